Source: an optimization exercise on an open RTL-to-GDS flow (aim: small area and a short achievable clock period). Production flows keep margins and buffers that such runs may drop.
The RTL was checked by simulation tests, not by an equivalence proof against the original design.
The runs stand in the order in which they began. Some may have run side by side, so a run need not build on the results above it, and the first need not be the original design.
The series may have gaps, and a smaller design here may also do less where the tests do not look.
Power and IR drop assume default switching activity.

===== design/flow/run.sh =====
#!/bin/bash
# synth_recipe.tcl (not shown) runs the flow's synth.tcl, then flattens the netlist and writes it again
# the make line also repeats each setting of config.mk as NAME=value (left out here)
make -C /OpenROAD-flow-scripts/flow DESIGN_CONFIG=/design/flow/config.mk WORK_HOME=/design/flow/orfs CLKGATE_MAP_FILE= SYNTH_SCRIPT=/design/flow/synth_recipe.tcl finish

===== design/flow/config.mk =====
export PLATFORM = sky130hd
export DESIGN_NAME = stall_mem_resp
export DESIGN_NICKNAME = stall_mem_resp
export VERILOG_FILES = /design/flow/design.v
export SDC_FILE = /design/flow/constraint.sdc
export NUM_CORES = 4
export LEC_CHECK = 0
export CAP_MARGIN = 20
export CORE_MARGIN = 2
export CORE_UTILIZATION = 45
export SLEW_MARGIN = 20
export SYNTH_MEMORY_MAX_BITS = 8192

===== design/flow/constraint.sdc =====
create_clock -name core_clock -period 5.0 [get_ports {clk}]
set_input_delay 1.0000 -clock core_clock [delete_from_list [all_inputs] [get_ports {clk}]]
set_output_delay 1.0000 -clock core_clock [all_outputs]
set_load 0.01 [all_outputs]

===== design/flow/design.v =====
package mem_defs;
  localparam int WORD_W = 16;
endpackage
module mem_word_array
#(
  parameter int DEPTH_LOG2 = 8
) (
  input  logic                        clk,
  input  logic                        wfire,
  input  logic [DEPTH_LOG2-1:0]       idx,
  input  logic [mem_defs::WORD_W-1:0] wdata,
  output logic [mem_defs::WORD_W-1:0] rdata
);
  localparam int W    = mem_defs::WORD_W;
  localparam int N    = 2**DEPTH_LOG2;
  localparam int LO_B = DEPTH_LOG2 / 2;
  localparam int HI_B = DEPTH_LOG2 - LO_B;
  localparam int NLO  = 2**LO_B;
  localparam int NHI  = 2**HI_B;
  logic [NLO-1:0] lo_q;
  logic [NHI-1:0] hi_q;
  logic [N-1:0]   sel, we;
  logic [N*W-1:0] mem;
  logic [W-1:0]   rmux;
  always_ff @(posedge clk) begin
    for (int j = 0; j < NLO; j++) lo_q[j] <= (idx[LO_B-1:0] == LO_B'(j));
    for (int i = 0; i < NHI; i++) hi_q[i] <= (idx[DEPTH_LOG2-1:LO_B] == HI_B'(i));
  end
  for (genvar w = 0; w < N; w++) begin : g_word
    assign sel[w] = hi_q[w / NLO] & lo_q[w % NLO];
    assign we[w]  = sel[w] & wfire;
    always_ff @(posedge clk) begin
      if (we[w]) mem[w*W +: W] <= wdata;
    end
  end
  always_comb begin
    rmux = '0;
    for (int w = 0; w < N; w++) rmux = rmux | (mem[w*W +: W] & {W{sel[w]}});
  end
  always_ff @(posedge clk) rdata <= rmux;
endmodule
module stall_mem_resp
#(
  parameter int DEPTH_LOG2 = 8,
  parameter int LATENCY    = 4
) (
  input  logic              clk,
  input  logic              rst,
  input  logic [15:0]       addr,
  input  logic [15:0]       data_in,
  input  logic              rd,
  input  logic              wr,
  output logic [15:0]       data_out,
  output logic              done,
  output logic              stall,
  output logic              err
);
  localparam int CW = 2;   
  localparam logic [CW-1:0] CNT_LAST = CW'(LATENCY - 1);
  logic [CW-1:0]               cnt;
  logic                        take, illegal, last;
  logic                        wfire;
  logic                        op_wr_q;
  logic [DEPTH_LOG2-1:0]       idx_q;
  logic [mem_defs::WORD_W-1:0] wdata_q;
  logic [mem_defs::WORD_W-1:0] mem_rdata;
  if (DEPTH_LOG2 + 1 < 16) begin : g_alias
    logic unused_hi;
    assign unused_hi = ^addr[15:DEPTH_LOG2+1];
  end
  assign illegal = (rd & wr) | addr[0];
  assign take    = ~stall & (rd | wr) & ~illegal;
  assign last    = stall & (cnt == CNT_LAST);
  always_ff @(posedge clk or negedge rst) begin
    if (!rst) begin
      cnt      <= '0;
      stall    <= 1'b0;
      done     <= 1'b0;
      err      <= 1'b0;
      wfire    <= 1'b0;
      data_out <= '0;
    end else begin
      cnt   <= stall ? cnt + CW'(1) : '0;
      stall <= take | (stall & ~last);
      done  <= last;
      err   <= ~stall & (rd | wr) & illegal;
      wfire <= stall & (cnt == CW'(LATENCY - 2)) & op_wr_q;
      if (last & ~op_wr_q) data_out <= mem_rdata;
    end
  end
  always_ff @(posedge clk) begin
    if (take) begin
      idx_q   <= addr[DEPTH_LOG2:1];
      wdata_q <= data_in;
      op_wr_q <= wr;
    end
  end
  mem_word_array #(
    .DEPTH_LOG2(DEPTH_LOG2)
  ) u_array (
    .clk   (clk),
    .wfire (wfire),
    .idx   (idx_q),
    .wdata (wdata_q),
    .rdata (mem_rdata)
  );
endmodule

==> results of run 1 <==
power breakdown:
part           internal, mW  leakage (nW)  total [mW]  switching, mW
logic                 0.743          11.2        3.06           2.32
clock network          18.1          6.68        31.4           13.3
registers              39.1          37.7        39.6          0.424
total                  58.0          55.6        74.0           16.1
layer usage:
metal | vias to the layer above | wire [um] | GRT usage | share of wire
met3 | 1012 | 61810 | 0.06474 | 0.13
li1 | 36650 | - | - | -
met1 | 46600 | 184700 | 0.3834 | 0.38
met4 | 16 | 24060 | 0.1218 | 0.049
met2 | 6409 | 216600 | 0.4077 | 0.44
met5 | - | 112 | 0 | 0.00023
worst max-delay path: stages (launching register included):
cell	delay (ns)
dfxtp_4	0.61
and2_1	0.68
a22oi_1	0.31
nand4_1	0.15
nor4_1	0.88
nand4_1	0.68
or4_1	0.68
final cells by class:
class	count	area, um2
sequential	4191	125400
multi-input combinational	3730	26340
antenna	33	82.58
clock buffer	515	11020
inverter	16	60.06
clock inverter	259	2686
tap	4557	5702
timing repair buffer	420	3830
fill	27160	167300
state kept, by name, summed over array words and instances (netlist names), 2 cells and up:
name / flops
u_array.rdata: 16
cnt: 2
u_array.lo_q: 16
u_array.mem: 4096
data_out: 16
wdata_q: 16
u_array.hi_q: 16
idx_q: 8
path summary, 6_finish.rpt:
check                      slack, ns  cells past startpoint               end
min in group core_clock         0.48                      1            cnt[0]
setup reg to reg                0.83                      6  u_array.rdata[6]
setup / recovery                0.83                      6  u_array.rdata[6]
hold reg to reg                 0.48                      1            cnt[0]
max in group asynchronous       4.22                      1             wfire
hold / removal                  0.13                      1             stall
Yosys cell counts, types with 33 or more instances:
cell      number
a21oi_1       33
a221oi_1     143
a222oi_1     175
a22o_1       516
a22oi_1      887
a32oi_1       72
and2_1       110
and3_1       316
buf_1         58
buf_2         90
clkbuf_1     527
dfxtp_1       48
edfxtp_1    4121
nand2_1      162
nand3_1      492
nand4_1      292
nor2_1        50
nor3_1        41
nor4_1        63
o21ai_0       90
o22ai_1       35
or4_1         48
kinds of logic (layout without fill, tap and decap cells):
logic type	after synthesis	in the layout	synth area share
muxes	16	16	0.001165
DFF	4191	4191	0.8103
AOI/OAI and AO/OA	2084	2084	0.1099
adders and majority gates	2	2	0.0001618
xor gates and xnor gates	1	1	0.00005667
buffers and inverters	723	1210	0.01972
other	0	33	0
and+or+nand+nor	1627	1627	0.05876
==> results.py, run 1 <==
metrics = {
    "status": {
        "status": "no timing/DRC/antenna violations",
    },
    "pwr": {
        "cellLeakagePower_nw": 55.59,
        "finalPower_mw": 74.03,
        "powerDensity_nw_per_um2": 422.8,
        "peakVddDrop_v": 0.0003312,
    },
    "sta": {
        "fin_tns_setup_ns": 0,
        "period_share": 0.8331,
        "hold_viol": 0,
        "timing.hold.ws_ns": 0.1306,
        "final-setup-viol-count": 0,
        "worst_pin_slew_ns": 1.302,
        "worst_slack_ns": 0.8344,
        "layout_min_cycle_time_ns": 4.166,
        "rsz0062_at_grt": "no",
        "skew_ns": 0.07747,
        "slew_headroom": 0.1322,
        "fmax_mhz": 240.1,
        "drv_slew": 0,
    },
    "synthesis": {
        "yosysWarnings": 2,
        "async_reset_ff_frac": 0.005249,
        "ys_ff_latch": 4191,
        "ys_seq_area_frac": 0.8103,
        "synth_area_leader_cell": "edfxtp_1",
        "syn-instance-count": 8644,
        "synth_nets": 8682,
        "synthFlopType": "edfxtp_1",
        "ys_top_cells_by_area": "edfxtp_1 (80%), a22oi_1 (4.3%), a22o_1 (2.9%)",
        "synth_top_area_share": 0.8005,
        "syn_area_um2": 154600,
        "synth_cell_types": 49,
        "synth_edf_count": 4121,
        "avgSynthCellArea_um2": 17.88,
    },
    "drt": {
        "wirelength_um": 487300,
        "drtIter0Drc": 15740,
        "routedWlPerCell_um": 35.51,
        "drtPass1Iterations": 10,
        "via_per_inst": 6.609,
        "ant_nets": 0,
        "vias": 90690,
        "drc": 0,
    },
    "place": {
        "placed_cells": 12910,
        "io_buffers": 47,
        "place_area_um2": 161200,
        "dp_hpwl_um": 298100,
        "place_ws_ns": 1.070,
        "routabilityCongestion": 0.9648,
    },
    "floorplan": {
        "die_w_um": 590.1,
        "initial_utilization": 0.4514,
        "ioPinCount": 55,
        "core_area_um2": 342400,
        "die_h_um": 590.1,
        "num_rows": 215,
        "dieArea_um2": 348200,
    },
    "worst_setup_path": {
        "end_kind": "register",
        "path_class": "reg2reg",
        "start_kind": "register",
        "cp_max_fo": 35,
        "r2r-start": "u_array.hi_q[3]",
        "cp.required_ns": 5.86,
        "cp.arrival_ns": 5.02,
        "worstSetupStartpoint": "u_array.hi_q[3]",
    },
    "clock_tree": {
        "cts.htree.levels": 5,
        "cts_buffer_depth": 4,
        "cts_root_buffer": "clkbuf_16",
        "clock_latency_ns": 1.00,
        "hold_buffers": 0,
        "post_cts_buffers": 0,
        "cts_tree": "done",
        "path_clk_slew_ns": 0.06,
        "cts.sinks": 4191,
        "ctsResizeCount": 0,
        "cts_buffers": 418,
    },
    "final_layout": {
        "fin_nets": 8815,
        "layout_common_cells": "edfxtp_1 (4121), a22oi_1 (887), a22o_1 (516)",
        "stdcell_area_um2": 175100,
        "final_util": 0.5113,
        "fin_cells": 13720,
        "area_growth_pct": 13.27,
        "drive_gt1_frac": 0.1181,
        "mostFrequentLayoutCell": "edfxtp_1",
    },
    "global_routing": {
        "grt_max_degree": 194,
        "grtUsageTotal": 0.2733,
        "grt_pass1_wl_um": 671100,
        "gr-total-overflow": 0,
        "grt_antenna_before_repair": 48,
        "grt_pass1_vias": 85350,
    },
    "job": {
        "drv_cap": 0,
    },
    "min_path": {
        "hp-class": "in2async",
    },
}
==> inputs of run 2 (changes only) <==
==> design/flow/design.v (replaced) <==
package mem_defs;
  localparam int WORD_W = 16;
endpackage
module mem_g_nand2 (input logic a, b, output logic y);
  assign y = ~(a & b);
endmodule
module mem_g_nor2 (input logic a, b, output logic y);
  assign y = ~(a | b);
endmodule
module mem_g_nand3 (input logic a, b, c, output logic y);
  assign y = ~(a & b & c);
endmodule
module mem_g_nand4 (input logic a, b, c, d, output logic y);
  assign y = ~(a & b & c & d);
endmodule
module mem_g_a222oi (input logic a1, a2, b1, b2, c1, c2, output logic y);
  assign y = ~((a1 & a2) | (b1 & b2) | (c1 & c2));
endmodule
module mem_g_a22o (input logic a1, a2, b1, b2, output logic x);
  assign x = (a1 & a2) | (b1 & b2);
endmodule
module mem_store
#(
  parameter int N = 256,
  parameter int W = 16
) (
  input  logic           clk,
  input  logic [N-1:0]   we,
  input  logic [N-1:0]   wen,
  input  logic [W-1:0]   wdata,
  output logic [N*W-1:0] q
);
  logic [N*W-1:0] d;
  for (genvar w = 0; w < N; w++) begin : g_word
    for (genvar b = 0; b < W; b++) begin : g_bit
      mem_g_a22o u_d (.a1(we[w]), .a2(wdata[b]), .b1(wen[w]), .b2(q[w*W+b]), .x(d[w*W+b]));
    end
  end
  always_ff @(posedge clk) q <= d;
endmodule
module mem_rq64
(
  input  logic [63:0] sel,
  input  logic [63:0] q,
  output logic        y
);
  logic [21:0] l1;
  logic [5:0]  l2;
  logic [2:0]  l3;
  for (genvar k = 0; k < 21; k++) begin : g_l1
    mem_g_a222oi u (.a1(sel[3*k]),   .a2(q[3*k]),
                    .b1(sel[3*k+1]), .b2(q[3*k+1]),
                    .c1(sel[3*k+2]), .c2(q[3*k+2]), .y(l1[k]));
  end
  mem_g_nand2 u_l1b (.a(sel[63]), .b(q[63]), .y(l1[21]));
  for (genvar k = 0; k < 5; k++) begin : g_l2
    mem_g_nand4 u (.a(l1[4*k]), .b(l1[4*k+1]), .c(l1[4*k+2]), .d(l1[4*k+3]), .y(l2[k]));
  end
  mem_g_nand2 u_l2b (.a(l1[20]), .b(l1[21]), .y(l2[5]));
  for (genvar k = 0; k < 3; k++) begin : g_l3
    mem_g_nor2 u (.a(l2[2*k]), .b(l2[2*k+1]), .y(l3[k]));
  end
  mem_g_nand3 u_l4 (.a(l3[0]), .b(l3[1]), .c(l3[2]), .y(y));
endmodule
module mem_word_array
#(
  parameter int DEPTH_LOG2 = 8
) (
  input  logic                        clk,
  input  logic                        rst,
  input  logic                        wfire_d,
  input  logic [DEPTH_LOG2-1:0]       idx,
  input  logic [mem_defs::WORD_W-1:0] wdata,
  output logic [mem_defs::WORD_W-1:0] rdata
);
  localparam int W    = mem_defs::WORD_W;
  localparam int N    = 2**DEPTH_LOG2;    
  localparam int LO_B = DEPTH_LOG2 / 2;
  localparam int HI_B = DEPTH_LOG2 - LO_B;
  localparam int NLO  = 2**LO_B;
  localparam int NHI  = 2**HI_B;
  localparam int G    = N / 64;
  logic [NLO-1:0] lo_n, lo;
  logic [NHI-1:0] hi_n, hiw, hiw_n;
  logic [N-1:0]   sel, we, wen;
  logic [N*W-1:0] q;
  logic [G*W-1:0] part, part_q;
  always_ff @(posedge clk) begin
    for (int j = 0; j < NLO; j++) lo_n[j] <= (idx[LO_B-1:0] != LO_B'(j));
    for (int i = 0; i < NHI; i++) hi_n[i] <= (idx[DEPTH_LOG2-1:LO_B] != HI_B'(i));
  end
  assign lo = ~lo_n;
  always_ff @(posedge clk or negedge rst) begin
    if (!rst) begin
      hiw   <= '0;
      hiw_n <= '1;
    end else begin
      hiw   <= ~hi_n & {NHI{wfire_d}};
      hiw_n <= hi_n | {NHI{~wfire_d}};
    end
  end
  for (genvar w = 0; w < N; w++) begin : g_dec
    mem_g_nor2  u_sel (.a(hi_n[w / NLO]), .b(lo_n[w % NLO]), .y(sel[w]));
    mem_g_nor2  u_we  (.a(hiw_n[w / NLO]), .b(lo_n[w % NLO]), .y(we[w]));
    mem_g_nand2 u_wen (.a(hiw[w / NLO]), .b(lo[w % NLO]), .y(wen[w]));
  end
  mem_store #(.N(N), .W(W)) u_store (
    .clk(clk), .we(we), .wen(wen), .wdata(wdata), .q(q)
  );
  for (genvar g = 0; g < G; g++) begin : g_quarter
    for (genvar b = 0; b < W; b++) begin : g_bit
      logic [63:0] qb;
      for (genvar k = 0; k < 64; k++) begin : g_k
        assign qb[k] = q[(g*64+k)*W + b];
      end
      mem_rq64 u_rq (.sel(sel[g*64 +: 64]), .q(qb), .y(part[g*W + b]));
    end
  end
  always_ff @(posedge clk) part_q <= part;
  always_comb begin
    rdata = '0;
    for (int g = 0; g < G; g++) rdata = rdata | part_q[g*W +: W];
  end
endmodule
module stall_mem_resp
#(
  parameter int DEPTH_LOG2 = 8,
  parameter int LATENCY    = 4
) (
  input  logic              clk,
  input  logic              rst,
  input  logic [15:0]       addr,
  input  logic [15:0]       data_in,
  input  logic              rd,
  input  logic              wr,
  output logic [15:0]       data_out,
  output logic              done,
  output logic              stall,
  output logic              err
);
  localparam int CW = 2;   
  localparam logic [CW-1:0] CNT_LAST = CW'(LATENCY - 1);
  logic [CW-1:0]               cnt;
  logic                        take, illegal, last;
  logic                        wfire_d;
  logic                        op_wr_q;
  logic [DEPTH_LOG2-1:0]       idx_q;
  logic [mem_defs::WORD_W-1:0] wdata_q;
  logic [mem_defs::WORD_W-1:0] mem_rdata;
  if (DEPTH_LOG2 + 1 < 16) begin : g_alias
    logic unused_hi;
    assign unused_hi = ^addr[15:DEPTH_LOG2+1];
  end
  assign illegal = (rd & wr) | addr[0];
  assign take    = ~stall & (rd | wr) & ~illegal;
  assign last    = stall & (cnt == CNT_LAST);
  assign wfire_d = stall & (cnt == CW'(LATENCY - 2)) & op_wr_q;
  always_ff @(posedge clk or negedge rst) begin
    if (!rst) begin
      cnt      <= '0;
      stall    <= 1'b0;
      done     <= 1'b0;
      err      <= 1'b0;
      data_out <= '0;
    end else begin
      cnt   <= stall ? cnt + CW'(1) : '0;
      stall <= take | (stall & ~last);
      done  <= last;
      err   <= ~stall & (rd | wr) & illegal;
      if (last & ~op_wr_q) data_out <= mem_rdata;
    end
  end
  always_ff @(posedge clk) begin
    if (take) begin
      idx_q   <= addr[DEPTH_LOG2:1];
      wdata_q <= data_in;
      op_wr_q <= wr;
    end
  end
  mem_word_array #(
    .DEPTH_LOG2(DEPTH_LOG2)
  ) u_array (
    .clk     (clk),
    .rst     (rst),
    .wfire_d (wfire_d),
    .idx   (idx_q),
    .wdata (wdata_q),
    .rdata (mem_rdata)
  );
endmodule
--- a/design/flow/config.mk
+++ b/design/flow/config.mk
@@ -8,5 +8,10 @@
 export CAP_MARGIN = 20
 export CORE_MARGIN = 2
-export CORE_UTILIZATION = 45
+export CORE_UTILIZATION = 65
+export CTS_CLUSTER_DIAMETER = 100
+export CTS_CLUSTER_SIZE = 30
+export SETUP_SLACK_MARGIN = 2.5
 export SLEW_MARGIN = 20
-export SYNTH_MEMORY_MAX_BITS = 8192
+export SYNTH_HIERARCHICAL = 1
+export SYNTH_MINIMUM_KEEP_SIZE = 0
+export TNS_END_PERCENT = 5
==> run 2 against run 1 <==
Net effect:
- critical path depth rose by 1
- synthesized cell count rose by 31%
- final cell count rose by 8.4%
- routed wire length rose by 9.5%
- core utilization rose by 20 points
- clock-buffer cell count fell by 302
- highest routed layer unchanged
==> results.py, run 2 <==
metrics = {
    "global_routing": {
        "grt_max_degree": 171,
        "grtUsageTotal": 0.4488,
        "grt_pass1_wl_um": 764500,
        "gr-total-overflow": 0,
        "grt_pass1_vias": 112200,
        "grt_antenna_before_repair": 43,
    },
    "worst_setup_path": {
        "path_class": "reg2reg",
        "slowest_delay_ns": 0.93,
        "reg2regPathDepth": 7,
        "cp_slowest_cell": "a222oi_1",
        "cp_max_fo": 16,
        "r2r-start": "u_array.lo_n[8]",
        "cp.required_ns": 5.75,
        "crit_top_cell": "nor2_2",
        "end_kind": "register",
        "path_cells": "buf_12 -> buf_4 -> nor2_2 -> a222oi_1 -> nand4_1 -> nor2_2 -> nand3_1",
        "start_kind": "register",
        "r2r_slack_ns": 2.21,
        "rr_endpoint": "u_array.part_q[38]",
        "cp.arrival_ns": 3.54,
    },
    "drt": {
        "drc": 0,
        "vias": 123200,
        "routedWlPerCell_um": 35.87,
        "via_per_inst": 8.279,
        "drtIter0Drc": 28690,
        "ant_nets": 0,
        "drtPass1Iterations": 17,
        "wirelength_um": 533600,
    },
    "synthesis": {
        "synth_top_cells_by_count": "dfxtp_1 (4192), a22o_1 (4096), a222oi_1 (1344)",
        "synth_area_leader_cell": "dfxtp_1",
        "synth_edf_count": 25,
        "synthFlopType": "dfxtp_1",
        "synth-simple-area-share": 0.04981,
        "async_reset_ff_frac": 0.01241,
        "synth_mux_area_frac": 0.001524,
        "ys_ff_latch": 4270,
        "synth_top_area_share": 0.5874,
        "synth_nets": 11360,
        "synth_comb_area_leader": "compound AO/OA/AOI/OAI gates",
        "syn-instance-count": 11320,
        "ys_seq_area_frac": 0.6021,
        "synth.most_common_cell": "dfxtp_1",
        "synth_xor_area_frac": 0.00006130,
        "synth_cell_types": 34,
        "yosysWarnings": 9,
        "syn_area_um2": 142900,
        "ys_top_cells_by_area": "dfxtp_1 (59%), a22o_1 (25%), a222oi_1 (9.4%)",
        "synth-compound-area-share": 0.3454,
        "synthAdderAreaFrac": 0.0001752,
        "avgSynthCellArea_um2": 12.62,
    },
    "final_layout": {
        "area_growth_pct": 9.842,
        "regArea_um2": 86130,
        "fin_nets": 11950,
        "multi_input_area_um2": 57990,
        "top_regs": "u_array.u_store.q x4096, u_array.part_q x64",
        "mostFrequentLayoutCell": "dfxtp_1",
        "largest_reg_flops": 4096,
        "top_register": "u_array.u_store.q",
        "n_fill_cell": 15240,
        "drive_gt1_frac": 0.09430,
        "layout_common_cells": "dfxtp_1 (4161), a22o_1 (4096), a222oi_1 (1344)",
    },
    "sta": {
        "final-setup-viol-count": 0,
        "drv_slew": 0,
        "layout_min_cycle_time_ns": 2.792,
        "timing.hold.ws_ns": 0.1735,
        "period_share": 0.5583,
        "fmax_mhz": 358.2,
        "hold_viol": 0,
        "fin_tns_setup_ns": 0,
        "rsz0062_at_grt": "yes",
        "worst_pin_slew_ns": 1.249,
        "worst_slack_ns": 2.208,
        "skew_ns": 0.03753,
        "slew_headroom": 0.1674,
    },
    "min_path": {
        "hp-class": "in2async",
    },
    "clock_tree": {
        "path_clk_slew_ns": 0.11,
        "cts_tree": "done",
        "cts_buffer_depth": 3,
        "hold_buffers": 0,
        "cts.htree.levels": 4,
        "clock_latency_ns": 0.90,
        "cts_buffers": 160,
        "cts.sinks": 4270,
        "cts_root_buffer": "clkbuf_16",
    },
    "floorplan": {
        "die_w_um": 472.8,
        "die_h_um": 472.8,
        "core_area_um2": 219100,
        "num_rows": 172,
        "initial_utilization": 0.6521,
        "ioPinCount": 55,
        "dieArea_um2": 223600,
    },
    "pwr": {
        "peakVddDrop_v": 0.0003608,
        "cellLeakagePower_nw": 70.65,
        "seq_power_share": 0.638,
        "switchingPower_mw": 15.73,
        "swShare": 0.2530,
        "comb_power_share": 0.093,
        "powerDensity_nw_per_um2": 396.1,
        "finalPower_mw": 62.16,
        "p_int_mw": 46.44,
        "power.share.clock": 0.269,
    },
    "place": {
        "routabilityCongestion": 0.9307,
        "dp_hpwl_um": 308200,
        "io_buffers": 47,
        "place_ws_ns": 1.689,
    },
    "status": {
        "status": "no timing/DRC/antenna violations",
    },
    "job": {
        "drv_cap": 0,
    },
}
==> run 2: changes by cell type after synthesis, sizes merged, moves of 428 or more <==
| cell | delta |
|---|---|
| a222oi | +1169 |
| a22o | +3580 |
| a22oi | -887 |
| clkbuf | -519 |
| dfxtp | +4144 |
| edfxtp | -4096 |
| nand3 | -428 |
| nor2 | +654 |
==> run 2: cells by family after synthesis <==
| group | Yosys count |
|---|---|
| adder cells (fa/ha/maj) | 2 |
| XOR/XNOR | 1 |
| multiplexers | 16 |
| flip-flops | 4270 |
| buffers and inverters | 30 |
| AND/OR/NAND/NOR | 1560 |
| AO/OA/AOI/OAI | 5443 |
==> run 2: cell type report <==
| type | instances | share of cell area |
|---|---|---|
| inverters | 17 | 0.0005342 |
| multi-input cells | 7022 | 0.3696 |
| repair buffers | 437 | 0.02856 |
| diodes | 44 | 0.0007016 |
| well taps | 2871 | 0.02289 |
| clock buffers | 213 | 0.02867 |
| flip-flops and latches | 4270 | 0.5489 |
| clock inverters | 3 | 0.0002153 |
==> run 2: worst max-delay path by stage <==
stage | from | to
3_3_place_gp | u_array.lo_n[6] | u_array.part_q[46]
3_5_place_dp | u_array.lo_n[13] | u_array.part_q[47]
5_1_grt | u_array.lo_n[8] | u_array.part_q[38]
2_1_floorplan | wdata_q[0] | u_array.u_store.q[0]
6_report | u_array.lo_n[8] | u_array.part_q[38]
4_1_cts | data_out[0] | data_out[0]
==> run 2: modules after synthesis, one instance, submodules excluded, a selection <==
module | cells inside | copies in the design | flops+latches
stall_mem_resp | 79 | 1 | 46
mem_g_a22o | 1 | 4096 | 0
mem_g_nor2 | 1 | 704 | 0
mem_g_nand4 | 1 | 320 | 0
mem_g_nand3 | 1 | 64 | 0
mem_g_nand2 | 1 | 384 | 0
mem_g_a222oi | 1 | 1344 | 0
==> run 2: per-stage QoR <==
step	cell area [um2]	utilization	cells
floorplan	142900	-	11320
global placement	148900	0.6796	14440
detailed placement	149400	0.6820	14480
CTS	155800	0.7110	14790
global route	156800	0.7159	14840
finish	156900	0.7163	14880
==> run 2: worst max-delay path, delay by kind of cell (launching register included) <==
kind	cells	cell delay, ns
AOI/OAI and AO/OA	1	0.93
and+or+nand+nor	4	0.86
DFF	1	0.45
buffers and inverters	2	0.41
==> run 2: repair_timing <==
action / in CTS / in global routing
pin swaps: 114 / 44
resized for setup: 327 / 55
cloned: 3 / 3
setup buffers: 94 / 30
hold endpoints to repair: 0 / 0
setup endpoints to repair: 2700 / 1534
==> run 2: power groups by stage <==
stage | registers [mW] | clock network [mW] | logic, mW
final | 39.7 | 16.7 | 5.78
after floorplan | 40.0 | 0 | 2.88
after global placement | 40.1 | 0 | 5.00
after detailed placement | 40.3 | 0 | 5.22
after CTS | 39.5 | 16.6 | 5.49
after global routing | 39.9 | 17.9 | 5.94
==> run 2: per-layer routing <==
layer | vias to the layer above | global-route usage | routed length, um
li1 | 50010 | - | -
met1 | 60920 | 0.6047 | 197700
met2 | 10490 | 0.6232 | 221000
met3 | 1686 | 0.1465 | 78000
met4 | 52 | 0.2748 | 36400
met5 | - | 0 | 521
==> inputs of run 3 (changes only) <==
--- a/design/flow/design.v
+++ b/design/flow/design.v
@@ -88,7 +88,7 @@
   always_ff @(posedge clk) begin
     for (int j = 0; j < NLO; j++) lo_n[j] <= (idx[LO_B-1:0] != LO_B'(j));
+    for (int j = 0; j < NLO; j++) lo[j]   <= (idx[LO_B-1:0] == LO_B'(j));
     for (int i = 0; i < NHI; i++) hi_n[i] <= (idx[DEPTH_LOG2-1:LO_B] != HI_B'(i));
   end
-  assign lo = ~lo_n;
   always_ff @(posedge clk or negedge rst) begin
     if (!rst) begin
@@ -139,8 +139,6 @@
   output logic              err
 );
-  localparam int CW = 2;   
-  localparam logic [CW-1:0] CNT_LAST = CW'(LATENCY - 1);
-  logic [CW-1:0]               cnt;
-  logic                        take, illegal, last;
+  logic [LATENCY-1:0]          ph;
+  logic                        busy, take, illegal, last;
   logic                        wfire_d;
   logic                        op_wr_q;
@@ -152,11 +150,12 @@
     assign unused_hi = ^addr[15:DEPTH_LOG2+1];
   end
+  assign busy    = |ph;
   assign illegal = (rd & wr) | addr[0];
-  assign take    = ~stall & (rd | wr) & ~illegal;
-  assign last    = stall & (cnt == CNT_LAST);
-  assign wfire_d = stall & (cnt == CW'(LATENCY - 2)) & op_wr_q;
+  assign take    = ~busy & (rd | wr) & ~illegal;
+  assign last    = ph[LATENCY-1];
+  assign wfire_d = ph[LATENCY-2] & op_wr_q;
   always_ff @(posedge clk or negedge rst) begin
     if (!rst) begin
-      cnt      <= '0;
+      ph       <= '0;
       stall    <= 1'b0;
       done     <= 1'b0;
@@ -164,8 +163,8 @@
       data_out <= '0;
     end else begin
-      cnt   <= stall ? cnt + CW'(1) : '0;
-      stall <= take | (stall & ~last);
+      ph    <= {ph[LATENCY-2:0], take};
+      stall <= take | (|ph[LATENCY-2:0]);
       done  <= last;
-      err   <= ~stall & (rd | wr) & illegal;
+      err   <= ~busy & (rd | wr) & illegal;
       if (last & ~op_wr_q) data_out <= mem_rdata;
     end
@@ -184,7 +183,7 @@
     .rst     (rst),
     .wfire_d (wfire_d),
-    .idx   (idx_q),
-    .wdata (wdata_q),
-    .rdata (mem_rdata)
+    .idx     (idx_q),
+    .wdata   (wdata_q),
+    .rdata   (mem_rdata)
   );
 endmodule
==> design/flow/flow/run.sh (new file) <==
#!/bin/bash
# Layout flow: the standard ORFS flow (standard.sh, run stage by stage)
# with one change: the port buffers are plain buf_6 cells. By default ORFS
# picks a delay cell (clkdlybuf4s50_1) for them, and with the platform's
# MATCH_CELL_FOOTPRINT the resizer cannot swap it for a faster buffer later.
# Each stage's make output goes to its own log in this folder; ORFS's own
# per-step logs stay under orfs/logs.
set -euo pipefail
export BUFFER_PORTS_ARGS="-buffer_cell sky130_fd_sc_hd__buf_6"
for stage in synth floorplan place cts route finish; do
  bash standard.sh "$stage" > "make_${stage}.log" 2>&1
done
test -f out/final.def
==> design/flow/standard.sh (new file) <==
#!/bin/bash
# synth_recipe.tcl (not shown) runs the flow's synth.tcl, then flattens the netlist and writes it again
# the make line also repeats each setting of config.mk as NAME=value (left out here)
make -C /OpenROAD-flow-scripts/flow DESIGN_CONFIG=/design/flow/config.mk WORK_HOME=/design/flow/orfs CLKGATE_MAP_FILE= SYNTH_SCRIPT=/design/flow/synth_recipe.tcl "${@:-finish}"
--- a/design/flow/config.mk
+++ b/design/flow/config.mk
@@ -11,5 +11,5 @@
 export CTS_CLUSTER_DIAMETER = 100
 export CTS_CLUSTER_SIZE = 30
-export SETUP_SLACK_MARGIN = 2.5
+export SETUP_SLACK_MARGIN = 2.6
 export SLEW_MARGIN = 20
 export SYNTH_HIERARCHICAL = 1
removed: design/flow/run.sh
==> run 3 against run 2 <==
Net effect:
- still clean on timing, DRC and antenna
- power fell by 1.1%
- core utilization increased by 0.44 points
- combinational power decreased by 15%
- critical path type unchanged
- largest cell class unchanged
==> results.py, run 3 <==
metrics = {
    "worst_setup_path": {
        "cp_max_fo": 16,
        "cp_slowest_cell": "dfxtp_2",
        "path_buf_inv": 1,
        "end_kind": "register",
        "slowest_delay_ns": 1.15,
        "path_cells": "buf_4 -> nand2_1 -> a22o_1",
        "path_class": "reg2reg",
        "cp.arrival_ns": 3.39,
        "crit_family": "flip-flops",
        "start_kind": "register",
        "cp.required_ns": 5.76,
    },
    "global_routing": {
        "grt_antenna_before_repair": 38,
        "grt_pass1_wl_um": 757500,
        "gr-total-overflow": 0,
        "grt_max_degree": 171,
        "grt_pass1_vias": 112100,
        "grtUsageTotal": 0.4430,
    },
    "final_layout": {
        "multi_input_area_um2": 58070,
        "top_register": "u_array.u_store.q",
        "drive_gt1_frac": 0.1012,
        "fin_nets": 12030,
        "area_growth_pct": 10.36,
        "mostFrequentLayoutCell": "dfxtp_1",
        "n_fill_cell": 15180,
        "final_util": 0.7207,
        "stdcell_area_um2": 158200,
        "layout_common_cells": "dfxtp_1 (4160), a22o_1 (4096), a222oi_1 (1344)",
        "top_regs": "u_array.u_store.q x4096, u_array.part_q x64",
        "regArea_um2": 86570,
        "largest_reg_flops": 4096,
    },
    "sta": {
        "period_share": 0.5256,
        "final-setup-viol-count": 0,
        "fin_tns_setup_ns": 0,
        "layout_min_cycle_time_ns": 2.628,
        "slew_headroom": 0.04035,
        "worst_pin_slew_ns": 1.439,
        "hold_viol": 0,
        "worst_slack_ns": 2.372,
        "rsz0062_at_grt": "yes",
        "drv_slew": 0,
        "fmax_mhz": 380.5,
        "skew_ns": 0.03591,
    },
    "floorplan": {
        "core_area_um2": 219500,
        "num_rows": 172,
        "initial_utilization": 0.6530,
        "ioPinCount": 55,
        "dieArea_um2": 224300,
        "die_w_um": 473.6,
        "die_h_um": 473.6,
    },
    "synthesis": {
        "syn_area_um2": 143300,
        "synth_top_area_share": 0.5877,
        "synth_nets": 11380,
        "synth_top_cells_by_count": "dfxtp_1 (4208), a22o_1 (4096), a222oi_1 (1344)",
        "synth.most_common_cell": "dfxtp_1",
        "ys_ff_latch": 4288,
        "ys_seq_area_frac": 0.6026,
        "synth_area_leader_cell": "dfxtp_1",
        "ys_top_cells_by_area": "dfxtp_1 (59%), a22o_1 (25%), a222oi_1 (9.4%)",
        "synthFlopType": "dfxtp_1",
        "synth_cell_types": 37,
        "synth_edf_count": 25,
        "async_reset_ff_frac": 0.01283,
        "avgSynthCellArea_um2": 12.64,
        "syn-instance-count": 11340,
        "yosysWarnings": 9,
    },
    "pwr": {
        "seq_power_share": 0.648,
        "comb_power_share": 0.080,
        "finalPower_mw": 61.51,
        "cellLeakagePower_nw": 71.13,
        "power.share.clock": 0.272,
        "p_int_mw": 46.37,
        "powerDensity_nw_per_um2": 388.8,
        "peakVddDrop_v": 0.0003250,
        "swShare": 0.2462,
        "switchingPower_mw": 15.14,
    },
    "clock_tree": {
        "cts_root_buffer": "clkbuf_16",
        "cts.sinks": 4288,
        "cts.htree.levels": 4,
        "hold_buffers": 0,
        "path_clk_slew_ns": 0.12,
        "cts_buffers": 160,
        "cts_buffer_depth": 3,
        "cts_tree": "done",
        "clock_latency_ns": 0.89,
    },
    "drt": {
        "wirelength_um": 536600,
        "drtPass1Iterations": 14,
        "vias": 124000,
        "drc": 0,
        "drtIter0Drc": 29640,
        "routedWlPerCell_um": 35.88,
        "ant_nets": 0,
        "via_per_inst": 8.294,
    },
    "place": {
        "dp_hpwl_um": 304000,
        "io_buffers": 47,
        "place_ws_ns": 1.459,
        "place_area_um2": 149900,
        "routabilityCongestion": 0.9316,
    },
    "status": {
        "status": "no timing/DRC/antenna violations",
    },
    "job": {
        "drv_cap": 0,
    },
    "min_path": {
        "hp-class": "in2async",
    },
}
run 3: through the flow:
step,hold slack (ns),instances
6_report,0.2116,14960
5_1_grt,0.2199,14910
4_1_cts,0.1782,14760
3_5_place_dp,0.3860,14490
3_3_place_gp,0.3770,14450
2_1_floorplan,0.3691,11340
run 3: per-module statistics from Yosys, one instance, submodules excluded, a selection:
module | area, um2 | flops+latches
mem_g_nand2 | 3.754 | 0
mem_g_a222oi | 10.01 | 0
stall_mem_resp | 1645 | 48
mem_g_nor2 | 3.754 | 0
mem_g_nand4 | 6.256 | 0
mem_g_a22o | 8.758 | 0
mem_g_nand3 | 5.005 | 0
run 3: layer usage:
layer / up-vias / part of all wire / GRT usage
met3: 1719 / 0.15 / 0.1337
met1: 61300 / 0.37 / 0.6050
met5: - / 0.00039 / 0
li1: 50230 / - / -
met2: 10770 / 0.41 / 0.6182
met4: 28 / 0.068 / 0.2614
run 3: what timing repair did:
action / CTS / global route
cloned: 1 / 10
endpoints found under the setup margin: 181 / 462
endpoints found under the hold margin: 0 / 0
gates resized for setup: 150 / 132
setup buffers: 70 / 127
pin swaps: 86 / 120
run 3: power groups by stage:
stage / clock network (mW) / logic, mW / registers (mW)
2_1_floorplan: 0 / 2.72 / 39.9
3_3_place_gp: 0 / 4.23 / 40.2
3_5_place_dp: 0 / 4.45 / 40.4
4_1_cts: 16.6 / 4.62 / 39.6
5_1_grt: 17.8 / 5.11 / 40.0
6_report: 16.7 / 4.92 / 39.8
run 3: kinds of logic (layout without fill, tap and decap cells):
group / count (synthesis) / in the layout / share of synthesized area
AO/OA/AOI/OAI: 5443 / 5443 / 0.3442
flip-flops: 4288 / 4288 / 0.6026
AND/OR/NAND/NOR: 1574 / 1575 / 0.05059
buffers and inverters: 21 / 712 / 0.0009427
multiplexers: 16 / 16 / 0.001519
XOR/XNOR: 1 / 1 / 0.00006111
other: 0 / 51 / 0
run 3: layout make-up:
class	count	share of cell area
Multi-Input combinational cell	7035	0.3670
Clock buffer	202	0.02812
Sequential cell	4288	0.5472
Antenna cell	51	0.0008067
Timing Repair Buffer	508	0.03402
Clock inverter	2	0.0001107
Tap cell	2871	0.02271
run 3: path summary, 6_finish.rpt:
path / startpoint / endpoint / slack (ns) / depth (start not counted)
max in group asynchronous: rst / data_out[9] / 4.13 / 1
worst min-delay path: rst / u_array.hiw[14] / 0.21 / 1
min in group core_clock: data_in[8] / wdata_q[8] / 0.28 / 1
worst max register to register: u_array.lo[6] / u_array.u_store.q[2656] / 2.37 / 3
worst max-delay path: u_array.lo[6] / u_array.u_store.q[2656] / 2.37 / 3
worst min register to register: ph[0] / ph[1] / 0.41 / 0
==> inputs of run 4 (changes only) <==
--- a/design/flow/design.v
+++ b/design/flow/design.v
@@ -19,4 +19,20 @@
 module mem_g_a22o (input logic a1, a2, b1, b2, output logic x);
   assign x = (a1 & a2) | (b1 & b2);
+endmodule
+module mem_wpre
+#(
+  parameter int B = 4
+) (
+  input  logic            clk,
+  input  logic [B-1:0]    idx,
+  output logic [2**B-1:0] sel,
+  output logic [2**B-1:0] sel_n
+);
+  always_ff @(posedge clk) begin
+    for (int j = 0; j < 2**B; j++) begin
+      sel[j]   <= (idx == B'(j));
+      sel_n[j] <= (idx != B'(j));
+    end
+  end
 endmodule
 module mem_store
@@ -81,5 +97,5 @@
   localparam int NHI  = 2**HI_B;
   localparam int G    = N / 64;
-  logic [NLO-1:0] lo_n, lo;
+  logic [NLO-1:0] lo_n, lo_w, lo_wn;
   logic [NHI-1:0] hi_n, hiw, hiw_n;
   logic [N-1:0]   sel, we, wen;
@@ -88,7 +104,7 @@
   always_ff @(posedge clk) begin
     for (int j = 0; j < NLO; j++) lo_n[j] <= (idx[LO_B-1:0] != LO_B'(j));
-    for (int j = 0; j < NLO; j++) lo[j]   <= (idx[LO_B-1:0] == LO_B'(j));
     for (int i = 0; i < NHI; i++) hi_n[i] <= (idx[DEPTH_LOG2-1:LO_B] != HI_B'(i));
   end
+  mem_wpre #(.B(LO_B)) u_wpre (.clk(clk), .idx(idx[LO_B-1:0]), .sel(lo_w), .sel_n(lo_wn));
   always_ff @(posedge clk or negedge rst) begin
     if (!rst) begin
@@ -102,6 +118,6 @@
   for (genvar w = 0; w < N; w++) begin : g_dec
     mem_g_nor2  u_sel (.a(hi_n[w / NLO]), .b(lo_n[w % NLO]), .y(sel[w]));
-    mem_g_nor2  u_we  (.a(hiw_n[w / NLO]), .b(lo_n[w % NLO]), .y(we[w]));
-    mem_g_nand2 u_wen (.a(hiw[w / NLO]), .b(lo[w % NLO]), .y(wen[w]));
+    mem_g_nor2  u_we  (.a(hiw_n[w / NLO]), .b(lo_wn[w % NLO]), .y(we[w]));
+    mem_g_nand2 u_wen (.a(hiw[w / NLO]), .b(lo_w[w % NLO]), .y(wen[w]));
   end
   mem_store #(.N(N), .W(W)) u_store (
==> design/flow/flow/run.sh (replaced) <==
#!/bin/bash
# Layout flow: the standard ORFS flow (standard.sh, run stage by stage)
# with two changes:
#  - the port buffers are plain buf_6 cells. By default ORFS picks a delay
#    cell (clkdlybuf4s50_1) for them, and with the platform's
#    MATCH_CELL_FOOTPRINT the resizer cannot swap it for a faster buffer.
#  - before detailed placement, outpull.tcl moves each output's buffer and
#    the register driving it to the output's pin (detailed placement then
#    legalizes them), so the register-to-output path has no long wire.
# Each stage's make output goes to its own log in this folder; ORFS's own
# per-step logs stay under orfs/logs.
set -euo pipefail
export BUFFER_PORTS_ARGS="-buffer_cell sky130_fd_sc_hd__buf_6"
export PRE_DETAIL_PLACE_TCL="$PWD/flow/outpull.tcl"
for stage in synth floorplan place cts route finish; do
  bash standard.sh "$stage" > "make_${stage}.log" 2>&1
done
test -f out/final.def
==> design/flow/flow/outpull.tcl (new file) <==
# Before detailed placement: move each output port's buffer, and the
# flip-flop that drives it, to the port's pin, so that the register-to-output
# path has no long wire. Detailed placement then legalizes them.
set block [ord::get_db_block]
set core [$block getCoreArea]
proc clampx {v core} { return [expr {max([$core xMin], min($v, [$core xMax] - 20000))}] }
proc clampy {v core} { return [expr {max([$core yMin], min($v, [$core yMax] - 5440))}] }
proc driver_of {net} {
  foreach it [$net getITerms] {
    if {[$it isOutputSignal]} { return [$it getInst] }
  }
  return ""
}
set moved 0
foreach bt [$block getBTerms] {
  if {[$bt getIoType] != "OUTPUT"} { continue }
  set net [$bt getNet]
  if {$net == "NULL"} { continue }
  set bb [$bt getBBox]
  set x [clampx [expr {([$bb xMin] + [$bb xMax]) / 2}] $core]
  set y [clampy [expr {([$bb yMin] + [$bb yMax]) / 2}] $core]
  # walk back through single-input buffers to the first register
  set inst [driver_of $net]
  set hops 0
  while {$inst != "" && $hops < 4} {
    set m [$inst getMaster]
    $inst setLocation $x $y
    incr moved
    if {[$m isSequential]} { break }
    set a [$inst findITerm A]
    if {$a == "NULL" || ![string match "*buf*" [$m getName]]} { break }
    set inst [driver_of [$a getNet]]
    incr hops
  }
}
puts "outpull: moved $moved instances"
==> run 4 against run 3 <==
Net effect:
- final cell count about the same
- largest power group unchanged
- critical path type unchanged
- clock-buffer cell count down 3
- sequential share of layout area up 0.43 points
- setup slack lost 0.062 ns
- highest routed layer unchanged
- global-route usage grew 1.4 points
- synthesized cell count grew 0.32%
- clock power about the same
- sequential cell count up 16
- combinational power is 6.7% higher
- first-iteration DRC count grew 0.20%
==> results.py, run 4 <==
metrics = {
    "status": {
        "status": "no timing/DRC/antenna violations",
    },
    "worst_setup_path": {
        "path_class": "reg2reg",
        "cp_max_fo": 16,
        "worstSetupStartpoint": "u_array.lo_n[15]",
        "cp.arrival_ns": 3.46,
        "r2r_slack_ns": 2.31,
        "rr_endpoint": "u_array.part_q[12]",
        "r2r-start": "u_array.lo_n[15]",
        "end_kind": "register",
        "cp.required_ns": 5.77,
        "start_kind": "register",
        "reg2regPathDepth": 7,
    },
    "global_routing": {
        "grtUsageTotal": 0.4570,
        "gr-total-overflow": 0,
        "grt_pass1_vias": 113100,
        "grt_max_degree": 167,
        "grt_antenna_before_repair": 44,
        "grt_pass1_wl_um": 779000,
    },
    "final_layout": {
        "largest_reg_flops": 4096,
        "area_growth_pct": 9.513,
        "top_register": "u_array.u_store.q",
        "fin_nets": 11970,
        "mostFrequentLayoutCell": "dfxtp_1",
        "layout_common_cells": "dfxtp_1 (4160), a22o_1 (4096), a222oi_1 (1344)",
        "drive_gt1_frac": 0.09521,
        "top_regs": "u_array.u_store.q x4096, u_array.part_q x64",
    },
    "job": {
        "drv_cap": 0,
    },
    "synthesis": {
        "synth_mux_area_frac": 0.001513,
        "synth_comb_area_leader": "compound AO/OA/AOI/OAI gates",
        "syn_area_um2": 143900,
        "ys_top_cells_by_area": "dfxtp_1 (59%), a22o_1 (25%), a222oi_1 (9.4%)",
        "synth_cell_types": 39,
        "synth_edf_count": 25,
        "synth-simple-area-share": 0.05167,
        "avgSynthCellArea_um2": 12.64,
        "synth_xor_area_frac": 0.00006087,
        "ys_seq_area_frac": 0.6026,
        "synth-compound-area-share": 0.3430,
        "synthFlopType": "dfxtp_1",
        "synth_nets": 11420,
        "syn-instance-count": 11380,
        "synth.most_common_cell": "dfxtp_1",
        "synth_top_cells_by_count": "dfxtp_1 (4224), a22o_1 (4096), a222oi_1 (1344)",
        "synth_area_leader_cell": "dfxtp_1",
        "synth_top_area_share": 0.5877,
        "yosysWarnings": 10,
        "ys_ff_latch": 4304,
        "async_reset_ff_frac": 0.01278,
        "synthAdderAreaFrac": 0,
    },
    "sta": {
        "worst_pin_slew_ns": 1.329,
        "skew_ns": 0.02709,
        "timing.hold.ws_ns": 0.1859,
        "fmax_mhz": 371.7,
        "fin_tns_setup_ns": 0,
        "final-setup-viol-count": 0,
        "slew_headroom": 0.1142,
        "worst_slack_ns": 2.309,
        "hold_viol": 0,
        "rsz0062_at_grt": "yes",
        "period_share": 0.5381,
        "layout_min_cycle_time_ns": 2.691,
        "drv_slew": 0,
    },
    "min_path": {
        "hp-class": "in2async",
    },
    "pwr": {
        "swShare": 0.2479,
        "peakVddDrop_v": 0.0003439,
        "power.share.clock": 0.270,
        "seq_power_share": 0.645,
        "cellLeakagePower_nw": 70.62,
        "p_int_mw": 46.47,
        "switchingPower_mw": 15.31,
        "powerDensity_nw_per_um2": 392.1,
        "comb_power_share": 0.085,
    },
    "floorplan": {
        "dieArea_um2": 225100,
        "core_area_um2": 219900,
        "num_rows": 172,
        "die_h_um": 474.5,
        "initial_utilization": 0.6542,
        "die_w_um": 474.5,
        "ioPinCount": 55,
    },
    "clock_tree": {
        "hold_buffers": 0,
        "cts_buffers": 161,
        "cts_tree": "done",
        "cts_buffer_depth": 3,
        "clock_latency_ns": 0.88,
        "cts.htree.levels": 4,
        "cts.sinks": 4304,
        "path_clk_slew_ns": 0.12,
        "cts_root_buffer": "clkbuf_16",
    },
    "drt": {
        "wirelength_um": 545000,
        "routedWlPerCell_um": 36.41,
        "drtPass1Iterations": 13,
        "vias": 124200,
        "ant_nets": 0,
        "drtIter0Drc": 29700,
        "drc": 0,
        "via_per_inst": 8.299,
    },
    "place": {
        "io_buffers": 47,
        "dp_hpwl_um": 322200,
        "routabilityCongestion": 0.9414,
        "place_ws_ns": 1.630,
    },
}
-- run 4: changes by cell type after synthesis, sizes merged --
| cell | delta |
|---|---|
| nand4bb | +6 |
| or4 | +1 |
| or4b | +4 |
| nand4 | +1 |
| clkbuf | +1 |
| dfxtp | +16 |
| nor4bb | +3 |
| nand4b | +4 |
| buf | +3 |
| and4bb | -3 |
-- run 4: routing by layer --
metal | GRT usage | part of all wire
met1 | 0.6083 | 0.36
met2 | 0.6344 | 0.42
met3 | 0.1423 | 0.14
met4 | 0.3102 | 0.077
met5 | 0.001730 | 0.00041
-- run 4: Yosys stat by module (local to each module, per instance), a selection --
| module | cells | area [um2] | times used |
|---|---|---|---|
| mem_g_nor2 | 1 | 3.754 | 704 |
| mem_g_nand3 | 1 | 5.005 | 64 |
| mem_g_nand2 | 1 | 3.754 | 384 |
| mem_g_a222oi | 1 | 10.01 | 1344 |
| mem_g_a22o | 1 | 8.758 | 4096 |
| stall_mem_resp | 76 | 1645 | 1 |
| mem_g_nand4 | 1 | 6.256 | 320 |
-- run 4: metrics by stage --
step                area, um2  total power [mW]  utilization  instances
finish                 157600             61.78       0.7164      14970
global route           157500             63.29       0.7161      14940
CTS                    156300             61.27       0.7107      14890
detailed placement     150600             45.22       0.6847      14610
global placement       150000             44.71       0.6818      14560
floorplan              143900             42.78            -      11380
-- run 4: worst max-delay path, cell delays in order, from the launching register on --
cell	delay, ns
dfxtp_4	0.42
buf_12	0.14
nor2_1	0.05
buf_4	0.21
a222oi_1	0.75
nand4_1	0.55
nor2_2	0.33
nand3_1	0.11
-- run 4: timing repair --
action	CTS	global route
resized for setup	174	36
setup buffers	72	35
endpoints found under the setup margin	104	104
pin swaps	89	54
cloned	3	1
-- run 4: how the worst max path moves through the flow --
stage / to / slack [ns] / cells after the start
2_1_floorplan: u_array.u_store.q[0] / 0.33 / 1
3_3_place_gp: u_array.part_q[10] / 1.60 / 5
3_5_place_dp: u_array.part_q[15] / 1.63 / 6
4_1_cts: data_out[0] / 2.53 / 1
6_report: u_array.part_q[12] / 2.31 / 7
5_1_grt: u_array.part_q[52] / 2.44 / 7
-- run 4: power groups by stage --
stage	Sequential [mW]	Combinational, mW	Clock, mW
final	39.9	5.25	16.7
after detailed placement	40.5	4.68	0
after global routing	40.1	5.39	17.8
after global placement	40.3	4.38	0
after floorplan	40.1	2.73	0
after CTS	39.7	5.00	16.6
-- run 4: logic make-up (layout without fill, tap and decap cells) --
group / count (synthesis) / count (layout)
buffers and inverters: 25 / 620
AND/OR/NAND/NOR: 1590 / 1590
flip-flops: 4304 / 4304
XOR/XNOR: 1 / 1
multiplexers: 16 / 16
other: 0 / 37
AO/OA/AOI/OAI: 5443 / 5443
-- run 4: final cells by class --
cell class                 instances  area [um2]
sequential                      4304       86900
antenna                           37       92.59
fill                           15450       62370
clock buffer                     199        4342
clock inverter                     6       76.32
timing repair buffer             415        4242
multi-input combinational       7050       58210
tap                             2958        3701
==> inputs of run 5 (changes only) <==
--- a/design/flow/design.v
+++ b/design/flow/design.v
@@ -8,12 +8,9 @@
   assign y = ~(a | b);
 endmodule
-module mem_g_nand3 (input logic a, b, c, output logic y);
-  assign y = ~(a & b & c);
-endmodule
 module mem_g_nand4 (input logic a, b, c, d, output logic y);
   assign y = ~(a & b & c & d);
 endmodule
-module mem_g_a222oi (input logic a1, a2, b1, b2, c1, c2, output logic y);
-  assign y = ~((a1 & a2) | (b1 & b2) | (c1 & c2));
+module mem_g_o22ai (input logic a1, a2, b1, b2, output logic y);
+  assign y = ~((a1 | a2) & (b1 | b2));
 endmodule
 module mem_g_a22o (input logic a1, a2, b1, b2, output logic x);
@@ -57,25 +54,25 @@
 module mem_rq64
 (
-  input  logic [63:0] sel,
+  input  logic [63:0] seln,
   input  logic [63:0] q,
   output logic        y
 );
-  logic [21:0] l1;
-  logic [5:0]  l2;
-  logic [2:0]  l3;
-  for (genvar k = 0; k < 21; k++) begin : g_l1
-    mem_g_a222oi u (.a1(sel[3*k]),   .a2(q[3*k]),
-                    .b1(sel[3*k+1]), .b2(q[3*k+1]),
-                    .c1(sel[3*k+2]), .c2(q[3*k+2]), .y(l1[k]));
-  end
-  mem_g_nand2 u_l1b (.a(sel[63]), .b(q[63]), .y(l1[21]));
-  for (genvar k = 0; k < 5; k++) begin : g_l2
-    mem_g_nand4 u (.a(l1[4*k]), .b(l1[4*k+1]), .c(l1[4*k+2]), .d(l1[4*k+3]), .y(l2[k]));
-  end
-  mem_g_nand2 u_l2b (.a(l1[20]), .b(l1[21]), .y(l2[5]));
-  for (genvar k = 0; k < 3; k++) begin : g_l3
-    mem_g_nor2 u (.a(l2[2*k]), .b(l2[2*k+1]), .y(l3[k]));
-  end
-  mem_g_nand3 u_l4 (.a(l3[0]), .b(l3[1]), .c(l3[2]), .y(y));
+  logic [31:0] l1;
+  logic [15:0] l2;
+  logic [3:0]  l3;
+  logic [1:0]  l4;
+  for (genvar k = 0; k < 32; k++) begin : g_l1
+    mem_g_o22ai u (.a1(seln[2*k]), .a2(q[2*k]), .b1(seln[2*k+1]), .b2(q[2*k+1]), .y(l1[k]));
+  end
+  for (genvar k = 0; k < 16; k++) begin : g_l2
+    mem_g_nor2 u (.a(l1[2*k]), .b(l1[2*k+1]), .y(l2[k]));
+  end
+  for (genvar k = 0; k < 4; k++) begin : g_l3
+    mem_g_nand4 u (.a(l2[4*k]), .b(l2[4*k+1]), .c(l2[4*k+2]), .d(l2[4*k+3]), .y(l3[k]));
+  end
+  for (genvar k = 0; k < 2; k++) begin : g_l4
+    mem_g_nor2 u (.a(l3[2*k]), .b(l3[2*k+1]), .y(l4[k]));
+  end
+  mem_g_nand2 u_l5 (.a(l4[0]), .b(l4[1]), .y(y));
 endmodule
 module mem_word_array
@@ -97,12 +94,12 @@
   localparam int NHI  = 2**HI_B;
   localparam int G    = N / 64;
-  logic [NLO-1:0] lo_n, lo_w, lo_wn;
-  logic [NHI-1:0] hi_n, hiw, hiw_n;
-  logic [N-1:0]   sel, we, wen;
+  logic [NLO-1:0] lo_r, lo_w, lo_wn;
+  logic [NHI-1:0] hi, hiw, hiw_n;
+  logic [N-1:0]   seln, we, wen;
   logic [N*W-1:0] q;
   logic [G*W-1:0] part, part_q;
   always_ff @(posedge clk) begin
-    for (int j = 0; j < NLO; j++) lo_n[j] <= (idx[LO_B-1:0] != LO_B'(j));
-    for (int i = 0; i < NHI; i++) hi_n[i] <= (idx[DEPTH_LOG2-1:LO_B] != HI_B'(i));
+    for (int j = 0; j < NLO; j++) lo_r[j] <= (idx[LO_B-1:0] == LO_B'(j));
+    for (int i = 0; i < NHI; i++) hi[i]   <= (idx[DEPTH_LOG2-1:LO_B] == HI_B'(i));
   end
   mem_wpre #(.B(LO_B)) u_wpre (.clk(clk), .idx(idx[LO_B-1:0]), .sel(lo_w), .sel_n(lo_wn));
@@ -112,10 +109,10 @@
       hiw_n <= '1;
     end else begin
-      hiw   <= ~hi_n & {NHI{wfire_d}};
-      hiw_n <= hi_n | {NHI{~wfire_d}};
+      hiw   <= hi & {NHI{wfire_d}};
+      hiw_n <= ~(hi & {NHI{wfire_d}});
     end
   end
   for (genvar w = 0; w < N; w++) begin : g_dec
-    mem_g_nor2  u_sel (.a(hi_n[w / NLO]), .b(lo_n[w % NLO]), .y(sel[w]));
+    mem_g_nand2 u_sel (.a(hi[w / NLO]), .b(lo_r[w % NLO]), .y(seln[w]));
     mem_g_nor2  u_we  (.a(hiw_n[w / NLO]), .b(lo_wn[w % NLO]), .y(we[w]));
     mem_g_nand2 u_wen (.a(hiw[w / NLO]), .b(lo_w[w % NLO]), .y(wen[w]));
@@ -130,11 +127,11 @@
         assign qb[k] = q[(g*64+k)*W + b];
       end
-      mem_rq64 u_rq (.sel(sel[g*64 +: 64]), .q(qb), .y(part[g*W + b]));
+      mem_rq64 u_rq (.seln(seln[g*64 +: 64]), .q(qb), .y(part[g*W + b]));
     end
   end
   always_ff @(posedge clk) part_q <= part;
   always_comb begin
-    rdata = '0;
-    for (int g = 0; g < G; g++) rdata = rdata | part_q[g*W +: W];
+    rdata = '1;
+    for (int g = 0; g < G; g++) rdata = rdata & ~part_q[g*W +: W];
   end
 endmodule
==> run 5 against run 4 <==
Net effect:
- maximum frequency rose by 2.9%
- largest cell class unchanged
- still clean
- clock power is essentially flat
- synthesized cell count is 13% higher
- register-to-register slack improved by 0.08 ns
- global-route usage is 0.42 points lower
- hold slack better by 0.048 ns
- sequential share of layout area increased by 0.076 points
- area after synthesis rose by 1.5%
- final cell count increased by 8.7%
- sequential power barely moved
==> results.py, run 5 <==
metrics = {
    "sta": {
        "skew_ns": 0.03498,
        "slew_headroom": 0.1298,
        "fmax_mhz": 382.6,
        "final-setup-viol-count": 0,
        "hold_viol": 0,
        "layout_min_cycle_time_ns": 2.613,
        "drv_slew": 0,
        "period_share": 0.5227,
        "worst_slack_ns": 2.387,
        "timing.hold.ws_ns": 0.2340,
        "fin_tns_setup_ns": 0,
        "worst_pin_slew_ns": 1.305,
        "rsz0062_at_grt": "yes",
    },
    "drt": {
        "drtPass1Iterations": 14,
        "routedWlPerCell_um": 33.85,
        "wirelength_um": 550500,
        "vias": 127500,
        "drtIter0Drc": 20690,
        "via_per_inst": 7.842,
        "ant_nets": 0,
        "drc": 0,
    },
    "synthesis": {
        "synth_area_leader_cell": "dfxtp_1",
        "yosysWarnings": 10,
        "synth_cell_types": 38,
        "ys_top_cells_by_area": "dfxtp_1 (58%), a22o_1 (25%), o22ai_1 (8.8%)",
        "synth_top_area_share": 0.5792,
        "synth.most_common_cell": "dfxtp_1",
        "synth_edf_count": 25,
        "synth_top_cells_by_count": "dfxtp_1 (4224), a22o_1 (4096), o22ai_1 (2048)",
        "ys_ff_latch": 4304,
        "syn-instance-count": 12850,
        "synth_nets": 12890,
        "synthFlopType": "dfxtp_1",
        "async_reset_ff_frac": 0.01278,
        "syn_area_um2": 146000,
        "ys_seq_area_frac": 0.5939,
        "avgSynthCellArea_um2": 11.36,
    },
    "floorplan": {
        "initial_utilization": 0.6555,
        "core_area_um2": 222700,
        "num_rows": 173,
        "die_w_um": 477.9,
        "ioPinCount": 55,
        "die_h_um": 477.9,
        "dieArea_um2": 228400,
    },
    "final_layout": {
        "area_growth_pct": 7.736,
        "n_fill_cell": 16110,
        "top_regs": "u_array.u_store.q x4096, u_array.part_q x64",
        "stdcell_area_um2": 157300,
        "largest_reg_flops": 4096,
        "fin_nets": 13230,
        "drive_gt1_frac": 0.06199,
        "regArea_um2": 86870,
        "layout_common_cells": "dfxtp_1 (4160), a22o_1 (4096), o22ai_1 (2047)",
        "mostFrequentLayoutCell": "dfxtp_1",
        "multi_input_area_um2": 59910,
        "top_register": "u_array.u_store.q",
    },
    "place": {
        "place_ws_ns": 2.078,
        "io_buffers": 47,
        "routabilityCongestion": 0.9924,
        "place_area_um2": 151400,
        "dp_hpwl_um": 323400,
    },
    "worst_setup_path": {
        "endpoint": "u_array.u_store.q[1824]",
        "path_cells": "buf_4 -> nand2_1 -> a22o_1",
        "start_kind": "register",
        "rr_endpoint": "u_array.u_store.q[1824]",
        "cp_slowest_cell": "dfxtp_2",
        "cp_max_fo": 16,
        "path_class": "reg2reg",
        "cp.arrival_ns": 3.38,
        "r2r_slack_ns": 2.39,
        "crit_family": "flip-flops",
        "slowest_delay_ns": 1.03,
        "worst-path-stages": 3,
        "reg2regPathDepth": 3,
        "r2r-start": "u_array.u_wpre.sel[2]",
        "worstSetupStartpoint": "u_array.u_wpre.sel[2]",
        "end_kind": "register",
        "path_buf_inv": 1,
        "cp.required_ns": 5.77,
    },
    "clock_tree": {
        "cts_tree": "done",
        "cts_root_buffer": "clkbuf_16",
        "cts.htree.levels": 4,
        "cts.sinks": 4304,
        "hold_buffers": 0,
        "cts_buffer_depth": 3,
        "cts_buffers": 161,
        "clock_latency_ns": 0.90,
        "path_clk_slew_ns": 0.12,
    },
    "global_routing": {
        "grt_pass1_wl_um": 782600,
        "grt_antenna_before_repair": 42,
        "grt_pass1_vias": 115700,
        "grt_max_degree": 153,
        "gr-total-overflow": 0,
        "grtUsageTotal": 0.4528,
    },
    "pwr": {
        "powerDensity_nw_per_um2": 394.0,
        "peakVddDrop_v": 0.0003643,
        "cellLeakagePower_nw": 70.31,
        "finalPower_mw": 61.97,
    },
    "job": {
        "drv_cap": 0,
    },
    "min_path": {
        "hp-class": "in2async",
    },
    "status": {
        "status": "no timing/DRC/antenna violations",
    },
}
==> run 5: kinds of logic (layout without fill, tap and decap cells) <==
group	after synthesis	after routing	share of synthesized area
multiplexers	16	16	0.001491
XOR/XNOR	1	1	0.00006000
AND/OR/NAND/NOR	2358	2358	0.06953
other	0	45	0
AO/OA/AOI/OAI	6147	6147	0.3336
buffers and inverters	25	418	0.001448
flip-flops	4304	4304	0.5939
==> run 5: worst min path at each step <==
stage,endpoint,cells after the start
finish,u_array.hiw[2],1
global route,u_array.hiw[2],1
CTS,u_array.hiw[2],1
detailed placement,ph[2],0
global placement,ph[2],0
floorplan,ph[2],0
==> run 5: final cells by class <==
cell class,instances,area share
Clock buffer,206,0.02777
Sequential cell,4304,0.5523
Antenna cell,45,0.0007159
Tap cell,2975,0.02366
Clock inverter,5,0.0003261
Multi-Input combinational cell,8522,0.3808
Timing Repair Buffer,207,0.01440
==> run 5: report_power, final <==
part | total, mW | leakage [nW] | switching [mW] | internal, mW
Clock | 16.7 | 2.15 | 10.5 | 6.23
Sequential | 39.9 | 36.5 | 2.29 | 37.6
Combinational | 5.37 | 31.6 | 2.76 | 2.60
==> run 5: through the flow <==
| step | std cells | util |
|---|---|---|
| 3_5_place_dp | 15960 | 0.6796 |
| 2_1_floorplan | 12850 | - |
| 5_1_grt | 16220 | 0.7057 |
| 3_3_place_gp | 15950 | 0.6793 |
| 4_1_cts | 16200 | 0.7018 |
| 6_report | 16260 | 0.7062 |
==> run 5: modules after synthesis (local to each module, per instance), a selection <==
module,cell area [um2],cells inside
mem_g_a22o,8.758,1
mem_g_nand2,3.754,1
mem_g_nand4,6.256,1
mem_g_nor2,3.754,1
mem_g_o22ai,6.256,1
stall_mem_resp,1645,76
==> run 5: worst register-to-register path: cells and delay by family, from the launching register on <==
family / cells / cell delay [ns]
and+or+nand+nor: 1 / 0.52
DFF: 1 / 1.03
AOI/OAI and AO/OA: 1 / 0.37
buffers and inverters: 1 / 0.58
==> run 5: repair_timing <==
action / CTS / global route
setup buffers: 28 / 7
endpoints found under the setup margin: 83 / 354
pin swaps: 0 / 1
resized for setup: 90 / 101
hold endpoints to repair: 0 / 0
==> run 5: metal layers <==
| layer | global-route usage | vias to the layer above | share of wire |
|---|---|---|---|
| met5 | 0 | - | 0.00050 |
| met4 | 0.3262 | 34 | 0.080 |
| met3 | 0.1538 | 2089 | 0.14 |
| met2 | 0.6309 | 10220 | 0.41 |
| met1 | 0.5847 | 62400 | 0.37 |
| li1 | - | 52800 | - |
==> inputs of run 6 (changes only) <==
--- a/design/flow/design.v
+++ b/design/flow/design.v
@@ -16,4 +16,16 @@
 module mem_g_a22o (input logic a1, a2, b1, b2, output logic x);
   assign x = (a1 & a2) | (b1 & b2);
+endmodule
+module mem_rpre
+#(
+  parameter int B = 4
+) (
+  input  logic            clk,
+  input  logic [B-1:0]    idx,
+  output logic [2**B-1:0] sel
+);
+  always_ff @(posedge clk) begin
+    for (int j = 0; j < 2**B; j++) sel[j] <= (idx == B'(j));
+  end
 endmodule
 module mem_wpre
@@ -94,5 +106,7 @@
   localparam int NHI  = 2**HI_B;
   localparam int G    = N / 64;
-  logic [NLO-1:0] lo_r, lo_w, lo_wn;
+  logic [NLO-1:0] lo_r [2];
+  logic [NLO-1:0] lo_w [2];
+  logic [NLO-1:0] lo_wn [2];
   logic [NHI-1:0] hi, hiw, hiw_n;
   logic [N-1:0]   seln, we, wen;
@@ -100,8 +114,10 @@
   logic [G*W-1:0] part, part_q;
   always_ff @(posedge clk) begin
-    for (int j = 0; j < NLO; j++) lo_r[j] <= (idx[LO_B-1:0] == LO_B'(j));
-    for (int i = 0; i < NHI; i++) hi[i]   <= (idx[DEPTH_LOG2-1:LO_B] == HI_B'(i));
-  end
-  mem_wpre #(.B(LO_B)) u_wpre (.clk(clk), .idx(idx[LO_B-1:0]), .sel(lo_w), .sel_n(lo_wn));
+    for (int i = 0; i < NHI; i++) hi[i] <= (idx[DEPTH_LOG2-1:LO_B] == HI_B'(i));
+  end
+  for (genvar h = 0; h < 2; h++) begin : g_lpre
+    mem_rpre #(.B(LO_B)) u_r (.clk(clk), .idx(idx[LO_B-1:0]), .sel(lo_r[h]));
+    mem_wpre #(.B(LO_B)) u_w (.clk(clk), .idx(idx[LO_B-1:0]), .sel(lo_w[h]), .sel_n(lo_wn[h]));
+  end
   always_ff @(posedge clk or negedge rst) begin
     if (!rst) begin
@@ -114,7 +130,8 @@
   end
   for (genvar w = 0; w < N; w++) begin : g_dec
-    mem_g_nand2 u_sel (.a(hi[w / NLO]), .b(lo_r[w % NLO]), .y(seln[w]));
-    mem_g_nor2  u_we  (.a(hiw_n[w / NLO]), .b(lo_wn[w % NLO]), .y(we[w]));
-    mem_g_nand2 u_wen (.a(hiw[w / NLO]), .b(lo_w[w % NLO]), .y(wen[w]));
+    localparam int H = (w / NLO) / (NHI / 2);
+    mem_g_nand2 u_sel (.a(hi[w / NLO]), .b(lo_r[H][w % NLO]), .y(seln[w]));
+    mem_g_nor2  u_we  (.a(hiw_n[w / NLO]), .b(lo_wn[H][w % NLO]), .y(we[w]));
+    mem_g_nand2 u_wen (.a(hiw[w / NLO]), .b(lo_w[H][w % NLO]), .y(wen[w]));
   end
   mem_store #(.N(N), .W(W)) u_store (
==> run 6 against run 5 <==
Net effect:
- final cell count is 0.53% higher
- design area is 0.91% higher
- critical path depth is 4 higher
- still clean on timing, DRC and antenna
- maximum frequency is 2.7% lower
- via count is 0.78% lower
==> results.py, run 6 <==
metrics = {
    "clock_tree": {
        "cts_tree": "done",
        "cts_buffer_depth": 3,
        "cts.htree.levels": 4,
        "cts.sinks": 4352,
        "cts_buffers": 163,
        "clock_latency_ns": 0.88,
        "cts_root_buffer": "clkbuf_16",
        "path_clk_slew_ns": 0.11,
        "hold_buffers": 0,
    },
    "synthesis": {
        "ys_top_cells_by_area": "dfxtp_1 (58%), a22o_1 (24%), o22ai_1 (8.7%)",
        "syn_area_um2": 147700,
        "syn-instance-count": 12960,
        "synth_nets": 13000,
        "avgSynthCellArea_um2": 11.39,
        "synth_top_cells_by_count": "dfxtp_1 (4272), a22o_1 (4096), o22ai_1 (2048)",
        "ys_ff_latch": 4352,
        "synth_top_area_share": 0.5792,
        "synth_cell_types": 38,
        "synth_edf_count": 25,
        "async_reset_ff_frac": 0.01264,
        "ys_seq_area_frac": 0.5937,
        "synth_area_leader_cell": "dfxtp_1",
        "yosysWarnings": 14,
        "synthFlopType": "dfxtp_1",
        "synth.most_common_cell": "dfxtp_1",
    },
    "place": {
        "dp_hpwl_um": 327200,
        "routabilityCongestion": 0.9814,
        "io_buffers": 47,
    },
    "final_layout": {
        "drive_gt1_frac": 0.06346,
        "mostFrequentLayoutCell": "dfxtp_1",
        "area_growth_pct": 7.498,
        "largest_reg_flops": 4096,
        "top_register": "u_array.u_store.q",
        "top_regs": "u_array.u_store.q x4096, u_array.part_q x64",
        "fin_nets": 13340,
        "layout_common_cells": "dfxtp_1 (4230), a22o_1 (4096), o22ai_1 (2048)",
    },
    "min_path": {
        "hp-class": "in2async",
    },
    "sta": {
        "slew_headroom": 0.1148,
        "skew_ns": 0.03920,
        "layout_min_cycle_time_ns": 2.687,
        "worst_pin_slew_ns": 1.326,
        "timing.hold.ws_ns": 0.2336,
        "drv_slew": 0,
        "rsz0062_at_grt": "yes",
        "fmax_mhz": 372.2,
        "hold_viol": 0,
        "final-setup-viol-count": 0,
        "period_share": 0.5374,
        "fin_tns_setup_ns": 0,
    },
    "drt": {
        "drtIter0Drc": 20280,
        "ant_nets": 0,
        "drtPass1Iterations": 7,
        "routedWlPerCell_um": 32.89,
        "vias": 126600,
        "drc": 0,
        "via_per_inst": 7.740,
        "wirelength_um": 537800,
    },
    "worst_setup_path": {
        "cp_max_fo": 16,
        "reg2regPathDepth": 7,
        "path_class": "reg2reg",
        "cp.arrival_ns": 3.40,
        "end_kind": "register",
        "start_kind": "register",
        "cp.required_ns": 5.71,
    },
    "floorplan": {
        "core_area_um2": 225300,
        "die_h_um": 480.6,
        "die_w_um": 480.6,
        "dieArea_um2": 231000,
        "initial_utilization": 0.6553,
        "ioPinCount": 55,
        "num_rows": 174,
    },
    "global_routing": {
        "grt_max_degree": 141,
        "grtUsageTotal": 0.4401,
        "grt_pass1_vias": 116400,
        "gr-total-overflow": 0,
        "grt_antenna_before_repair": 20,
        "grt_pass1_wl_um": 774400,
    },
    "status": {
        "status": "no timing/DRC/antenna violations",
    },
    "pwr": {
        "peakVddDrop_v": 0.0003450,
        "cellLeakagePower_nw": 70.89,
        "powerDensity_nw_per_um2": 392.7,
    },
    "job": {
        "drv_cap": 0,
    },
}
run 6: changes by cell type in the layout (fill, tap and decap cells not counted), moves of 8 or more:
cell,delta
nor2_1,-37
dfxtp_1,+70
buf_4,+23
nand2_1,+11
dfxtp_4,-24
buf_12,-9
nand2_2,-9
diode_2,-33
nor2_2,+30
and4b_1,+8
run 6: critical path: stages (launching register included):
cell     delay [ns]
dfxtp_1        0.45
buf_4          0.31
nand2_2        0.32
o22ai_1        0.14
nor2_1         0.23
nand4_1        0.31
nor2_1         0.50
nand2_1        0.24
run 6: metal layers:
metal / GRT usage / wire length, um / up-vias
met5: 0.006628 / 390 / -
met4: 0.3282 / 46050 / 32
met3: 0.1055 / 61390 / 1812
met2: 0.6323 / 228200 / 9024
met1: 0.5757 / 201700 / 62540
li1: - / - / 53140
run 6: kinds of logic after synthesis:
family	after synthesis	share of synthesized area
AO/OA/AOI/OAI	6147	0.3299
AND/OR/NAND/NOR	2406	0.07262
flip-flops	4352	0.5937
multiplexers	16	0.001474
buffers and inverters	41	0.002245
XOR/XNOR	1	0.00005933
run 6: repair_timing:
action	CTS	global route
setup endpoints to repair	83	109
resized for setup	129	68
setup buffers	11	0
pin swaps	0	1
run 6: layout make-up:
type / count / area [um2]
Clock buffer: 198 / 4317
Multi-Input combinational cell: 8570 / 60560
Sequential cell: 4352 / 87740
Clock inverter: 11 / 155.1
Timing Repair Buffer: 216 / 2181
Antenna cell: 12 / 30.03
Tap cell: 2992 / 3744
Fill cell: 16570 / 66600
run 6: path summary, 6_finish.rpt:
| path | startpoint | endpoint | slack (ns) |
|---|---|---|---|
| worst min-delay path | rst | ph[0] | 0.23 |
| worst max-delay path | u_array.g_lpre[1].u_r.sel[15] | u_array.part_q[39] | 2.31 |
| max in group asynchronous | rst | data_out[11] | 4.07 |
| min in group core_clock | data_in[10] | wdata_q[10] | 0.27 |
| worst min register to register | ph[0] | ph[1] | 0.41 |
| worst max register to register | u_array.g_lpre[1].u_r.sel[15] | u_array.part_q[39] | 2.31 |
run 6: Yosys stat by module, one instance, submodules excluded, excerpt:
module	area, um2	cells inside	flip-flops and latches
mem_g_a22o	8.758	1	0
mem_g_o22ai	6.256	1	0
mem_g_nand2	3.754	1	0
stall_mem_resp	1645	76	48
mem_g_nor2	3.754	1	0
mem_g_nand4	6.256	1	0
run 6: metrics by stage:
stage	instance area, um2	power, mW	util	std cells	worst slack (ns)
2_1_floorplan	147700	43.36	-	12960	0.3255
4_1_cts	158000	61.94	0.7012	16330	2.506
6_report	158700	62.34	0.7044	16350	2.313
5_1_grt	158700	63.91	0.7043	16340	2.483
3_3_place_gp	153000	45.29	0.6790	16100	2.091
3_5_place_dp	153200	45.77	0.6797	16110	2.119
run 6: power by group:
part	internal [mW]	total [mW]	leakage, nW	switching [mW]
clock network	6.22	16.8	2.17	10.6
registers	38.0	40.2	36.9	2.16
logic	2.59	5.31	31.8	2.72

[separate check: timing with driven ports]
In the flow no input, the clock included, has a driving cell. The finished layouts below were timed again as built, in two steps. Step 1 sets driving cells, clkbuf_16 on the clock port and buf_2 on the other inputs (assumed; they add their load-dependent delay and slew). Step 2 times the ports against the registers' clock, not the clock port: input delays grow and output delays shrink by t, the midpoint of the rising clock arrivals with the driver on. Three values: no drivers, after step 1, after step 2; two values: the first two.
| run | shift t [ns] | slack for setup (ns) | hold WS [ns] | worst register clock-pin slew, ns | worst data-port slew with drivers (ns) |
|---|---|---|---|---|---|
| run 1 | 1.067 | 0.834 / 0.834 / 0.834 | 0.131 / 0.053 / 0.475 | 0.07 / 0.07 | 0.11 |
| run 2 | 0.988 | 2.208 / 2.208 / 2.140 | 0.174 / 0.099 / 0.474 | 0.12 / 0.12 | 0.07 |
| run 3 | 0.968 | 2.372 / 2.338 / 2.372 | 0.212 / 0.214 / 0.409 | 0.12 / 0.12 | 0.09 |
| run 4 | 0.966 | 2.309 / 2.309 / 2.309 | 0.186 / 0.202 / 0.406 | 0.12 / 0.12 | 0.11 |
| run 5 | 0.981 | 2.387 / 2.387 / 2.387 | 0.234 / 0.207 / 0.424 | 0.12 / 0.12 | 0.13 |
| run 6 | 0.958 | 2.313 / 2.313 / 2.274 | 0.234 / 0.180 / 0.408 | 0.12 / 0.12 | 0.05 |
After both steps setup and hold are still met in every run listed. For run 2, which loses most, drivers alone change the setup slack by 0.000 ns; drivers and shift together by -0.068 ns.
